This design comes from an exercise in tuning for small area on the open sky130 flow, not from production work. Where RTL was checked, it was by simulation tests only, not by an equivalence proof against the original. Runs are listed by start time; runs that overlapped did not see each other's results, and the first one shown may already differ from the original design. Some runs may be left out. An edit can pass the tests and still lose a function that they never use. For runs 1 to 3 and 7 to 9, only the layout was checked, not whether the RTL still works. No activity file was given, so power comes from the tool's default toggle rates.

--- run.sh ---
#!/bin/bash
# synth_recipe.tcl (not shown) runs the flow's synth.tcl, then flattens the netlist and writes it again
# the make line also repeats each setting of config.mk as NAME=value (left out here)
make -C /OpenROAD-flow-scripts/flow DESIGN_CONFIG=/design/flow/config.mk WORK_HOME=/design/flow/orfs CLKGATE_MAP_FILE= SYNTH_SCRIPT=/design/flow/synth_recipe.tcl finish
--- config.mk ---
export PLATFORM = sky130hd
export DESIGN_NAME = tfe_ingress_sched
export DESIGN_NICKNAME = tfe_ingress_sched
export VERILOG_FILES = /design/flow/design.v
export SDC_FILE = /design/flow/constraint.sdc
export NUM_CORES = 4
export LEC_CHECK = 0
export CAP_MARGIN = 20
export CORE_AREA = 10 10 630 630
export DIE_AREA = 0 0 640 640
export SLEW_MARGIN = 20
--- constraint.sdc ---
create_clock -name core_clock -period 5.0 [get_ports {clk}]
set_input_delay 1.0000 -clock core_clock [delete_from_list [all_inputs] [get_ports {clk}]]
set_output_delay 1.0000 -clock core_clock [all_outputs]
set_load 0.01 [all_outputs]
--- design.v ---
package tfe_pkg;
  localparam int unsigned TUPLE_W     = 104;
  localparam int unsigned FEAT_W      = 256;
  localparam int unsigned HASH_W      = 16;
  localparam int unsigned TFE_LAT_DEF = 4;
  localparam int unsigned GAP_W       = 4;
  typedef enum logic {
    IDLE = 1'b0,
    GAP  = 1'b1
  } state_t;
  typedef struct packed {
    logic [TUPLE_W-1:0] tuple;
    logic [FEAT_W-1:0]  feature;
  } pkt_t;
endpackage
module tfe_rr_arbiter #(
  parameter int unsigned N     = 4,
  parameter int unsigned IDX_W = 2
) (
  input  logic [N-1:0]     req,
  input  logic [IDX_W-1:0] ptr,
  input  logic             en,
  output logic [N-1:0]     grant,
  output logic [IDX_W-1:0] grant_idx
);
  int unsigned      idx;
  logic [IDX_W-1:0] sel;
  logic             found;
  always_comb begin
    grant     = '0;
    grant_idx = '0;
    found     = 1'b0;
    idx       = 0;
    sel       = '0;
    if (en) begin
      for (int unsigned i = 1; i <= N; i++) begin
        idx = (32'(ptr) + i) % N;
        sel = IDX_W'(idx);
        if (!found && req[sel]) begin
          found      = 1'b1;
          grant[sel] = 1'b1;
          grant_idx  = sel;
        end
      end
    end
  end
endmodule
module tfe_ingress_sched #(
  parameter int unsigned NUM_PORTS = 4,
  parameter int unsigned PORT_W    = 2,
  parameter int unsigned TFE_LAT   = tfe_pkg::TFE_LAT_DEF,
  parameter int unsigned ISSUE_GAP = 0,
  parameter int unsigned CNT_W     = 4
) (
  input  logic                           clk,
  input  logic                           rst_n,
  input  logic                           en,
  input  logic                           stall,
  input  logic [NUM_PORTS-1:0]           req_valid,
  input  logic [NUM_PORTS*tfe_pkg::TUPLE_W-1:0]   req_tuple,
  input  logic [NUM_PORTS*tfe_pkg::FEAT_W-1:0]    req_feature,
  output logic [NUM_PORTS-1:0]           req_ready,
  output logic [tfe_pkg::TUPLE_W-1:0]             tfe_ip_tuple,
  output logic [tfe_pkg::FEAT_W-1:0]              tfe_raw_feature,
  output logic                           tfe_ip_valid,
  output logic [PORT_W-1:0]              tag_port,
  output logic                           tag_valid,
  output logic [CNT_W-1:0]               in_flight
);
  tfe_pkg::state_t      state;
  logic [tfe_pkg::GAP_W-1:0]     gap_cnt;
  logic [PORT_W-1:0]    rr_ptr;
  logic [PORT_W-1:0]    grant_idx;
  logic [NUM_PORTS-1:0] grant;
  logic                 eligible_c;
  logic                 transfer_c;
  tfe_pkg::pkt_t        pkt_sel;
  logic                 tag_v_q [TFE_LAT];
  logic [PORT_W-1:0]    tag_p_q [TFE_LAT];
  assign eligible_c = en & ~stall & (state == tfe_pkg::IDLE) & (|req_valid);
  tfe_rr_arbiter #(
    .N     (NUM_PORTS),
    .IDX_W (PORT_W)
  ) u_arb (
    .req       (req_valid),
    .ptr       (rr_ptr),
    .en        (eligible_c),
    .grant     (grant),
    .grant_idx (grant_idx)
  );
  assign req_ready        = grant;
  assign transfer_c       = |(req_valid & grant);
  assign pkt_sel.tuple    = req_tuple[32'(grant_idx)*tfe_pkg::TUPLE_W +: tfe_pkg::TUPLE_W];
  assign pkt_sel.feature  = req_feature[32'(grant_idx)*tfe_pkg::FEAT_W +: tfe_pkg::FEAT_W];
  always_ff @(posedge clk or negedge rst_n) begin
    if (!rst_n) begin
      state           <= tfe_pkg::IDLE;
      gap_cnt         <= '0;
      rr_ptr          <= PORT_W'(NUM_PORTS - 1);
      tfe_ip_valid    <= 1'b0;
      tfe_ip_tuple    <= '0;
      tfe_raw_feature <= '0;
    end else begin
      tfe_ip_valid <= transfer_c;
      if (transfer_c) begin
        rr_ptr          <= grant_idx;
        tfe_ip_tuple    <= pkt_sel.tuple;
        tfe_raw_feature <= pkt_sel.feature;
      end
      case (state)
        tfe_pkg::IDLE: begin
          if (transfer_c && (ISSUE_GAP > 0)) begin
            state   <= tfe_pkg::GAP;
            gap_cnt <= tfe_pkg::GAP_W'(ISSUE_GAP);
          end
        end
        tfe_pkg::GAP: begin
          gap_cnt <= gap_cnt - tfe_pkg::GAP_W'(1);
          if (gap_cnt == tfe_pkg::GAP_W'(1)) state <= tfe_pkg::IDLE;
        end
        default: state <= tfe_pkg::IDLE;
      endcase
    end
  end
  always_ff @(posedge clk or negedge rst_n) begin
    if (!rst_n) begin
      for (int unsigned i = 0; i < TFE_LAT; i++) begin
        tag_v_q[i] <= 1'b0;
        tag_p_q[i] <= '0;
      end
    end else begin
      tag_v_q[0] <= tfe_ip_valid;
      tag_p_q[0] <= rr_ptr;
      for (int unsigned i = 1; i < TFE_LAT; i++) begin
        tag_v_q[i] <= tag_v_q[i-1];
        tag_p_q[i] <= tag_p_q[i-1];
      end
    end
  end
  assign tag_valid = tag_v_q[TFE_LAT-1];
  assign tag_port  = tag_p_q[TFE_LAT-1];
  always_ff @(posedge clk or negedge rst_n) begin
    if (!rst_n) begin
      in_flight <= '0;
    end else begin
      case ({tfe_ip_valid, tag_valid})
        2'b10: if (in_flight != '1) in_flight <= in_flight + CNT_W'(1);
        2'b01: if (in_flight != '0) in_flight <= in_flight - CNT_W'(1);
        default: ;
      endcase
    end
  end
endmodule
==> results of run 1 <==
[registers in the layout, indices dropped and copies added (netlist names), 2 cells and up]
name	cells
gap_cnt	4
tfe_ip_tuple	104
tag_p_q	8
tag_v_q	4
in_flight	4
rr_ptr	2
tfe_raw_feature	256
[report_power, final]
group	switching (uW)	internal [uW]	total [uW]
registers	1140	4720	5860
logic	7300	6670	14000
clock network	1930	2940	4870
total	10400	14300	24700
[cells in the mapped netlist, drive strengths merged (2+ instances only)]
library cell	n	area share, %
ha	8	0.43
nand2	8	0.13
xor2	3	0.11
mux4	362	35
o2111ai	3	0.11
mux2i	4	0.17
nor2b	3	0.080
inv	8	0.13
o21ai	6	0.13
a22o	2	0.075
a22oi	4	0.13
buf	113	3.3
clkbuf	13	0.21
a221o	4	0.17
dfrtp	382	41
nor2	8	0.13
a21oi	13	0.29
nand3	2	0.043
nor3	2	0.043
xnor2	4	0.15
nand2b	3	0.080
mux2	361	17
dfstp	2	0.22
[cells by family (layout without fill, tap and decap cells)]
family                     count (synthesis)  after routing
other                                      0            106
and+or+nand+nor                           35             35
AOI/OAI and AO/OA                         43             43
adders and majority gates                  9              9
muxes                                    727            727
buffers and inverters                    134           2027
DFF                                      384            384
xor gates and xnor gates                   7              7
[layer usage]
metal | wire [um] | vias up
li1 | - | 9392
met1 | 119200 | 13200
met2 | 164500 | 2198
met3 | 48670 | 797
met4 | 13780 | 148
met5 | 997 | -
[stage by stage]
step | hold WS, ns | utilization (%)
final | 0.2557 | 13.21
after global routing | 0.2283 | 13.17
after CTS | 0.1794 | 13.14
after detailed placement | 0.3347 | 12.58
after global placement | 0.3314 | 12.58
after floorplan | 0.3312 | -
[path summary, 6_finish.rpt]
kind                                        end  slack (ns)  cells after the start
max                                req_ready[1]        0.46                      8
min                         tfe_raw_feature[96]        0.26                      1
max reg2reg                tfe_raw_feature[218]        0.93                     10
min reg2reg                          tag_v_q[1]        0.34                      0
max in group asynchronous    tfe_raw_feature[1]        3.41                      2
min in group core_clock              tag_v_q[1]        0.34                      0
[worst max-delay path: stages, from the launching register on]
cell,delay (ns)
dfstp_2,0.72
inv_1,0.21
ha_1,0.43
mux2i_1,0.20
a22oi_1,0.42
a221o_1,0.21
o21ai_0,0.12
a21oi_1,0.34
buf_12,0.15
[cell type report]
cell class,count,area [um^2]
Antenna cell,106,265.3
Sequential cell,384,9612
Tap cell,5038,6304
Clock inverter,34,534.3
Clock buffer,74,1613
Inverter,8,30.03
Fill cell,42770,332000
Timing Repair Buffer,1911,19210
Multi-Input combinational cell,821,12970
==> impl_metrics.csv, run 1 <==
group,metric,value,unit
clock_tree,root_buffer,"clkbuf_16",
run_status,status,"timing/DRC/antenna clean",
synth,synth_comb_area_leader,"multiplexers",
synth,synth-seq-cells,384,
power,p_total,24700,uW
synth,seq_area_frac_synth,41.10,%
setup_path,critPathArrivalTime,3.54,ns
timing,fin_setup_tns,0,ns
clock_tree,ctsHoldBuffers,0,
floorplanning,ioPinCount,1820,
finish,final_area,50530,um^2
placement,gp_congestion,0.9835,
global_route,gr-total-overflow,0,
timing,skew,0.03036,ns
synth,synth_edf_count,0,
global_route,grt_pass1_vias,25810,
timing,setup_slack,0.4609,ns
global_route,antenna_found_initial,400,
placement,pre_cts_ws,0.2179,ns
clock_tree,insertion_delay,0.74,ns
timing,period_share,90.78,%
placement,port_buffers,1819,
route,dr.pass1.iters,5,
clock_tree,cts_resized,0,
timing,finalHoldViolCount,0,
placement,place_area,48120,um^2
timing,finalMaxSlewViolations,0,
route,wl,347200,um
route,routedWlPerCell,41.45,um
power,power-per-cell-area,488.8,nW/um^2
clock_tree,cts_max_path_buffers,3,
synth,syn_nets,2796,
setup_path,crit_fanout,15,
floorplanning,die_area,409600,um^2
clock_tree,clk_pin_slew,0.05,ns
power,peakVddDrop,287.9,uV
timing,rsz0062_at_grt,"false",
synth,synth-adder-area-share,0.5136,%
setup_path,required,4.00,ns
timing,period_needed,4.539,ns
timing,tightest_slew,1.089,ns
clock_tree,cts_tree,"built",
synth,synth_area_per_cell,17.46,um^2
floorplanning,start_util,6.112,%
min_path,min_path_type,"input port to asynchronous set/reset pin",
finish,layout_common_cells,"1807 x clkdlybuf4s50_1, 382 x dfrtp_1, 362 x mux4_2",
global_route,track_usage,16.08,%
setup_path,setup.worst_path.start,"rr_ptr[0]",
setup_path,criticalPathCategory,"flip-flop to primary output",
synth,synthCells,1339,
finish,layout_commonest_cell,"clkdlybuf4s50_1",
timing,max_slew_margin,27.37,%
route,drc_errors,0,
timing,setup_viol,0,
clock_tree,cts-htree-levels,2,
global_route,grt_max_degree,89,
setup_path,start_kind,"flip-flop",
timing,fmax,220.3,MHz
synth,synth_area,23380,um^2
finish,layout.nets,4642,
finish,area_growth_syn_to_layout,116.1,%
floorplanning,fp.dieH,640,um
placement,hpwlAfterDp,320800,um
power,p_leak,0.01727,uW
global_route,met3_usage,9.247,%
job,drv_cap,0,
setup_path,r2r_start,"rr_ptr[0]",
synth,yosys.area_share.simple,0.7812,%
synth,synth_compound_area_share,1.316,%
clock_tree,numCtsBuffers,59,
clock_tree,cts_sinks,384,
global_route,grt_pass1_wl,405600,um
synth,synth_mux_area_share,52.42,%
setup_path,critPathCaptureType,"primary output",
route,drt-initial-drc-count,2311,
synth,synth-xor-area-share,0.2622,%
global_route,met1_usage,17.04,%
placement,dp_cells,8162,
finish,fin_cells,8376,
finish,drive_gt1_share,28.96,%
clock_tree,cts_setup_buffers,0,
floorplanning,row_count,227,
floorplanning,core_area,382600,um^2
route,vias,25740,
global_route,grt.busiest_layer,"met2",
synth,synthArstFlopShare,100.0,%
synth,ys_types,48,
synth,synth_ff_type,"dfrtp_1",
global_route,grtUsageMet2,27.11,%
synth,ys_warn_count,4,
route,via_per_inst,3.073,
route,ant_nets,0,
floorplanning,dieWidth,640,um
==> inputs of run 2 (changes only) <==
==> design.v (replaced) <==
package tfe_pkg;
  localparam int unsigned TUPLE_W     = 104;
  localparam int unsigned FEAT_W      = 256;
  localparam int unsigned HASH_W      = 16;
  localparam int unsigned TFE_LAT_DEF = 4;
  localparam int unsigned GAP_W       = 4;
  typedef enum logic {
    IDLE = 1'b0,
    GAP  = 1'b1
  } state_t;
  typedef struct packed {
    logic [TUPLE_W-1:0] tuple;
    logic [FEAT_W-1:0]  feature;
  } pkt_t;
endpackage
module tfe_rr_arbiter #(
  parameter int unsigned N     = 4,
  parameter int unsigned IDX_W = 2
) (
  input  logic [N-1:0]     req,
  input  logic [IDX_W-1:0] ptr,
  input  logic             en,
  output logic [N-1:0]     sel,
  output logic [N-1:0]     grant,
  output logic [IDX_W-1:0] grant_idx
);
  logic found;
  always_comb begin
    sel       = '0;
    grant_idx = '0;
    found     = 1'b0;
    for (int unsigned i = 1; i <= N; i++) begin
      if (!found && req[IDX_W'((32'(ptr) + i) % N)]) begin
        found                          = 1'b1;
        sel[IDX_W'((32'(ptr) + i) % N)] = 1'b1;
        grant_idx                      = IDX_W'((32'(ptr) + i) % N);
      end
    end
  end
  assign grant = en ? sel : '0;
endmodule
module tfe_ingress_sched #(
  parameter int unsigned NUM_PORTS = 4,
  parameter int unsigned PORT_W    = 2,
  parameter int unsigned TFE_LAT   = tfe_pkg::TFE_LAT_DEF,
  parameter int unsigned ISSUE_GAP = 0,
  parameter int unsigned CNT_W     = 4
) (
  input  logic                           clk,
  input  logic                           rst_n,
  input  logic                           en,
  input  logic                           stall,
  input  logic [NUM_PORTS-1:0]           req_valid,
  input  logic [NUM_PORTS*tfe_pkg::TUPLE_W-1:0]   req_tuple,
  input  logic [NUM_PORTS*tfe_pkg::FEAT_W-1:0]    req_feature,
  output logic [NUM_PORTS-1:0]           req_ready,
  output logic [tfe_pkg::TUPLE_W-1:0]             tfe_ip_tuple,
  output logic [tfe_pkg::FEAT_W-1:0]              tfe_raw_feature,
  output logic                           tfe_ip_valid,
  output logic [PORT_W-1:0]              tag_port,
  output logic                           tag_valid,
  output logic [CNT_W-1:0]               in_flight
);
  localparam int unsigned PW = tfe_pkg::TUPLE_W + tfe_pkg::FEAT_W;
  logic [PORT_W-1:0]    rr_ptr;
  logic [PORT_W-1:0]    grant_idx;
  logic [NUM_PORTS-1:0] grant;
  logic [NUM_PORTS-1:0] sel;
  logic [NUM_PORTS-1:0] sel_n;
  logic                 transfer_c;
  logic [PW-1:0]        pkt [NUM_PORTS];
  logic [PW-1:0]        pkt_sel;
  logic                 tag_v_q [TFE_LAT];
  logic [PORT_W-1:0]    tag_p_q [TFE_LAT];
  tfe_rr_arbiter #(
    .N     (NUM_PORTS),
    .IDX_W (PORT_W)
  ) u_arb (
    .req       (req_valid),
    .ptr       (rr_ptr),
    .en        (en & ~stall),
    .sel       (sel),
    .grant     (grant),
    .grant_idx (grant_idx)
  );
  assign req_ready  = grant;
  assign transfer_c = |grant;
  assign sel_n      = ~sel;
  always_comb begin
    pkt_sel = '1;
    for (int unsigned p = 0; p < NUM_PORTS; p++) begin
      pkt[p]  = {req_tuple[p*tfe_pkg::TUPLE_W +: tfe_pkg::TUPLE_W],
                 req_feature[p*tfe_pkg::FEAT_W +: tfe_pkg::FEAT_W]};
      pkt_sel = pkt_sel & (pkt[p] | {PW{sel_n[p]}});
    end
  end
  always_ff @(posedge clk or negedge rst_n) begin
    if (!rst_n) begin
      rr_ptr       <= PORT_W'(NUM_PORTS - 1);
      tfe_ip_valid <= 1'b0;
    end else begin
      tfe_ip_valid <= transfer_c;
      if (transfer_c) rr_ptr <= grant_idx;
    end
  end
  always_ff @(posedge clk) begin
    {tfe_ip_tuple, tfe_raw_feature} <= pkt_sel;
  end
  always_ff @(posedge clk or negedge rst_n) begin
    if (!rst_n) begin
      for (int unsigned i = 0; i < TFE_LAT; i++) tag_v_q[i] <= 1'b0;
    end else begin
      tag_v_q[0] <= tfe_ip_valid;
      for (int unsigned i = 1; i < TFE_LAT; i++) tag_v_q[i] <= tag_v_q[i-1];
    end
  end
  always_ff @(posedge clk) begin
    tag_p_q[0] <= rr_ptr;
    for (int unsigned i = 1; i < TFE_LAT; i++) tag_p_q[i] <= tag_p_q[i-1];
  end
  assign tag_valid = tag_v_q[TFE_LAT-1];
  assign tag_port  = tag_p_q[TFE_LAT-1];
  always_comb begin
    in_flight = '0;
    for (int unsigned i = 0; i < TFE_LAT; i++) in_flight = in_flight + CNT_W'(tag_v_q[i]);
  end
endmodule
==> flow/run.sh (new file) <==
#!/bin/bash
# Standard ORFS layout, with the port buffers made from the smallest buffer cell
# (buf_1) instead of the cell buffer_ports picks by default.
set -euo pipefail
export BUFFER_PORTS_ARGS="-inputs -outputs -buffer_cell sky130_fd_sc_hd__buf_1"
bash standard.sh > standard_make.log 2>&1
==> standard.sh (new file) <==
#!/bin/bash
# synth_recipe.tcl (not shown) runs the flow's synth.tcl, then flattens the netlist and writes it again
# the make line also repeats each setting of config.mk as NAME=value (left out here)
make -C /OpenROAD-flow-scripts/flow DESIGN_CONFIG=/design/flow/config.mk WORK_HOME=/design/flow/orfs CLKGATE_MAP_FILE= SYNTH_SCRIPT=/design/flow/synth_recipe.tcl "${@:-finish}"
removed: run.sh
==> impl_metrics.csv, run 2 <==
group,metric,value,unit
route,via_per_inst,3.067,
global_route,gr-total-overflow,0,
synth,synth_area_leaders,"dfxtp_1 49%, o22ai_1 30%, nor2_1 9.3%",
setup_path,start_kind,"flip-flop",
setup_path,path_cells,"inv_1 -> ha_1 -> mux4_2 -> a21oi_1 -> a221oi_4 -> nor2_1 -> buf_1",
floorplanning,dieWidth,640,um
synth,synthArstFlopShare,1.867,%
setup_path,crit_fanout,14,
synth,synth-seq-cells,375,
timing,skew,0.03314,ns
finish,final-seq-area,7545,um^2
route,ant_nets,0,
clock_tree,insertion_delay,0.80,ns
setup_path,critPathCaptureType,"primary output",
synth,synth_compound_area_share,31.60,%
synth,ys_types,37,
timing,tightest_slew,1.198,ns
synth,seq_area_frac_synth,50.59,%
synth,synth_ff_type,"dfxtp_1",
synth,ys_warn_count,5,
synth,synth_comb_area_leader,"compound AO/OA/AOI/OAI gates",
route,routedWlPerCell,45.51,um
power,power-per-cell-area,903.1,nW/um^2
route,drc_errors,0,
timing,max_slew_margin,20.48,%
synth,yosysMostFrequentCell,"o22ai_1",
placement,dp_cells,8430,
clock_tree,cts_sinks,375,
finish,layout.nets,4909,
floorplanning,start_util,3.898,%
synth,synthTopCellsByCount,"721 x o22ai_1, 369 x nor2_1, 368 x dfxtp_1, 138 x buf_2, 22 x buf_4",
finish,fill_cells,45080,
route,vias,26590,
synth,yosys.area_share.simple,10.10,%
timing,rsz0062_at_grt,"false",
timing,fmax,212.4,MHz
min_path,min_path_type,"input port to asynchronous set/reset pin",
synth,yosysTopAreaCellShare,49.40,%
floorplanning,core_area,382600,um^2
job,drv_cap,0,
finish,fin_cells,8671,
finish,multi_input_area,6431,um^2
placement,place_area,27740,um^2
route,dr.pass1.iters,9,
clock_tree,cts_max_path_buffers,3,
synth,synth_area,14910,um^2
setup_path,cpMaxStageDelayCell,"mux4_2",
setup_path,critical_path.top_delay_family,"multiplexers",
finish,area_growth_syn_to_layout,101.9,%
placement,gp_congestion,1.056,
finish,layout_common_cells,"1789 x buf_1, 721 x o22ai_1, 369 x nor2_1",
synth,synth-xor-area-share,0,%
placement,hpwlAfterDp,369100,um
timing,setup_viol,0,
timing,fin_setup_tns,0,ns
finish,drive_gt1_share,5.460,%
run_status,status,"timing/DRC/antenna clean",
clock_tree,numCtsBuffers,59,
power,peakVddDrop,686.5,uV
clock_tree,cts-htree-levels,2,
synth,syn_nets,3148,
timing,finalMaxSlewViolations,0,
clock_tree,cts_resized,0,
placement,port_buffers,1818,
clock_tree,clk_pin_slew,0.06,ns
clock_tree,ctsHoldBuffers,0,
timing,period_share,94.14,%
route,wl,394700,um
global_route,antenna_found_initial,498,
floorplanning,ioPinCount,1820,
synth,synth_area_per_cell,8.815,um^2
timing,period_needed,4.707,ns
timing,finalHoldViolCount,0,
setup_path,path_buf_inv,2,
floorplanning,die_area,409600,um^2
global_route,grt_max_degree,106,
synth,synth_mux_area_share,0.5201,%
placement,pre_cts_ws,0.6050,ns
finish,layout_commonest_cell,"buf_1",
floorplanning,row_count,227,
clock_tree,cts_tree,"built",
synth,synth_edf_count,0,
floorplanning,fp.dieH,640,um
global_route,track_usage,18.18,%
setup_path,max_stage_delay,0.72,ns
timing,setup_slack,0.2929,ns
finish,largest_reg_flops,256,
setup_path,criticalPathCategory,"flip-flop to primary output",
global_route,grt_pass1_wl,441000,um
clock_tree,root_buffer,"clkbuf_16",
finish,final_area,30110,um^2
setup_path,required,4.00,ns
setup_path,critPathArrivalTime,3.71,ns
synth,synthCells,1692,
synth,synth-adder-area-share,0.7215,%
clock_tree,cts_setup_buffers,0,
synth,yosysTopAreaCell,"dfxtp_1",
global_route,grt_pass1_vias,23190,
power,p_leak,0.008478,uW
route,drt-initial-drc-count,3702,
==> run 2: worst reg2reg max path, stage by stage (launching register included) <==
cell,delay (ns)
dfstp_2,0.69
inv_1,0.16
ha_1,0.44
mux4_2,0.72
a221oi_4,0.61
buf_12,0.33
buf_4,0.90
o22ai_1,0.35
nor2_1,0.30
==> run 2: final timing paths <==
kind                                    start                   end  slack, ns  depth (start not counted)
worst max-delay path                rr_ptr[0]          req_ready[1]       0.29                          7
worst min-delay path                    rst_n            tag_v_q[2]       0.20                          1
worst max register to register      rr_ptr[0]  tfe_raw_feature[202]       0.41                          8
worst min register to register  tag_p_q[1][1]         tag_p_q[2][1]       0.33                          0
max in group asynchronous               rst_n          tfe_ip_valid       4.42                          1
min in group core_clock         tag_p_q[1][1]         tag_p_q[2][1]       0.33                          0
==> run 2: cells by family (layout without fill, tap and decap cells) <==
group           Yosys count  after routing
fa+ha+maj                 8              8
flops                   375            375
compound gates          740            740
simple gates            388            388
buf+inv                 176           1982
other cells               1            136
mux                       4              4
==> run 2: final cells by class <==
class	instances	area share, %
multi-input cells	1141	21.36
clock buffers	71	5.323
repair buffers	1866	24.67
inverters	10	0.1247
well taps	5038	20.94
diodes	135	1.122
clock inverters	35	1.405
flip-flops and latches	375	25.06
==> run 2: report_power, final <==
part / internal [uW] / leakage [uW] / switching [uW]
logic: 4150 / 0.00433 / 13200
clock network: 2600 / 0.000965 / 1980
registers: 4740 / 0.00319 / 557
total: 11500 / 0.00848 / 15700
==> run 2: through the flow <==
| step | total power, uW | hold WS (ns) | utilization, % |
|---|---|---|---|
| after CTS | 27690 | 0.1320 | 7.781 |
| final | 27190 | 0.2001 | 7.870 |
| after detailed placement | 22880 | 0.3132 | 7.252 |
| after floorplan | 12810 | 0.3096 | - |
| after global placement | 22720 | 0.3107 | 7.252 |
| after global routing | 28700 | 0.1898 | 7.805 |
==> run 2: per-layer routing <==
metal  wire, um  GRT usage (%)  up-vias
met5       1938              0        -
met4      10620          2.534      286
met3      71070          14.30     1081
met2     179000          30.17     2839
met1     132000          18.38    12110
li1           -              -    10270
==> inputs of run 3 (changes only) <==
--- a/config.mk
+++ b/config.mk
@@ -7,5 +7,6 @@
 export LEC_CHECK = 0
 export CAP_MARGIN = 20
 export CORE_AREA = 10 10 630 630
+export CTS_BUF_LIST = sky130_fd_sc_hd__clkbuf_4 sky130_fd_sc_hd__clkbuf_8
 export DIE_AREA = 0 0 640 640
 export SLEW_MARGIN = 20
==> impl_metrics.csv, run 3 <==
group,metric,value,unit
synth,synth-adder-area-share,0.7215,%
timing,fmax,210.4,MHz
setup_path,crit_path_frequent_cell,"buf_4",
synth,synth_comb_area_leader,"compound AO/OA/AOI/OAI gates",
route,dr.pass1.iters,6,
run_status,status,"timing/DRC/antenna clean",
placement,port_buffers,1818,
power,p_int,11760,uW
power,p_leak,0.008646,uW
clock_tree,cts_sinks,375,
setup_path,crit_fanout,14,
clock_tree,insertion_delay,0.97,ns
synth,synth_area,14910,um^2
clock_tree,cts-htree-levels,3,
global_route,antenna_found_initial,495,
timing,max_slew_margin,24.30,%
synth,yosysMostFrequentCell,"o22ai_1",
finish,multi_input_area,6434,um^2
route,drt-initial-drc-count,3678,
synth,synthArstFlopShare,1.867,%
finish,area_growth_syn_to_layout,103.1,%
power,comb_power_share,63.3,%
placement,place_area,27740,um^2
min_path,min_path_type,"input port to flip-flop",
synth,synth_ff_type,"dfxtp_1",
timing,skew,0.08516,ns
synth,synth_mux_area_share,0.5201,%
synth,ys_warn_count,5,
floorplanning,die_area,409600,um^2
synth,yosysTopAreaCell,"dfxtp_1",
clock_tree,root_buffer,"clkbuf_8",
clock_tree,cts_max_path_buffers,4,
setup_path,critPathArrivalTime,3.75,ns
route,drc_errors,0,
power,switchingPower,15700,uW
floorplanning,ioPinCount,1820,
power,switching_share,57.19,%
setup_path,cpMaxStageDelayCell,"dfstp_2",
finish,final-seq-area,7545,um^2
synth,syn_nets,3148,
finish,layout.nets,4948,
placement,dp_cells,8430,
finish,final_area,30300,um^2
timing,finalHoldViolCount,0,
power,power-per-cell-area,906.3,nW/um^2
setup_path,path_buf_inv,4,
synth,synth-xor-area-share,0,%
floorplanning,fp.dieH,640,um
job,drv_cap,0,
setup_path,required,4.00,ns
setup_path,path_cells,"inv_1 -> ha_1 -> mux4_2 -> buf_4 -> a221oi_4 -> buf_4 -> nor2_1 -> buf_1",
clock_tree,numCtsBuffers,90,
route,routedWlPerCell,45.36,um
route,via_per_inst,3.085,
clock_tree,cts_tree,"built",
timing,setup_viol,0,
setup_path,start_kind,"flip-flop",
floorplanning,dieWidth,640,um
timing,period_needed,4.752,ns
synth,synth_compound_area_share,31.60,%
finish,largest_reg_flops,256,
synth,synth_edf_count,0,
synth,seq_area_frac_synth,50.59,%
route,vias,26920,
global_route,track_usage,18.22,%
synth,synthTopCellsByCount,"721 x o22ai_1, 369 x nor2_1, 368 x dfxtp_1, 138 x buf_2, 22 x buf_4",
setup_path,r2r_start,"rr_ptr[0]",
synth,yosys.area_share.simple,10.10,%
setup_path,critPathCaptureType,"primary output",
floorplanning,core_area,382600,um^2
synth,synth-seq-cells,375,
finish,layout_common_cells,"1789 x buf_1, 721 x o22ai_1, 368 x nor2_1, 368 x dfxtp_1, 108 x clkbuf_8",
finish,fill_cells,45090,
global_route,grt_pass1_wl,442200,um
setup_path,max_stage_delay,0.70,ns
synth,ys_types,37,
placement,hpwlAfterDp,369100,um
global_route,grt_pass1_vias,23440,
finish,drive_gt1_share,7.195,%
min_path,hp-start,"req_feature[87]",
placement,gp_congestion,1.056,
synth,synth_area_per_cell,8.815,um^2
floorplanning,start_util,3.898,%
timing,tightest_slew,1.140,ns
clock_tree,clk_pin_slew,0.06,ns
timing,finalMaxSlewViolations,0,
finish,layout_commonest_cell,"buf_1",
finish,post-route-util,7.919,%
route,ant_nets,0,
synth,synth_area_leaders,"dfxtp_1 49%, o22ai_1 30%, nor2_1 9.3%",
synth,synthCells,1692,
finish,fin_cells,8726,
power,power_frac_seq,19.3,%
power,clkPwrFrac,17.3,%
timing,rsz0062_at_grt,"false",
power,peakVddDrop,664.0,uV
global_route,gr-total-overflow,0,
setup_path,setup.worst_path.start,"rr_ptr[0]",
setup_path,criticalPathCategory,"flip-flop to primary output",
floorplanning,row_count,227,
global_route,grt_max_degree,106,
setup_path,critical_path.top_delay_family,"buffers and inverters",
timing,fin_setup_tns,0,ns
timing,period_share,95.04,%
route,wl,395800,um
synth,yosysTopAreaCellShare,49.40,%
## run 3: routing by layer
metal	part of all wire, %	GRT usage, %	vias to the layer above
li1	-	-	10330
met1	33	18.32	12290
met2	45	30.06	2890
met3	18	14.40	1138
met4	3.1	3.026	276
met5	0.48	0	-
## run 3: what timing repair did
item                                   4_1_cts  5_1_grt
setup buffers                                0        7
resized for setup                            1        0
pin swaps                                    0        3
gates cloned                                 0        0
hold buffers                                 1        0
setup endpoints to repair                    1        4
endpoints found under the hold margin        2        0
## run 3: power by group through the flow
stage          clock network, uW  registers, uW  logic [uW]
2_1_floorplan                  0           5950        6860
3_3_place_gp                   0           5330       17400
3_5_place_dp                   0           5360       17500
4_1_cts                     5020           5330       17600
5_1_grt                     5050           5450       18500
6_report                    4760           5300       17400
## run 3: path summary, 6_finish.rpt
check	endpoint	slack, ns	cells after the start
worst max register to register	tfe_raw_feature[202]	0.32	10
worst max-delay path	req_ready[3]	0.25	8
max in group asynchronous	tag_v_q[3]	3.92	2
worst min-delay path	tfe_raw_feature[87]	0.29	3
worst min register to register	tag_p_q[3][0]	0.31	0
min in group asynchronous	tag_v_q[0]	0.62	2
## run 3: metrics by stage
step | power [uW] | setup WS, ns | hold slack [ns]
finish | 27460 | 0.2478 | 0.2941
global route | 28990 | 0.005822 | 0.1793
CTS | 27930 | 0.04884 | 0.1013
detailed placement | 22880 | 0.6050 | 0.3132
global placement | 22720 | 0.7428 | 0.3107
floorplan | 12810 | 1.325 | 0.3096
## run 3: kinds of logic after synthesis
group	count (synthesis)
DFF	375
AOI/OAI and AO/OA	740
muxes	4
and+or+nand+nor	388
adders and majority gates	8
buffers and inverters	176
other	1
## run 3: area by class of cell
| class | count | share of cell area [%] |
|---|---|---|
| Tap cell | 5038 | 20.81 |
| Multi-Input combinational cell | 1141 | 21.24 |
| Sequential cell | 375 | 24.90 |
| Antenna cell | 130 | 1.074 |
| Clock inverter | 33 | 1.805 |
| Timing Repair Buffer | 1874 | 24.73 |
| Clock buffer | 125 | 5.327 |
| Inverter | 10 | 0.1239 |
## run 3: worst min-delay path: cells and delay by family
| kind | cells | cell delay [ns] |
|---|---|---|
| and+or+nand+nor | 1 | 0.07 |
| AOI/OAI and AO/OA | 1 | 0.06 |
| buffers and inverters | 1 | 0.07 |
==> inputs of run 4 (changes only) <==
--- a/design.v
+++ b/design.v
@@ -24,20 +24,31 @@
   output logic [N-1:0]     grant,
   output logic [IDX_W-1:0] grant_idx
 );
-  logic found;
+  logic [N-1:0] mask;    
+  logic [N-1:0] hi;
+  logic [N-1:0] pool;
   always_comb begin
-    sel       = '0;
+    for (int unsigned i = 0; i < N; i++) mask[i] = (IDX_W'(i) > ptr);
+    hi   = req & mask;
+    pool = (|hi) ? hi : req;
+    sel = pool & ~(pool - N'(1));
     grant_idx = '0;
-    found     = 1'b0;
-    for (int unsigned i = 1; i <= N; i++) begin
-      if (!found && req[IDX_W'((32'(ptr) + i) % N)]) begin
-        found                          = 1'b1;
-        sel[IDX_W'((32'(ptr) + i) % N)] = 1'b1;
-        grant_idx                      = IDX_W'((32'(ptr) + i) % N);
-      end
-    end
+    for (int unsigned i = 0; i < N; i++) if (sel[i]) grant_idx = grant_idx | IDX_W'(i);
   end
   assign grant = en ? sel : '0;
+endmodule
+module tfe_pkt_mux #(
+  parameter int unsigned N = 4,
+  parameter int unsigned W = 360
+) (
+  input  logic [N*W-1:0] in,
+  input  logic [N-1:0]   sel_n,
+  output logic [W-1:0]   out
+);
+  always_comb begin
+    out = '1;
+    for (int unsigned p = 0; p < N; p++) out = out & (in[p*W +: W] | {W{sel_n[p]}});
+  end
 endmodule
 module tfe_ingress_sched #(
   parameter int unsigned NUM_PORTS = 4,
@@ -87,13 +98,18 @@
   assign transfer_c = |grant;
   assign sel_n      = ~sel;
   always_comb begin
-    pkt_sel = '1;
-    for (int unsigned p = 0; p < NUM_PORTS; p++) begin
-      pkt[p]  = {req_tuple[p*tfe_pkg::TUPLE_W +: tfe_pkg::TUPLE_W],
-                 req_feature[p*tfe_pkg::FEAT_W +: tfe_pkg::FEAT_W]};
-      pkt_sel = pkt_sel & (pkt[p] | {PW{sel_n[p]}});
-    end
+    for (int unsigned p = 0; p < NUM_PORTS; p++)
+      pkt[p] = {req_tuple[p*tfe_pkg::TUPLE_W +: tfe_pkg::TUPLE_W],
+                req_feature[p*tfe_pkg::FEAT_W +: tfe_pkg::FEAT_W]};
   end
+  tfe_pkt_mux #(
+    .N (NUM_PORTS),
+    .W (PW)
+  ) u_mux (
+    .in    ({pkt[3], pkt[2], pkt[1], pkt[0]}),
+    .sel_n (sel_n),
+    .out   (pkt_sel)
+  );
   always_ff @(posedge clk or negedge rst_n) begin
     if (!rst_n) begin
       rr_ptr       <= PORT_W'(NUM_PORTS - 1);
==> flow/run.sh (replaced) <==
#!/bin/bash
# Standard ORFS layout, with the port buffers made from the smallest buffer cell
# (buf_1) instead of the cell buffer_ports picks by default, and vertical IO pins
# on met2 and met4 so that the die can be small.
set -euo pipefail
export BUFFER_PORTS_ARGS="-inputs -outputs -buffer_cell sky130_fd_sc_hd__buf_1"
export IO_PLACER_V="met2 met4"
bash standard.sh > standard_make.log 2>&1
--- a/config.mk
+++ b/config.mk
@@ -6,7 +6,7 @@
 export NUM_CORES = 4
 export LEC_CHECK = 0
 export CAP_MARGIN = 20
-export CORE_AREA = 10 10 630 630
-export CTS_BUF_LIST = sky130_fd_sc_hd__clkbuf_4 sky130_fd_sc_hd__clkbuf_8
-export DIE_AREA = 0 0 640 640
+export CORE_AREA = 5 5 415 415
+export DIE_AREA = 0 0 420 420
 export SLEW_MARGIN = 20
+export SYNTH_HIERARCHICAL = 1
==> impl_metrics.csv, run 4 <==
group,metric,value,unit
run_status,status,"timing/DRC/antenna clean",
setup_path,crit_fanout,2,
min_path,min_path_type,"input port to asynchronous set/reset pin",
synth,yosysTopAreaCellShare,48.73,%
setup_path,r2r_end,"tfe_raw_feature[248]",
route,ant_nets,0,
route,routedWlPerCell,46.60,um
finish,largest_reg_flops,256,
floorplanning,ioPinCount,1820,
synth,synthCells,1669,
timing,rsz0062_at_grt,"false",
floorplanning,start_util,9.040,%
finish,layout.nets,4888,
clock_tree,cts_sinks,375,
route,vias,24860,
setup_path,regToRegSetupSlack,1.94,ns
synth,seq_area_frac_synth,49.91,%
placement,port_buffers,1818,
placement,hpwlAfterDp,246300,um
timing,finalHoldViolCount,0,
finish,layout_commonest_cell,"buf_1",
clock_tree,ctsHoldBuffers,0,
floorplanning,dieWidth,420,um
global_route,antenna_found_initial,397,
timing,fmax,289.3,MHz
synth,synth_ff_type,"dfxtp_1",
route,wl,276000,um
setup_path,criticalPathCategory,"flip-flop to primary output",
route,via_per_inst,4.198,
job,drv_cap,0,
clock_tree,insertion_delay,0.68,ns
synth,ys_warn_count,12,
clock_tree,cts_resized,0,
timing,fin_setup_tns,0,ns
timing,finalMaxSlewViolations,0,
route,drc_errors,0,
timing,tightest_slew,1.027,ns
clock_tree,numCtsBuffers,58,
setup_path,r2r_start,"rr_ptr[0]",
clock_tree,cts-htree-levels,2,
route,drt-initial-drc-count,1581,
timing,max_slew_margin,31.50,%
synth,synth_area_per_cell,9.058,um^2
global_route,gr-total-overflow,0,
setup_path,worstRegToRegCells,7,
synth,synth_area,15120,um^2
setup_path,start_kind,"flip-flop",
route,dr.pass1.iters,5,
finish,drive_gt1_share,4.622,%
clock_tree,cts_max_path_buffers,3,
synth,synthArstFlopShare,1.867,%
finish,layout_common_cells,"1815 x buf_1, 720 x o22ai_1, 368 x dfxtp_1",
synth,ys_types,33,
placement,dp_cells,5581,
synth,synth-seq-cells,375,
floorplanning,core_area,167200,um^2
floorplanning,row_count,150,
synth,synthTopCellsByCount,"721 x o22ai_1, 368 x dfxtp_1, 363 x nor2_1, 73 x buf_6, 56 x buf_2",
timing,period_needed,3.456,ns
synth,yosysTopAreaCell,"dfxtp_1",
timing,holdWs,0.2315,ns
synth,yosysMostFrequentCell,"o22ai_1",
power,power-per-cell-area,678.5,nW/um^2
power,p_leak,0.008327,uW
clock_tree,root_buffer,"clkbuf_16",
clock_tree,cts_setup_buffers,0,
placement,gp_congestion,1.032,
clock_tree,clk_pin_slew,0.06,ns
finish,fin_cells,5922,
global_route,grt_pass1_wl,321700,um
synth,synth_edf_count,0,
timing,period_share,69.12,%
floorplanning,fp.dieH,420,um
finish,area_growth_syn_to_layout,74.58,%
setup_path,required,4.00,ns
power,peakVddDrop,260.9,uV
global_route,grt_max_degree,95,
setup_path,critPathArrivalTime,2.46,ns
global_route,grt_pass1_vias,24440,
synth,syn_nets,3120,
timing,setup_viol,0,
setup_path,critPathCaptureType,"primary output",
timing,skew,0.02008,ns
synth,synth_area_leaders,"dfxtp_1 49%, o22ai_1 30%, nor2_1 9.0%",
floorplanning,die_area,176400,um^2
clock_tree,cts_tree,"built",
global_route,track_usage,29.39,%
-- run 4: changes by cell type after synthesis, sizes merged, moves of 5 or more --
cell,previous run,this run
inv,10,15
ha,7,2
nor2,369,363
nand3b,5,0
buf,166,160
-- run 4: report_power, final --
part	internal [uW]	leakage (uW)	switching [uW]
clock network	2530	0.000934	1830
logic	2020	0.00421	5850
registers	4410	0.00318	1260
total	8960	0.00833	8940
-- run 4: final cells by class --
cell class	count	area, um^2
Inverter	15	86.33
Clock buffer	85	1653
Clock inverter	21	256.5
Timing Repair Buffer	1872	7353
Multi-Input combinational cell	1115	6152
Sequential cell	375	7545
Tap cell	2204	2758
Antenna cell	235	588.1
Fill cell	19870	140800
-- run 4: worst max path at each step --
stage,start,endpoint,slack [ns],depth (start not counted)
after CTS,tag_v_q[3],in_flight[1],1.50,6
after global routing,tag_v_q[3],in_flight[1],1.48,6
after floorplan,req_valid[0],req_ready[3],2.29,4
final,tag_v_q[3],in_flight[1],1.54,6
after detailed placement,req_valid[3],tfe_raw_feature[248],1.24,8
after global placement,req_valid[3],tfe_raw_feature[248],1.28,8
-- run 4: logic make-up after synthesis --
group | synth area share, %
buf+inv | 9.435
fa+ha+maj | 0.2979
mux | 0.1490
other cells | 0.02481
flops | 49.91
compound gates | 30.57
simple gates | 9.551
xor+xnor | 0.05795
-- run 4: critical path: stages (launching register included) --
cell and delay [ns]:
dfrtp_1 0.36, inv_1 0.06, fa_1 0.53, inv_1 0.04, ha_1 0.17, ha_1 0.37
buf_1 0.25
-- run 4: stage by stage --
step                instance area (um^2)  total power (uW)  setup slack [ns]  util [%]
floorplan                          15120              8344             2.294         -
global placement                   23890             13790             1.277     14.29
detailed placement                 23890             13720             1.238     14.29
CTS                                25800             18240             1.502     15.43
global route                       26310             18510             1.485     15.73
finish                             26390             17910             1.544     15.78
-- run 4: routing by layer --
| metal | wire length (um) | share of wire (%) | GRT usage (%) | vias up |
|---|---|---|---|---|
| met4 | 30250 | 11 | 25.78 | 50 |
| li1 | - | - | - | 10170 |
| met2 | 134300 | 49 | 50.60 | 1846 |
| met3 | 15900 | 5.8 | 6.626 | 1032 |
| met1 | 95170 | 34 | 29.98 | 11760 |
| met5 | 319 | 0.12 | 0 | - |
==> inputs of run 5 (changes only) <==
==> flow/run.sh (replaced) <==
#!/bin/bash
# Standard ORFS layout, with:
# - port buffers made from the smallest buffer cell (buf_1) instead of the cell
#   buffer_ports picks by default;
# - vertical IO pins on met2 and met4 so that the die can be small;
# - a clock tree of clkbuf_8 with larger sink clusters and no dummy loads.
set -euo pipefail
export BUFFER_PORTS_ARGS="-inputs -outputs -buffer_cell sky130_fd_sc_hd__buf_1"
export IO_PLACER_V="met2 met4"
export CTS_ARGS="-sink_clustering_enable -repair_clock_nets -dont_use_dummy_load -sink_clustering_size 12 -sink_clustering_max_diameter 100 -buf_list {sky130_fd_sc_hd__clkbuf_8}"
bash standard.sh > standard_make.log 2>&1
==> impl_metrics.csv, run 5 <==
group,metric,value,unit
run_status,status,"timing/DRC/antenna clean",
floorplanning,ioPinCount,1820,
synth,yosysMostFrequentCell,"o22ai_1",
synth,yosys.area_share.simple,9.551,%
placement,port_buffers,1818,
setup_path,critical_path.top_delay_family,"adder cells",
finish,layout_commonest_cell,"buf_1",
clock_tree,numCtsBuffers,48,
finish,drive_gt1_share,3.504,%
synth,synth_area_leaders,"dfxtp_1 49%, o22ai_1 30%, nor2_1 9.0%",
synth,syn_nets,3120,
timing,tightest_slew,0.9673,ns
synth,synth-seq-cells,375,
synth,synth_edf_count,0,
floorplanning,die_area,176400,um^2
clock_tree,clk_pin_slew,0.10,ns
synth,ys_warn_count,12,
clock_tree,insertion_delay,0.77,ns
synth,synth_ff_type,"dfxtp_1",
setup_path,start_kind,"flip-flop",
finish,layout.nets,4878,
synth,synth-xor-area-share,0.05794,%
timing,fmax,281.2,MHz
route,vias,24690,
finish,multi_input_area,6152,um^2
setup_path,critPathCaptureType,"primary output",
timing,finalHoldViolCount,0,
finish,fill_cells,19970,
route,dr.pass1.iters,5,
global_route,grt_pass1_vias,24250,
timing,period_needed,3.556,ns
timing,rsz0062_at_grt,"false",
timing,holdWs,0.1079,ns
synth,synthCells,1669,
finish,layout_common_cells,"1815 x buf_1, 720 x o22ai_1, 368 x dfxtp_1",
setup_path,path_buf_inv,3,
finish,largest_reg_flops,256,
route,ant_nets,0,
synth,synth_mux_area_share,0.1490,%
placement,hpwlAfterDp,246300,um
power,p_leak,0.007740,uW
setup_path,r2r_start,"rr_ptr[0]",
synth,yosysTopAreaCell,"dfxtp_1",
placement,gp_congestion,1.032,
route,wl,275700,um
global_route,gr-total-overflow,0,
placement,place_area,23890,um^2
synth,synth_area,15120,um^2
setup_path,path_cells,"inv_1 -> fa_1 -> inv_1 -> ha_1 -> ha_1 -> buf_1",
route,routedWlPerCell,46.84,um
synth,synth-adder-area-share,0.2980,%
synth,synth_compound_area_share,30.57,%
floorplanning,core_area,167200,um^2
clock_tree,root_buffer,"clkbuf_8",
clock_tree,cts_resized,0,
timing,max_slew_margin,35.51,%
power,peakVddDrop,193.5,uV
synth,synth_area_per_cell,9.058,um^2
global_route,antenna_found_initial,405,
timing,skew,0.09910,ns
finish,area_growth_syn_to_layout,66.69,%
finish,post-route-util,15.07,%
timing,finalMaxSlewViolations,0,
setup_path,cpMaxStageDelayCell,"fa_1",
route,via_per_inst,4.194,
global_route,track_usage,29.35,%
floorplanning,start_util,9.040,%
route,drt-initial-drc-count,1761,
clock_tree,ctsHoldBuffers,0,
floorplanning,dieWidth,420,um
route,drc_errors,0,
synth,ys_types,33,
finish,final-seq-area,7545,um^2
power,power-per-cell-area,630.5,nW/um^2
timing,fin_setup_tns,0,ns
floorplanning,fp.dieH,420,um
setup_path,critPathArrivalTime,2.56,ns
setup_path,criticalPathCategory,"flip-flop to primary output",
synth,synthArstFlopShare,1.867,%
synth,seq_area_frac_synth,49.91,%
clock_tree,cts_sinks,375,
job,drv_cap,0,
clock_tree,cts_setup_buffers,0,
clock_tree,cts_tree,"built",
global_route,grt_max_degree,95,
finish,final_area,25200,um^2
setup_path,max_stage_delay,0.53,ns
setup_path,setup.worst_path.start,"tag_v_q[3]",
global_route,grt_pass1_wl,321000,um
min_path,min_path_type,"input port to asynchronous set/reset pin",
clock_tree,cts_max_path_buffers,3,
clock_tree,cts-htree-levels,2,
setup_path,required,4.00,ns
synth,yosysTopAreaCellShare,48.73,%
synth,synth_comb_area_leader,"compound AO/OA/AOI/OAI gates",
synth,synthTopCellsByCount,"721 x o22ai_1, 368 x dfxtp_1, 363 x nor2_1, 73 x buf_6, 56 x buf_2",
timing,setup_viol,0,
setup_path,crit_fanout,2,
timing,period_share,71.11,%
floorplanning,row_count,150,
## run 5: cell counts after synthesis
Identical to the previous run, type by type.
## run 5: stage by stage
step / instances / setup WS [ns] / total power, uW
after floorplan: 1669 / 2.294 / 8344
after global placement: 5581 / 1.277 / 13790
after detailed placement: 5581 / 1.238 / 13720
after CTS: 5629 / 1.362 / 16180
after global routing: 5847 / 1.359 / 16430
final: 5886 / 1.444 / 15890
## run 5: layout make-up
cell class | instances | share of cell area, %
tap | 2204 | 10.94
antenna | 257 | 2.552
clock buffer | 48 | 2.622
multi-input combinational | 1115 | 24.42
sequential | 375 | 29.94
inverter | 15 | 0.3426
timing repair buffer | 1872 | 29.18
## run 5: worst register-to-register path: cells and delay by family (launching register included)
kind	cells	cell delay [ns]
flops	1	0.70
simple gates	2	0.44
compound gates	3	0.50
buf+inv	2	1.25
## run 5: per-layer routing
layer  global-route usage [%]  routed length (um)
met1                    30.13               95150
met2                    50.13              133300
met3                    6.461               16050
met4                    26.32               30900
met5                   0.1389                 326
## run 5: report_power, final
part           total, uW  internal (uW)  switching (uW)
clock network       2330            850            1480
logic               7890           2020            5870
registers           5670           4400            1270
total              15900           7270            8620
## run 5: kinds of logic after synthesis
logic type	after synthesis
AO/OA/AOI/OAI	736
XOR/XNOR	1
adder cells (fa/ha/maj)	3
buffers and inverters	179
flip-flops	375
multiplexers	2
other	1
AND/OR/NAND/NOR	372
## run 5: final timing paths
kind,end,cells after the start,slack [ns]
min,tfe_ip_valid,1,0.11
max in group asynchronous,rr_ptr[1],1,4.58
max,in_flight[1],6,1.44
max reg2reg,tfe_raw_feature[248],7,1.94
min reg2reg,tag_p_q[1][0],0,0.34
min in group core_clock,tag_p_q[1][0],0,0.34
==> inputs of run 6 (changes only) <==
--- a/config.mk
+++ b/config.mk
@@ -5,8 +5,9 @@
 export SDC_FILE = /design/flow/constraint.sdc
 export NUM_CORES = 4
 export LEC_CHECK = 0
-export CAP_MARGIN = 20
+export CAP_MARGIN = 10
 export CORE_AREA = 5 5 415 415
 export DIE_AREA = 0 0 420 420
-export SLEW_MARGIN = 20
+export PLACE_DENSITY = 0.8
+export SLEW_MARGIN = 10
 export SYNTH_HIERARCHICAL = 1
==> impl_metrics.csv, run 6 <==
group,metric,value,unit
timing,fin_setup_tns,0,ns
finish,drive_gt1_share,3.423,%
finish,layout.nets,4871,
setup_path,critical_path.top_delay_family,"adder cells",
placement,hpwlAfterDp,216700,um
power,peakVddDrop,226.6,uV
power,p_leak,0.007725,uW
timing,finalHoldViolCount,0,
min_path,min_path_type,"input port to asynchronous set/reset pin",
synth,synthTopCellsByCount,"721 x o22ai_1, 368 x dfxtp_1, 363 x nor2_1, 73 x buf_6, 56 x buf_2",
timing,period_share,68.26,%
clock_tree,numCtsBuffers,44,
route,vias,24670,
route,dr.pass1.iters,6,
synth,yosysTopAreaCellShare,48.73,%
floorplanning,die_area,176400,um^2
synth,synthCells,1669,
synth,synth_area,15120,um^2
timing,tightest_slew,1.032,ns
clock_tree,cts_max_path_buffers,3,
timing,setup_viol,0,
finish,area_growth_syn_to_layout,64.93,%
synth,synthArstFlopShare,1.867,%
synth,synth_edf_count,0,
floorplanning,fp.dieH,420,um
clock_tree,cts_setup_buffers,0,
global_route,track_usage,25.68,%
setup_path,r2r_start,"rr_ptr[1]",
floorplanning,dieWidth,420,um
global_route,grt_pass1_wl,282900,um
setup_path,start_kind,"flip-flop",
run_status,status,"timing/DRC/antenna clean",
synth,ys_types,33,
setup_path,setup.worst_path.start,"tag_v_q[3]",
route,routedWlPerCell,42.21,um
timing,period_needed,3.413,ns
global_route,grt_pass1_vias,22660,
setup_path,required,4.00,ns
clock_tree,clk_pin_slew,0.08,ns
clock_tree,cts_sinks,375,
job,drv_cap,0,
clock_tree,insertion_delay,0.76,ns
setup_path,criticalPathCategory,"flip-flop to primary output",
floorplanning,row_count,150,
route,via_per_inst,4.270,
synth,yosysMostFrequentCell,"o22ai_1",
finish,final_area,24930,um^2
setup_path,max_stage_delay,0.54,ns
route,drt-initial-drc-count,2532,
timing,max_slew_margin,31.17,%
setup_path,path_cells,"inv_1 -> fa_1 -> inv_1 -> ha_1 -> ha_1 -> buf_1",
timing,finalMaxSlewViolations,0,
global_route,grt_max_degree,111,
timing,skew,0.04091,ns
timing,rsz0062_at_grt,"false",
power,power-per-cell-area,619.3,nW/um^2
setup_path,path_buf_inv,3,
synth,ys_warn_count,12,
floorplanning,ioPinCount,1820,
timing,holdWs,0.1702,ns
clock_tree,cts-htree-levels,2,
setup_path,crit_fanout,2,
timing,fmax,293.0,MHz
route,drc_errors,0,
placement,port_buffers,1818,
synth,syn_nets,3120,
route,ant_nets,0,
finish,layout_commonest_cell,"buf_1",
global_route,antenna_found_initial,262,
synth,synth_ff_type,"dfxtp_1",
synth,synth_area_per_cell,9.058,um^2
synth,synth_area_leaders,"dfxtp_1 49%, o22ai_1 30%, nor2_1 9.0%",
route,wl,243800,um
finish,layout_common_cells,"1817 x buf_1, 714 x o22ai_1, 368 x dfxtp_1",
setup_path,cpMaxStageDelayCell,"fa_1",
setup_path,critPathArrivalTime,2.41,ns
placement,gp_congestion,1.151,
placement,place_area,23940,um^2
global_route,gr-total-overflow,0,
floorplanning,core_area,167200,um^2
clock_tree,ctsHoldBuffers,0,
synth,yosysTopAreaCell,"dfxtp_1",
synth,synth-seq-cells,375,
clock_tree,cts_tree,"built",
setup_path,critPathCaptureType,"primary output",
clock_tree,root_buffer,"clkbuf_8",
floorplanning,start_util,9.040,%
finish,post-route-util,14.91,%
clock_tree,cts_resized,0,
finish,largest_reg_flops,256,
synth,seq_area_frac_synth,49.91,%
run 6: cell count changes in the layout (fill, tap and decap cells not counted):
cell	change
buf_12	+3
o22ai_2	+6
clkbuf_8	-4
buf_4	-8
diode_2	-102
o22ai_1	-6
buf_1	+2
run 6: per-layer routing:
metal  global-route usage, %  part of all wire [%]  up-vias
li1                        -                     -    10010
met1                   27.01                    34    11400
met2                   39.38                    43     2188
met3                   12.24                    12      999
met4                   20.09                    10       74
met5                  0.7224                  0.19        -
run 6: path summary, 6_finish.rpt:
check | slack, ns | depth (start not counted) | to
max in group asynchronous | 4.49 | 1 | rr_ptr[1]
hold reg to reg | 0.31 | 0 | tag_p_q[1][0]
setup / recovery | 1.59 | 6 | in_flight[1]
min in group core_clock | 0.31 | 0 | tag_p_q[1][0]
hold / removal | 0.17 | 1 | tfe_ip_valid
setup reg to reg | 2.06 | 7 | tfe_raw_feature[195]
run 6: per-stage QoR:
step                power (uW)  setup slack (ns)  std cells
global placement         13420             1.209       5578
detailed placement       13370             1.292       5578
CTS                      15620             1.447       5622
finish                   15440             1.587       5777
floorplan                 8344             2.294       1669
global route             16000             1.442       5730
run 6: power breakdown:
part	leakage, uW	switching (uW)	internal (uW)	total, uW
logic	0.00422	6110	2030	8140
clock network	0.000317	1380	780	2160
registers	0.00318	744	4400	5140
run 6: worst register-to-register path, stage by stage, from the launching register on:
cell	delay, ns
dfstp_2	0.68
nand2b_4	0.17
a21o_1	0.17
nor2_1	0.12
inv_8	0.61
buf_12	0.65
o22ai_1	0.38
nor2_1	0.13
run 6: cells by family (layout without fill, tap and decap cells):
| group | after synthesis | in the layout | synth area share [%] |
|---|---|---|---|
| multiplexers | 2 | 2 | 0.1490 |
| XOR/XNOR | 1 | 1 | 0.05795 |
| flip-flops | 375 | 375 | 49.91 |
| AND/OR/NAND/NOR | 372 | 372 | 9.551 |
| AO/OA/AOI/OAI | 736 | 736 | 30.57 |
| adder cells (fa/ha/maj) | 3 | 3 | 0.2979 |
| buffers and inverters | 179 | 1928 | 9.435 |
| other | 1 | 156 | 0.02481 |
run 6: area by class of cell:
type                       instances  area, um^2
antenna                          155       387.9
clock buffer                      44       605.6
fill                           19650      142300
inverter                          15       86.33
multi-input combinational       1115        6190
sequential                       375        7545
tap                             2204        2758
timing repair buffer            1869        7361
==> inputs of run 7 (changes only) <==
--- a/design.v
+++ b/design.v
@@ -24,14 +24,18 @@
   output logic [N-1:0]     grant,
   output logic [IDX_W-1:0] grant_idx
 );
-  logic [N-1:0] mask;    
-  logic [N-1:0] hi;
-  logic [N-1:0] pool;
+  logic [N-1:0] sel_k [N];
   always_comb begin
-    for (int unsigned i = 0; i < N; i++) mask[i] = (IDX_W'(i) > ptr);
-    hi   = req & mask;
-    pool = (|hi) ? hi : req;
-    sel = pool & ~(pool - N'(1));
+    for (int unsigned k = 0; k < N; k++) begin
+      for (int unsigned i = 0; i < N; i++) begin
+        sel_k[k][i] = req[i];
+        for (int unsigned d = 1; d < N; d++) begin
+          if (((k + d) % N) != i && d < ((i + N - k - 1) % N) + 1)
+            sel_k[k][i] = sel_k[k][i] & ~req[(k + d) % N];
+        end
+      end
+    end
+    sel = sel_k[ptr];
     grant_idx = '0;
     for (int unsigned i = 0; i < N; i++) if (sel[i]) grant_idx = grant_idx | IDX_W'(i);
   end
--- a/flow/run.sh
+++ b/flow/run.sh
@@ -7,5 +7,5 @@
 set -euo pipefail
 export BUFFER_PORTS_ARGS="-inputs -outputs -buffer_cell sky130_fd_sc_hd__buf_1"
 export IO_PLACER_V="met2 met4"
-export CTS_ARGS="-sink_clustering_enable -repair_clock_nets -dont_use_dummy_load -sink_clustering_size 12 -sink_clustering_max_diameter 100 -buf_list {sky130_fd_sc_hd__clkbuf_8}"
+export CTS_ARGS="-sink_clustering_enable -repair_clock_nets -dont_use_dummy_load -sink_clustering_size 16 -sink_clustering_max_diameter 80 -buf_list {sky130_fd_sc_hd__clkbuf_8}"
 bash standard.sh > standard_make.log 2>&1
--- a/config.mk
+++ b/config.mk
@@ -6,8 +6,8 @@
 export NUM_CORES = 4
 export LEC_CHECK = 0
 export CAP_MARGIN = 10
-export CORE_AREA = 5 5 415 415
-export DIE_AREA = 0 0 420 420
+export CORE_AREA = 5 5 395 395
+export DIE_AREA = 0 0 400 400
 export PLACE_DENSITY = 0.8
 export SLEW_MARGIN = 10
 export SYNTH_HIERARCHICAL = 1
==> impl_metrics.csv, run 7 <==
group,metric,value,unit
global_route,grt_max_degree,85,
clock_tree,root_buffer,"clkbuf_8",
setup_path,r2r_start,"rr_ptr[0]",
setup_path,required,4.00,ns
finish,layout_common_cells,"1815 x buf_1, 722 x o22ai_1, 368 x dfxtp_1",
synth,synth_area_per_cell,9.042,um^2
floorplanning,ioPinCount,1820,
synth,synth_area,15080,um^2
job,drv_cap,0,
finish,largest_reg_flops,256,
clock_tree,insertion_delay,0.72,ns
timing,finalMaxSlewViolations,0,
synth,yosysTopAreaCell,"dfxtp_1",
global_route,gr-total-overflow,0,
synth,synth_edf_count,0,
route,ant_nets,0,
synth,synthTopCellsByCount,"722 x o22ai_1, 368 x dfxtp_1, 364 x nor2_1, 71 x buf_6, 57 x buf_2",
clock_tree,cts-htree-levels,2,
setup_path,critPathCaptureType,"primary output",
setup_path,path_cells,"nand2b_2 -> a21oi_1 -> nor3b_1 -> buf_1",
synth,synthCells,1668,
timing,skew,0.08793,ns
global_route,met3_usage,10.68,%
finish,layout.nets,4873,
finish,layout_commonest_cell,"buf_1",
clock_tree,clk_pin_slew,0.11,ns
floorplanning,fp.dieH,400,um
timing,period_share,70.03,%
timing,tightest_slew,1.024,ns
global_route,track_usage,28.77,%
route,drc_errors,0,
global_route,grt_pass1_vias,23070,
timing,fin_setup_tns,0,ns
synth,syn_nets,3119,
timing,max_slew_margin,32.04,%
placement,port_buffers,1818,
timing,finalHoldViolCount,0,
global_route,grt.busiest_layer,"met2",
route,via_per_inst,4.459,
finish,fill_cells,17890,
global_route,grtUsageMet2,43.31,%
floorplanning,start_util,9.952,%
clock_tree,ctsHoldBuffers,0,
route,drt-initial-drc-count,3234,
power,p_leak,0.007743,uW
setup_path,critPathArrivalTime,2.50,ns
run_status,status,"timing/DRC/antenna clean",
synth,yosysTopAreaCellShare,48.85,%
floorplanning,dieWidth,400,um
clock_tree,cts_resized,0,
setup_path,crit_fanout,10,
placement,gp_congestion,1.136,
synth,ys_types,30,
route,vias,25010,
setup_path,criticalPathCategory,"flip-flop to primary output",
synth,synth_area_leaders,"dfxtp_1 49%, o22ai_1 30%, nor2_1 9.1%",
placement,dp_cells,5404,
setup_path,regToRegSetupSlack,2.09,ns
finish,area_growth_syn_to_layout,64.00,%
min_path,min_path_type,"input port to asynchronous set/reset pin",
finish,multi_input_area,6133,um^2
synth,synth_ff_type,"dfxtp_1",
clock_tree,numCtsBuffers,46,
timing,fmax,285.6,MHz
placement,hpwlAfterDp,220700,um
power,power-per-cell-area,617.5,nW/um^2
synth,yosysMostFrequentCell,"o22ai_1",
setup_path,max_stage_delay,0.64,ns
power,peakVddDrop,264.7,uV
finish,fin_cells,5609,
global_route,antenna_found_initial,293,
synth,ys_warn_count,13,
synth,seq_area_frac_synth,50.02,%
timing,setup_viol,0,
route,wl,248600,um
timing,period_needed,3.501,ns
global_route,grt_pass1_wl,288200,um
finish,final-seq-area,7545,um^2
setup_path,cpMaxStageDelayCell,"dfstp_2",
route,dr.pass1.iters,5,
clock_tree,cts_max_path_buffers,3,
setup_path,start_kind,"flip-flop",
floorplanning,die_area,160000,um^2
clock_tree,cts_sinks,375,
clock_tree,cts_tree,"built",
floorplanning,row_count,143,
setup_path,setup.worst_path.start,"rr_ptr[0]",
finish,drive_gt1_share,3.216,%
clock_tree,cts_setup_buffers,0,
timing,rsz0062_at_grt,"false",
floorplanning,core_area,151500,um^2
route,routedWlPerCell,44.32,um
global_route,met1_usage,33.03,%
synth,synthArstFlopShare,1.867,%
synth,synth-seq-cells,375,
-- run 7: cell type report --
type	count	area share, %
clock buffer	46	2.560
tap	2030	10.27
multi-input combinational	1116	24.80
timing repair buffer	1868	29.91
antenna	159	1.609
sequential	375	30.50
inverter	15	0.3490
-- run 7: worst paths after layout --
path,end,depth (start not counted)
max in group asynchronous,rr_ptr[1],1
min in group core_clock,tag_p_q[2][0],0
hold / removal,tag_v_q[0],1
hold reg to reg,tag_p_q[2][0],0
setup / recovery,req_ready[1],4
setup reg to reg,tfe_raw_feature[172],8
-- run 7: worst max-delay path, delay by kind of cell, from the launching register on --
family / cells / cell delay (ns)
AOI/OAI and AO/OA: 1 / 0.10
buffers and inverters: 1 / 0.25
DFF: 1 / 0.64
and+or+nand+nor: 2 / 0.78
-- run 7: kinds of logic (layout without fill, tap and decap cells) --
logic type / Yosys count / after routing / synth area share [%]
AND/OR/NAND/NOR: 375 / 375 / 9.632
buffers and inverters: 177 / 1929 / 9.308
AO/OA/AOI/OAI: 735 / 735 / 30.56
adder cells (fa/ha/maj): 3 / 3 / 0.2986
other: 1 / 160 / 0.02486
flip-flops: 375 / 375 / 50.02
multiplexers: 2 / 2 / 0.1493
-- run 7: power breakdown --
group / switching, uW / total (uW) / internal [uW]
Sequential: 948 / 5280 / 4330
Combinational: 5840 / 7820 / 1980
Clock: 1360 / 2170 / 812
-- run 7: stage by stage --
step / total power [uW] / setup WS (ns) / instance area [um^2] / hold WS (ns) / utilization, %
floorplan: 8153 / 2.214 / 15080 / 0.3096 / -
global route: 15690 / 1.367 / 24630 / 0.1730 / 16.25
finish: 15270 / 1.499 / 24730 / 0.2450 / 16.32
detailed placement: 12950 / 1.550 / 23700 / 0.3121 / 15.64
global placement: 13000 / 1.514 / 23700 / 0.3107 / 15.64
CTS: 15200 / 1.412 / 24340 / 0.1115 / 16.06
-- run 7: layer usage --
metal / wire length, um / vias up / part of all wire (%)
met5: 364 / - / 0.15
met4: 24720 / 58 / 9.9
met3: 25050 / 940 / 10
met2: 106400 / 2264 / 43
met1: 92080 / 11740 / 37
li1: - / 10010 / -
==> inputs of run 8 (changes only) <==
--- a/flow/run.sh
+++ b/flow/run.sh
@@ -7,5 +7,5 @@
 set -euo pipefail
 export BUFFER_PORTS_ARGS="-inputs -outputs -buffer_cell sky130_fd_sc_hd__buf_1"
 export IO_PLACER_V="met2 met4"
-export CTS_ARGS="-sink_clustering_enable -repair_clock_nets -dont_use_dummy_load -sink_clustering_size 16 -sink_clustering_max_diameter 80 -buf_list {sky130_fd_sc_hd__clkbuf_8}"
+export CTS_ARGS="-sink_clustering_enable -repair_clock_nets -dont_use_dummy_load -sink_clustering_size 12 -sink_clustering_max_diameter 100 -buf_list {sky130_fd_sc_hd__clkbuf_8}"
 bash standard.sh > standard_make.log 2>&1
==> config.mk (replaced) <==
export PLATFORM = sky130hd
export DESIGN_NAME = tfe_ingress_sched
export DESIGN_NICKNAME = tfe_ingress_sched
export VERILOG_FILES = /design/flow/design.v
export SDC_FILE = /design/flow/constraint.sdc
export NUM_CORES = 4
export LEC_CHECK = 0
export CAP_MARGIN = 20
export CORE_AREA = 5 5 415 415
export DIE_AREA = 0 0 420 420
export SLEW_MARGIN = 20
export SYNTH_HIERARCHICAL = 1
==> impl_metrics.csv, run 8 <==
group,metric,value,unit
run_status,status,"timing/DRC/antenna clean",
setup_path,start_kind,"flip-flop",
setup_path,critPathCaptureType,"primary output",
synth,synth-seq-cells,375,
synth,synthCells,1668,
finish,layout.nets,4882,
setup_path,required,4.00,ns
synth,synth-xor-area-share,0,%
floorplanning,dieWidth,420,um
route,ant_nets,0,
synth,synth_mux_area_share,0.1493,%
route,vias,24270,
route,drt-initial-drc-count,2082,
clock_tree,numCtsBuffers,47,
synth,yosysTopAreaCell,"dfxtp_1",
floorplanning,ioPinCount,1820,
job,drv_cap,0,
timing,holdWs,0.2000,ns
setup_path,criticalPathCategory,"flip-flop to primary output",
synth,syn_nets,3119,
finish,layout_common_cells,"1813 x buf_1, 720 x o22ai_1, 368 x dfxtp_1",
timing,finalMaxSlewViolations,0,
setup_path,crit_fanout,10,
power,power-per-cell-area,606.0,nW/um^2
route,dr.pass1.iters,5,
synth,synth_compound_area_share,30.56,%
finish,fill_cells,19770,
timing,fin_setup_tns,0,ns
global_route,grt_pass1_wl,295900,um
finish,drive_gt1_share,3.587,%
timing,period_needed,3.465,ns
timing,rsz0062_at_grt,"false",
global_route,grt_pass1_vias,23600,
timing,finalHoldViolCount,0,
finish,multi_input_area,6146,um^2
clock_tree,clk_pin_slew,0.09,ns
global_route,gr-total-overflow,0,
synth,seq_area_frac_synth,50.02,%
clock_tree,ctsHoldBuffers,0,
setup_path,regToRegSetupSlack,2.08,ns
route,routedWlPerCell,43.26,um
placement,hpwlAfterDp,225500,um
floorplanning,start_util,9.019,%
clock_tree,cts_tree,"built",
min_path,min_path_type,"input port to asynchronous set/reset pin",
route,via_per_inst,4.154,
synth,yosys.area_share.simple,9.632,%
timing,fmax,288.6,MHz
global_route,antenna_found_initial,281,
synth,synth_comb_area_leader,"compound AO/OA/AOI/OAI gates",
power,peakVddDrop,211.7,uV
timing,period_share,69.29,%
route,wl,252700,um
finish,layout_commonest_cell,"buf_1",
synth,synth_area,15080,um^2
synth,synthArstFlopShare,1.867,%
placement,port_buffers,1818,
synth,yosysMostFrequentCell,"o22ai_1",
finish,largest_reg_flops,256,
timing,setup_viol,0,
synth,synth-adder-area-share,0.2987,%
floorplanning,core_area,167200,um^2
floorplanning,die_area,176400,um^2
clock_tree,cts_sinks,375,
timing,skew,0.05368,ns
global_route,track_usage,26.80,%
synth,synth_ff_type,"dfxtp_1",
clock_tree,root_buffer,"clkbuf_8",
synth,ys_warn_count,13,
synth,ys_types,30,
synth,yosysTopAreaCellShare,48.85,%
synth,synthTopCellsByCount,"722 x o22ai_1, 368 x dfxtp_1, 364 x nor2_1, 71 x buf_6, 57 x buf_2",
setup_path,critPathArrivalTime,2.46,ns
clock_tree,cts_max_path_buffers,3,
setup_path,r2r_end,"tfe_raw_feature[205]",
power,p_leak,0.007761,uW
setup_path,r2r_start,"rr_ptr[1]",
timing,max_slew_margin,42.70,%
clock_tree,insertion_delay,0.71,ns
global_route,grt_max_degree,92,
placement,gp_congestion,1.065,
power,p_total,15200,uW
synth,synth_area_leaders,"dfxtp_1 49%, o22ai_1 30%, nor2_1 9.1%",
setup_path,worstRegToRegCells,7,
floorplanning,fp.dieH,420,um
placement,pre_cts_ws,1.390,ns
route,drc_errors,0,
timing,setup_slack,1.536,ns
clock_tree,cts-htree-levels,2,
clock_tree,cts_resized,0,
floorplanning,row_count,150,
clock_tree,cts_setup_buffers,0,
finish,area_growth_syn_to_layout,66.34,%
timing,tightest_slew,0.8594,ns
synth,synth_area_per_cell,9.042,um^2
synth,synth_edf_count,0,
finish,final-seq-area,7545,um^2
[run 8: worst max path at each step]
stage	from	end	slack (ns)	depth (start not counted)
after global placement	req_valid[2]	tfe_raw_feature[195]	0.87	7
after global routing	rr_ptr[0]	req_ready[1]	1.39	4
after floorplan	req_valid[2]	req_ready[3]	2.21	3
after CTS	rr_ptr[0]	req_ready[3]	1.42	4
after detailed placement	req_valid[2]	tfe_raw_feature[42]	1.39	8
final	rr_ptr[0]	req_ready[3]	1.54	4
[run 8: worst max-delay path: stages, from the launching register on]
cell	delay [ns]
dfstp_2	0.65
nand2b_1	0.17
a221oi_2	0.09
nor3b_1	0.52
buf_1	0.32
[run 8: cell type report]
class	count	share of cell area, %
multi-input cells	1116	24.50
well taps	2204	10.99
flip-flops and latches	375	30.07
inverters	15	0.3441
repair buffers	1876	29.44
diodes	208	2.075
clock buffers	47	2.578
[run 8: stage by stage]
step | util, % | cells | area [um^2]
floorplan | - | 1668 | 15080
global placement | 14.29 | 5585 | 23890
detailed placement | 14.30 | 5586 | 23920
CTS | 14.69 | 5633 | 24570
global route | 14.94 | 5801 | 24990
finish | 15.00 | 5841 | 25090
[run 8: power breakdown]
group	leakage, uW	switching, uW	internal [uW]
Clock	0.000339	1430	831
Sequential	0.00319	1160	4330
Combinational	0.00424	5470	1980
[run 8: cells by family after synthesis]
family / after synthesis
adder cells (fa/ha/maj): 3
multiplexers: 2
buffers and inverters: 177
other: 1
flip-flops: 375
AND/OR/NAND/NOR: 375
AO/OA/AOI/OAI: 735
[run 8: layer usage]
metal	GRT usage (%)	share of wire [%]
met1	27.79	35
met5	0	0.15
met4	26.33	12
met2	43.69	46
met3	6.755	6.6
==> inputs of run 9 (changes only) <==
--- a/flow/run.sh
+++ b/flow/run.sh
@@ -7,5 +7,5 @@
 set -euo pipefail
 export BUFFER_PORTS_ARGS="-inputs -outputs -buffer_cell sky130_fd_sc_hd__buf_1"
 export IO_PLACER_V="met2 met4"
-export CTS_ARGS="-sink_clustering_enable -repair_clock_nets -dont_use_dummy_load -sink_clustering_size 12 -sink_clustering_max_diameter 100 -buf_list {sky130_fd_sc_hd__clkbuf_8}"
+export CTS_ARGS="-sink_clustering_enable -repair_clock_nets -dont_use_dummy_load -sink_clustering_size 16 -sink_clustering_max_diameter 80 -buf_list {sky130_fd_sc_hd__clkbuf_8}"
 bash standard.sh > standard_make.log 2>&1
==> config.mk (replaced) <==
export PLATFORM = sky130hd
export DESIGN_NAME = tfe_ingress_sched
export DESIGN_NICKNAME = tfe_ingress_sched
export VERILOG_FILES = /design/flow/design.v
export SDC_FILE = /design/flow/constraint.sdc
export NUM_CORES = 4
export LEC_CHECK = 0
export CAP_MARGIN = 0
export CORE_AREA = 5 5 395 395
export DIE_AREA = 0 0 400 400
export PLACE_DENSITY = 0.8
export SLEW_MARGIN = 0
export SYNTH_HIERARCHICAL = 1
==> impl_metrics.csv, run 9 <==
group,metric,value,unit
setup_path,criticalPathCategory,"flip-flop to primary output",
timing,period_share,70.03,%
power,p_total,15270,uW
timing,finalMaxSlewViolations,0,
synth,synth_ff_type,"dfxtp_1",
floorplanning,start_util,9.952,%
global_route,gr-total-overflow,0,
clock_tree,numCtsBuffers,46,
global_route,grt_pass1_vias,23070,
finish,fin_cells,5609,
synth,synth_area,15080,um^2
synth,ys_types,30,
floorplanning,dieWidth,400,um
synth,yosysTopAreaCellShare,48.85,%
clock_tree,cts_resized,0,
synth,synthArstFlopShare,1.867,%
setup_path,critPathCaptureType,"primary output",
clock_tree,clk_pin_slew,0.11,ns
synth,yosysMostFrequentCell,"o22ai_1",
setup_path,regToRegSetupSlack,2.09,ns
timing,rsz0062_at_grt,"false",
timing,skew,0.08793,ns
global_route,track_usage,28.77,%
route,routedWlPerCell,44.32,um
finish,layout.nets,4873,
timing,max_slew_margin,32.04,%
floorplanning,row_count,143,
timing,fmax,285.6,MHz
setup_path,critPathArrivalTime,2.50,ns
global_route,antenna_found_initial,293,
timing,tightest_slew,1.024,ns
placement,port_buffers,1818,
global_route,grt_max_degree,85,
synth,synth-seq-cells,375,
synth,synth_edf_count,0,
placement,dp_cells,5404,
finish,layout_common_cells,"1815 x buf_1, 722 x o22ai_1, 368 x dfxtp_1",
synth,synth_area_leaders,"dfxtp_1 49%, o22ai_1 30%, nor2_1 9.1%",
finish,drive_gt1_share,3.216,%
timing,holdWs,0.2450,ns
timing,finalHoldViolCount,0,
placement,gp_congestion,1.136,
route,drt-initial-drc-count,3234,
route,dr.pass1.iters,5,
finish,post-route-util,16.32,%
synth,ys_warn_count,13,
clock_tree,cts-htree-levels,2,
synth,synthCells,1668,
timing,period_needed,3.501,ns
clock_tree,ctsHoldBuffers,0,
route,wl,248600,um
route,drc_errors,0,
synth,syn_nets,3119,
global_route,grt_pass1_wl,288200,um
clock_tree,insertion_delay,0.72,ns
placement,hpwlAfterDp,220700,um
power,peakVddDrop,264.7,uV
job,drv_cap,0,
synth,synthTopCellsByCount,"722 x o22ai_1, 368 x dfxtp_1, 364 x nor2_1, 71 x buf_6, 57 x buf_2",
synth,synth_area_per_cell,9.042,um^2
floorplanning,fp.dieH,400,um
power,p_leak,0.007743,uW
synth,yosysTopAreaCell,"dfxtp_1",
clock_tree,cts_tree,"built",
clock_tree,cts_sinks,375,
setup_path,r2r_start,"rr_ptr[0]",
route,ant_nets,0,
setup_path,start_kind,"flip-flop",
power,power-per-cell-area,617.5,nW/um^2
run_status,status,"timing/DRC/antenna clean",
floorplanning,ioPinCount,1820,
timing,fin_setup_tns,0,ns
finish,largest_reg_flops,256,
clock_tree,cts_setup_buffers,0,
timing,setup_viol,0,
setup_path,crit_fanout,10,
setup_path,worstRegToRegCells,8,
clock_tree,cts_max_path_buffers,3,
clock_tree,root_buffer,"clkbuf_8",
route,via_per_inst,4.459,
route,vias,25010,
finish,area_growth_syn_to_layout,64.00,%
finish,fill_cells,17890,
setup_path,required,4.00,ns
synth,seq_area_frac_synth,50.02,%
floorplanning,core_area,151500,um^2
finish,layout_commonest_cell,"buf_1",
min_path,min_path_type,"input port to asynchronous set/reset pin",
setup_path,r2r_end,"tfe_raw_feature[172]",
floorplanning,die_area,160000,um^2
==> run 9: cell count changes in the layout (fill, tap and decap cells not counted), sizes merged <==
cell and delta:
diode -49, buf -8, clkbuf -1
==> run 9: metrics by stage <==
stage | area [um^2] | setup slack (ns)
global route | 24630 | 1.367
CTS | 24340 | 1.412
detailed placement | 23700 | 1.550
floorplan | 15080 | 2.214
finish | 24730 | 1.499
global placement | 23700 | 1.514
==> run 9: worst max path at each step <==
stage               cells after the start  slack, ns                    to         start
global placement                        9       1.51  tfe_raw_feature[172]  req_valid[3]
global route                            4       1.37          req_ready[1]     rr_ptr[0]
floorplan                               3       2.21          req_ready[3]  req_valid[2]
CTS                                     4       1.41          req_ready[1]     rr_ptr[0]
detailed placement                      9       1.55  tfe_raw_feature[172]  req_valid[3]
finish                                  4       1.50          req_ready[1]     rr_ptr[0]
==> run 9: critical path: stages, from the launching register on <==
cell      delay, ns
dfstp_2        0.64
nand2b_2       0.18
a21oi_1        0.10
nor3b_1        0.60
buf_1          0.25
==> run 9: area by class of cell <==
type | instances | area, um^2 | share of cell area [%]
Multi-Input combinational cell | 1116 | 6133 | 24.80
Inverter | 15 | 86.33 | 0.3490
Clock buffer | 46 | 633.1 | 2.560
Timing Repair Buffer | 1868 | 7398 | 29.91
Sequential cell | 375 | 7545 | 30.50
Tap cell | 2030 | 2540 | 10.27
Antenna cell | 159 | 397.9 | 1.609
==> run 9: cell families after synthesis <==
group | after synthesis | synth area share [%]
compound gates | 735 | 30.56
buf+inv | 177 | 9.308
other cells | 1 | 0.02486
flops | 375 | 50.02
fa+ha+maj | 3 | 0.2986
mux | 2 | 0.1493
simple gates | 375 | 9.632
==> run 9: power by group <==
group | total [uW] | leakage (uW) | internal [uW] | switching [uW]
registers | 5280 | 0.00319 | 4330 | 948
clock network | 2170 | 0.000332 | 812 | 1360
logic | 7820 | 0.00423 | 1980 | 5840
==> run 9: layer usage <==
layer	wire length, um	vias up	track usage, %	part of all wire [%]
li1	-	10010	-	-
met1	92080	11740	33.03	37
met2	106400	2264	43.31	43
met3	25050	940	10.68	10
met4	24720	58	22.03	9.9
met5	364	-	0	0.15

static timing again, ports no longer ideal:
The results above use ideal ports. As a check the final layouts listed here were re-extracted and re-timed, cells and wires unchanged.
Step 1 (the two cells are an assumption about what drives the block):
set clk [get_ports {clk}]
set_driving_cell -lib_cell sky130_fd_sc_hd__clkbuf_16 $clk
set_driving_cell -lib_cell sky130_fd_sc_hd__buf_2 [delete_from_list [all_inputs] $clk]
Step 2 times the ports against the registers' clock, not the clock port: input delays grow and output delays shrink by t, the midpoint of the rising clock arrivals with the driver on.
Three values: no drivers, after step 1, after step 2; two values: the first two.
| run | t, ns | setup WS [ns] | worst register clock-pin slew, ns | worst slew at a driven data input, ns | pins driven straight from the clock port |
|---|---|---|---|---|---|
| run 1 | 0.810 | 0.461 / 0.350 / 0.076 | 0.07 / 0.07 | 0.57 | 1 |
| run 2 | 0.851 | 0.293 / 0.216 / 0.379 | 0.07 / 0.07 | 0.64 | 1 |
| run 3 | 0.985 | 0.248 / 0.155 / 0.237 | 0.08 / 0.08 | 0.66 | 1 |
| run 4 | 0.728 | 1.544 / 1.480 / 1.130 | 0.07 / 0.07 | 0.40 | 1 |
| run 5 | 0.788 | 1.444 / 1.384 / 1.180 | 0.11 / 0.11 | 0.38 | 1 |
| run 6 | 0.798 | 1.587 / 1.510 / 1.326 | 0.12 / 0.12 | 0.50 | 1 |
| run 7 | 0.748 | 1.499 / 1.440 / 1.441 | 0.12 / 0.12 | 0.42 | 1 |
| run 8 | 0.785 | 1.535 / 1.455 / 1.316 | 0.12 / 0.12 | 0.43 | 1 |
| run 9 | 0.748 | 1.499 / 1.440 / 1.441 | 0.12 / 0.12 | 0.42 | 1 |
After both steps setup and hold are still met in every run listed. The setup slack of run 4, which loses most, moves by -0.064 ns with the drivers and by -0.414 ns with both steps.
